Context: an optimization exercise on an open-source flow, tuned for a short achievable clock period. The choices shown serve that exercise and are no tape-out recipe. Where RTL was checked, it was by simulation tests only, not by an equivalence proof against the original. The runs stand in the order in which they began. Some may have run side by side, so a run need not build on the results above it, and the first need not be the original design. Some runs may be left out. An edit can pass the tests and still lose a function that they never use. Function not checked in runs 1 to 4, 11 and 14: the RTL went through the layout flow alone. The flow treats the clock pin as an ideal source, which a real chip does not have. Power is estimated from default activity; no workload was simulated.

[design/flow/run.sh]
#!/bin/bash
# synth_recipe.tcl (not shown) runs the flow's synth.tcl, then flattens the netlist and writes it again
# the make line also repeats each setting of config.mk as NAME=value (left out here)
make -C /OpenROAD-flow-scripts/flow DESIGN_CONFIG=/design/flow/config.mk WORK_HOME=/design/flow/orfs CLKGATE_MAP_FILE= SYNTH_SCRIPT=/design/flow/synth_recipe.tcl finish
[design/flow/design.v]
`default_nettype none
package aipPkg;
  localparam int DataWidth   = 32;
  localparam int ConfigWidth = 5;
  localparam int StatusWidth = 8;
  localparam int MemAddrMax  = 16;
  localparam logic [DataWidth-1:0] IpId = 32'h1000500A;
  localparam logic [ConfigWidth-1:0] CfgMemIn0Data = 5'd0;
  localparam logic [ConfigWidth-1:0] CfgMemIn0Addr = 5'd1;
  localparam logic [ConfigWidth-1:0] CfgMemIn1Data = 5'd2;
  localparam logic [ConfigWidth-1:0] CfgMemIn1Addr = 5'd3;
  localparam logic [ConfigWidth-1:0] CfgMemOutData = 5'd4;
  localparam logic [ConfigWidth-1:0] CfgMemOutAddr = 5'd5;
  localparam logic [ConfigWidth-1:0] CfgConfData   = 5'd6;
  localparam logic [ConfigWidth-1:0] CfgConfAddr   = 5'd7;
  localparam logic [ConfigWidth-1:0] CfgStatus     = 5'd30;
  localparam logic [ConfigWidth-1:0] CfgId         = 5'd31;
  typedef struct packed {
    logic [MemAddrMax-1:0] rdAddrMemIn0;
    logic [MemAddrMax-1:0] rdAddrMemIn1;
    logic [DataWidth-1:0]  wrDataMemOut;
    logic [MemAddrMax-1:0] wrAddrMemOut;
    logic                  wrEnMemOut;
    logic                  busy;
    logic                  done;       
    logic [4:0]            padding;
  } coreReq_t;
  typedef struct packed {
    logic [DataWidth-1:0] rdDataMemIn0;
    logic [DataWidth-1:0] rdDataMemIn1;
    logic [DataWidth-1:0] confReg;
    logic                 start;
  } coreResp_t;
  typedef struct packed {
    logic [DataWidth-3*StatusWidth-1:0] zero;
    logic [StatusWidth-1:0]             mask;
    logic [StatusWidth-1:0]             pending;
    logic [StatusWidth-1:0]             coreStatus;   
  } statusRd_t;
  typedef struct packed {
    logic [DataWidth-3*StatusWidth-1:0] unusedHi;
    logic [StatusWidth-1:0]             newMask;
    logic [StatusWidth-1:0]             clearPending;   
    logic [StatusWidth-1:0]             unusedLo;
  } statusWr_t;
  typedef union packed {
    statusRd_t rd;
    statusWr_t wr;
  } statusWord_u;
endpackage
`default_nettype wire
`default_nettype none
import aipPkg::*;
module aipTop (
  input  logic                           clk,
  input  logic                           rst,
  input  logic                           en_i,
  input  logic [aipPkg::ConfigWidth-1:0] configAIP_i,
  input  logic [aipPkg::DataWidth-1:0]   dataInAIP_i,
  input  logic                           readAIP_i,
  input  logic                           writeAIP_i,
  input  logic                           startAIP_i,
  input  aipPkg::coreReq_t               coreReq_i,
  output logic [aipPkg::DataWidth-1:0]   dataOutAIP_o,
  output logic                           intAIP_o,
  output aipPkg::coreResp_t              coreResp_o
);
  logic in0Write, in0Load, in1Write, in1Load, outRead, outLoad, confWrite, statusWrite;
  assign in0Write    = writeAIP_i && (configAIP_i == CfgMemIn0Data);
  assign in0Load     = writeAIP_i && (configAIP_i == CfgMemIn0Addr);
  assign in1Write    = writeAIP_i && (configAIP_i == CfgMemIn1Data);
  assign in1Load     = writeAIP_i && (configAIP_i == CfgMemIn1Addr);
  assign outRead     = readAIP_i  && (configAIP_i == CfgMemOutData);
  assign outLoad     = writeAIP_i && (configAIP_i == CfgMemOutAddr);
  assign confWrite   = writeAIP_i && (configAIP_i == CfgConfData);
  assign statusWrite = writeAIP_i && (configAIP_i == CfgStatus);
  logic [2:0] wrPtr0, wrPtr1;
  logic [3:0] rdPtrOut, rdPtrNext;
  always_comb begin
    rdPtrNext = rdPtrOut;
    if (en_i) begin
      if (outLoad)      rdPtrNext = dataInAIP_i[3:0];
      else if (outRead) rdPtrNext = rdPtrOut + 4'd1;
    end
  end
  always_ff @(posedge clk or negedge rst) begin
    if (!rst) begin
      wrPtr0   <= '0;
      wrPtr1   <= '0;
      rdPtrOut <= '0;
    end else begin
      rdPtrOut <= rdPtrNext;
      if (en_i) begin
        if (in0Load)       wrPtr0 <= dataInAIP_i[2:0];
        else if (in0Write) wrPtr0 <= wrPtr0 + 3'd1;
        if (in1Load)       wrPtr1 <= dataInAIP_i[2:0];
        else if (in1Write) wrPtr1 <= wrPtr1 + 3'd1;
      end
    end
  end
  logic [DataWidth-1:0] memIn0 [8];
  logic [DataWidth-1:0] memIn1 [8];
  logic [DataWidth-1:0] memOut [16];
  always_ff @(posedge clk) begin
    if (in0Write) memIn0[wrPtr0] <= dataInAIP_i;
    if (in1Write) memIn1[wrPtr1] <= dataInAIP_i;
    if (coreReq_i.wrEnMemOut) memOut[coreReq_i.wrAddrMemOut[3:0]] <= coreReq_i.wrDataMemOut;
  end
  assign coreResp_o.rdDataMemIn0 = memIn0[coreReq_i.rdAddrMemIn0[2:0]];
  assign coreResp_o.rdDataMemIn1 = memIn1[coreReq_i.rdAddrMemIn1[2:0]];
  logic [3:0]           rdSel;
  logic [DataWidth-1:0] memOutRd;
  assign rdSel = rst ? rdPtrNext : 4'd0;
  always_ff @(posedge clk) begin
    if (coreReq_i.wrEnMemOut && (coreReq_i.wrAddrMemOut[3:0] == rdSel))
      memOutRd <= coreReq_i.wrDataMemOut;
    else
      memOutRd <= memOut[rdSel];
  end
  logic [DataWidth-1:0] confReg;
  always_ff @(posedge clk or negedge rst) begin
    if (!rst)           confReg <= '0;
    else if (confWrite) confReg <= dataInAIP_i;
  end
  assign coreResp_o.confReg = confReg;
  assign coreResp_o.start   = startAIP_i;
  logic [StatusWidth-1:0] pending, pendingNext, mask, maskNext;
  logic                   intReg;
  assign pendingNext = (pending & ~(statusWrite ? dataInAIP_i[15:8] : 8'h00))
                     | {6'b0, coreReq_i.done, 1'b0};
  assign maskNext    = statusWrite ? dataInAIP_i[23:16] : mask;
  always_ff @(posedge clk or negedge rst) begin
    if (!rst) begin
      pending <= '0;
      mask    <= '0;
      intReg  <= 1'b0;
    end else begin
      pending <= pendingNext;
      mask    <= maskNext;
      intReg  <= |(pendingNext & maskNext);
    end
  end
  assign intAIP_o = intReg;
  always_comb begin
    case (configAIP_i)
      CfgMemOutData: dataOutAIP_o = memOutRd;
      CfgStatus:     dataOutAIP_o = {8'h00, mask, pending, 7'h00, coreReq_i.busy};
      CfgId:         dataOutAIP_o = IpId;
      default:       dataOutAIP_o = '0;
    endcase
  end
endmodule
`default_nettype wire
[design/flow/config.mk]
export PLATFORM = sky130hd
export DESIGN_NAME = aipTop
export DESIGN_NICKNAME = aipTop
export VERILOG_FILES = /design/flow/design.v
export SDC_FILE = /design/flow/constraint.sdc
export NUM_CORES = 4
export LEC_CHECK = 0
export CAP_MARGIN = 20
export CORE_MARGIN = 2
export CORE_UTILIZATION = 40
export SETUP_SLACK_MARGIN = 1.5
export SLEW_MARGIN = 20
[design/flow/constraint.sdc]
create_clock -name core_clock -period 4.0 [get_ports {clk}]
set_input_delay 0.8000 -clock core_clock [delete_from_list [all_inputs] [get_ports {clk}]]
set_output_delay 0.8000 -clock core_clock [all_outputs]
set_load 0.01 [all_outputs]
==> results of run 1 <==
-- cells by family after synthesis --
logic type	count (synthesis)	share of synthesized area (%)
AOI/OAI and AO/OA	107	1.84
adders and majority gates	3	0.0903
buffers and inverters	104	1.08
DFF	1087	77.7
muxes	408	17.4
and+or+nand+nor	149	1.89
-- layer usage --
layer	vias to the layer above	part of all wire (%)	GRT usage, %
met5	-	0.081	0
met4	16	2.7	5.90
met3	164	7.7	4.32
li1	8911	-	-
met2	781	50	33.1
met1	11345	40	26.2
-- sequential cells by signal, summed over array words and instances (netlist names), named ones only --
| signal | flops |
|---|---|
| memOut | 512 |
| intReg | 1 |
| memIn0 | 256 |
| mask | 8 |
| rdPtrOut | 4 |
| wrPtr0 | 3 |
| memIn1 | 256 |
| wrPtr1 | 3 |
| confReg | 32 |
| pending | 8 |
-- placed cells by master, fill, tap and decap left out, types with 25 or more instances in the layout --
cell type,Yosys,final
edfxtp_1,1024,1024
mux4_2,242,242
buf_6,1,129
clkbuf_16,0,115
clkdlybuf4s50_1,0,106
buf_4,2,99
buf_12,0,79
mux2_4,0,60
dfrtp_1,59,58
mux2i_1,65,49
mux2_2,101,41
nand2_1,35,34
buf_16,0,27
clkinv_2,0,25
-- stage by stage --
| step | total power, mW | std cells | util (%) |
|---|---|---|---|
| 2_1_floorplan | 13.9 | 1858 | - |
| 3_3_place_gp | 14.7 | 3470 | 45.3 |
| 3_5_place_dp | 14.7 | 3470 | 45.3 |
| 4_1_cts | 25.7 | 3795 | 51.2 |
| 5_1_grt | 26.4 | 3854 | 52.2 |
| 6_report | 25.7 | 3859 | 52.2 |
-- power groups by stage --
stage          sequential, mW  clock (mW)  combinational [mW]
6_report                 12.8        10.6                2.27
5_1_grt                  12.8        11.2                2.40
4_1_cts                  12.8        10.8                2.11
3_5_place_dp             13.0           0                1.67
3_3_place_gp             13.0           0                1.64
2_1_floorplan            13.0           0               0.857
-- area by class of cell --
cell class | instances | area [sq um]
diodes | 8 | 20.0
clock buffers | 130 | 2900
clock inverters | 72 | 878
fillers | 7985 | 49400
inverters | 11 | 46.3
multi-input cells | 667 | 9740
flip-flops and latches | 1087 | 32300
well taps | 1380 | 1730
repair buffers | 504 | 6350
-- final timing paths --
path	start	end	slack, ns	cells after the start
worst min-delay path	rst	confReg[30]	0.05	1
worst max register to register	wrPtr1[1]	memIn1[3][16]	2.25	3
max in group asynchronous	rst	confReg[17]	2.97	2
worst max-delay path	flop	dataOutAIP_o[31]	0.51	9
min in group core_clock	confReg[17]	confReg[17]	0.50	1
worst min register to register	confReg[17]	confReg[17]	0.50	1
-- repair_timing --
item	CTS	global route
setup buffers	105	51
resized for setup	587	176
gates cloned	18	5
setup endpoints to repair	497	611
pin swaps	29	30
==> flow_metrics.tcl, run 1 <==
set metrics [dict create \
    syn-cell-area_sq_um 41600 \
    p_seq_share_pct 49.9 \
    final_cell_area_sq_um 54000 \
    slowest_delay_ns 0.52 \
    drc_errors 0 \
    switchingPower_mw 5.48 \
    setup_viol_count_final 0 \
    final_max_slew_viol_count 0 \
    via_per_inst 5.50 \
    placed_cell_area_sq_um 46800 \
    seq_area_frac_synth_pct 77.7 \
    ys_ff_latch 1087 \
    critPathTopFamily "buffers and inverters" \
    gp_congestion 0.784 \
    synth_area_leaders "edfxtp_1 (74%), mux4_2 (13%), dfrtp_1 (3.6%)" \
    cts_tree "done" \
    fin_crit_sh_pct 87.2 \
    core_area_sq_um 103000 \
    cp_data_required_time_ns 3.20 \
    clock_path_buffers 3 \
    leakagePower_nw 18.0 \
    ioPinCount 261 \
    cp-start-kind "flop" \
    die_x_microns 326 \
    numCtsBuffers 110 \
    place.port_buffers 215 \
    clkLatencyLatePin_ns 0.71 \
    drt_first_iter_violations 1937 \
    crit_fanout 4 \
    cts.sinks 1087 \
    pwr-share-clk_pct 41.3 \
    slew_headroom_pct 34.3 \
    cp_cell_sequence "buf_12 > buf_12 > buf_8 > buf_16 > buf_12 > mux4_2 > mux2i_4 > o22ai_2 > buf_2" \
    p_sw_share_pct 21.4 \
    ant_nets 0 \
    first_pass_iters 5 \
    hold_viol_final 0 \
    start_util_pct 40.2 \
    fp.dieH_microns 326 \
    antenna_found_initial 18 \
    rows 118 \
    synth_edf_count 1024 \
    powerDensity_nw_per_um2 475 \
    grt_max_degree 44 \
    synthToLayoutAreaGrowth_pct 29.8 \
    die_area_sq_um 107000 \
    ys.flop_type "edfxtp_1" \
    cts_root_buffer "clkbuf_16" \
    postSynthCellCount 1858 \
    fin_tns_setup_ns 0 \
    critPathKind "reg2out" \
    tightest_slew_ns 0.983 \
    end_kind "output port" \
    avgSynthCellArea_sq_um 22.4 \
    grt_pass1_vias 21930 \
    fin_nets 2515 \
    p_comb_share_pct 8.8 \
    ir_worst_vdd_uv 368 \
    worst_slack_ns 0.510 \
    async_flop_share_pct 5.43 \
    detail_route.wl_per_cell_microns 27.5 \
    synth_nets 1992 \
    crit_top_cell "buf_12" \
    rsz0062_at_grt "true" \
    yosys_warnings 1 \
    yosysMostFrequentCell "edfxtp_1" \
    crit_arrival_ns 2.69 \
    drv_cap 0 \
    drive_gt1_share_pct 40.8 \
    synth_top_area_cell "edfxtp_1" \
    synth_cell_types 56 \
    wl_microns 106000 \
    htreeDepth 3 \
    vias 21217 \
    min_path_type "in2async" \
    cts.clk_slew.worst_paths_ns 0.06 \
    hold_slack_ns 0.0516 \
    cp_num_buf_inv 6 \
    p_int_mw 20.2 \
    min_period_ns 3.49 \
    outcome "no timing/DRC/antenna violations" \
    maxClockFrequency_ghz 0.287 \
    cp_slowest_cell "mux4_2" \
    clock_skew_ns 0.0534 \
    place_ws_ns -0.260 \
    overflow 0 \
    cts_hold_buf 0 \
    grt_pass1_wl_microns 152000 \
    grt_use_total_pct 19.8 \
    synth_common_cells "edfxtp_1 (1,024), mux4_2 (242), mux2_2 (101)" \
    yosysTopAreaCellShare_pct 73.9 \
    hpwl_microns 57600 \
]
==> inputs of run 2 (changes only) <==
--- a/design/flow/design.v
+++ b/design/flow/design.v
@@ -98,13 +98,20 @@
       end
     end
   end
-  logic [DataWidth-1:0] memIn0 [8];
-  logic [DataWidth-1:0] memIn1 [8];
-  logic [DataWidth-1:0] memOut [16];
-  always_ff @(posedge clk) begin
-    if (in0Write) memIn0[wrPtr0] <= dataInAIP_i;
-    if (in1Write) memIn1[wrPtr1] <= dataInAIP_i;
-    if (coreReq_i.wrEnMemOut) memOut[coreReq_i.wrAddrMemOut[3:0]] <= coreReq_i.wrDataMemOut;
+  logic [7:0][DataWidth-1:0]  memIn0;
+  logic [7:0][DataWidth-1:0]  memIn1;
+  logic [15:0][DataWidth-1:0] memOut;
+  for (genvar w = 0; w < 8; w++) begin : g_memIn
+    always_ff @(posedge clk) begin
+      if (in0Write && wrPtr0 == 3'(w)) memIn0[w] <= dataInAIP_i;
+      if (in1Write && wrPtr1 == 3'(w)) memIn1[w] <= dataInAIP_i;
+    end
+  end
+  for (genvar w = 0; w < 16; w++) begin : g_memOut
+    always_ff @(posedge clk) begin
+      if (coreReq_i.wrEnMemOut && coreReq_i.wrAddrMemOut[3:0] == 4'(w))
+        memOut[w] <= coreReq_i.wrDataMemOut;
+    end
   end
   assign coreResp_o.rdDataMemIn0 = memIn0[coreReq_i.rdAddrMemIn0[2:0]];
   assign coreResp_o.rdDataMemIn1 = memIn1[coreReq_i.rdAddrMemIn1[2:0]];
==> run 2 against run 1 <==
Effect of this change:
- worst setup slack gained 0.51 ns
- count of clock-buffer cells in the layout grew 23
- worst hold slack gained 0.43 ns
- largest cell class unchanged
- highest routed layer unchanged
- cell area grew 4.8%
- first-iteration DRC count grew 25%
- critical endpoint is now coreResp_o[74]
- critical path depth shrank 2
- cell count grew 13%
- routed wire length grew 16%
- sequential share of layout area shrank 1.8 points
- via count grew 15%
- utilization grew 0.62 points
- register-to-register slack lost 0.90 ns
==> flow_metrics.tcl, run 2 <==
set metrics [dict create \
    outcome "no timing/DRC/antenna violations" \
    final_common_cell "edfxtp_1" \
    synth_common_cells "edfxtp_1 (1,024), nand2_1 (259), mux2i_1 (164)" \
    synthToLayoutAreaGrowth_pct 31.2 \
    drc_errors 0 \
    post-route-util_pct 52.8 \
    synth_area_leaders "edfxtp_1 (71%), mux4_2 (6.7%), mux2i_1 (3.8%)" \
    fin_crit_sh_pct 74.5 \
    rows 120 \
    start_util_pct 40.3 \
    die_area_sq_um 110000 \
    ys.flop_type "edfxtp_1" \
    hold_viol_final 0 \
    synth_nets 2491 \
    overflow 0 \
    min_period_ns 2.98 \
    numCtsBuffers 111 \
    crit_fanout 5 \
    core_area_sq_um 107000 \
    largest_reg_flops 512 \
    synth_cell_types 61 \
    place_inst 3968 \
    drt_first_iter_violations 2421 \
    synth_top_area_cell "edfxtp_1" \
    drive_gt1_share_pct 33.8 \
    cts.clk_slew.worst_paths_ns 0.06 \
    hold_slack_ns 0.477 \
    fin_cells 4363 \
    cts_tree "done" \
    detail_route.wl_per_cell_microns 28.2 \
    fin_nets 3004 \
    syn-cell-area_sq_um 43100 \
    final_max_slew_viol_count 0 \
    crit_arrival_ns 2.18 \
    wl_microns 123000 \
    vias 24502 \
    async_flop_share_pct 5.29 \
    fp.dieH_microns 332 \
    min_path_type "in2async" \
    htreeDepth 3 \
    cts_root_buffer "clkbuf_16" \
    gp_congestion 0.798 \
    cp_data_required_time_ns 3.20 \
    yosysMostFrequentCell "edfxtp_1" \
    rsz0062_at_grt "true" \
    slew_headroom_pct 41.8 \
    place_ws_ns 0.142 \
    ys_ff_latch 1115 \
    clock_skew_ns 0.0216 \
    clock_path_buffers 3 \
    fin_tns_setup_ns 0 \
    avgSynthCellArea_sq_um 18.4 \
    hpwl_microns 64500 \
    tightest_slew_ns 0.872 \
    ant_nets 0 \
    end_kind "output port" \
    critPathKind "in2out" \
    seq_area_frac_synth_pct 76.2 \
    yosys_warnings 1 \
    via_per_inst 5.62 \
    grt_max_degree 56 \
    grt_pass1_vias 24814 \
    final_cell_mix "edfxtp_1 (1,024), nand2_1 (245), mux2i_1 (162)" \
    first_pass_iters 5 \
    grt_pass1_wl_microns 172000 \
    maxClockFrequency_ghz 0.335 \
    ir_worst_vdd_uv 395 \
    rrSetupSlack_ns 1.35 \
    antenna_found_initial 12 \
    ioPinCount 261 \
    worst_slack_ns 1.02 \
    clkLatencyLatePin_ns 0.70 \
    grt_use_total_pct 21.7 \
    cp-start-kind "primary input" \
    postSynthCellCount 2347 \
    place.port_buffers 215 \
    cts.sinks 1115 \
    drv_cap 0 \
    leakagePower_nw 19.7 \
    synth_edf_count 1024 \
    die_x_microns 332 \
    yosysTopAreaCellShare_pct 71.3 \
    powerDensity_nw_per_um2 477 \
    setup_viol_count_final 0 \
]
[run 2: area by class of cell]
type / count / area (sq um)
Sequential cell: 1115 / 32900
Inverter: 15 / 61.3
Fill cell: 8263 / 50500
Timing Repair Buffer: 534 / 7300
Tap cell: 1403 / 1760
Antenna cell: 5 / 12.5
Multi-Input combinational cell: 1083 / 11100
Clock inverter: 55 / 460
Clock buffer: 153 / 3050
[run 2: worst paths after layout]
| check | end | cells past startpoint | start |
|---|---|---|---|
| worst min-delay path | confReg[3] | 2 | rst |
| worst max-delay path | coreResp_o[74] | 7 | coreReq_i[72] |
| worst max register to register | memOutRd[28] | 13 | rdPtrOut[0] |
| worst min register to register | confReg[25] | 1 | confReg[25] |
| min in group core_clock | confReg[25] | 1 | confReg[25] |
| max in group asynchronous | confReg[12] | 2 | rst |
[run 2: cells by family after synthesis]
family	after synthesis	synth area share (%)
adders and majority gates	13	0.377
xor gates and xnor gates	1	0.0203
buffers and inverters	149	1.64
muxes	388	13.0
AOI/OAI and AO/OA	263	4.42
DFF	1115	76.2
and+or+nand+nor	418	4.35
[run 2: stage by stage]
stage               total power, mW  cell area [sq um]
finish                         27.0              56600
global route                   27.8              56600
CTS                            26.9              55500
detailed placement             16.3              48700
global placement               16.2              48700
floorplan                      15.0              43900
[run 2: where the power goes]
group          internal, mW  leakage [nW]  switching, mW  total (mW)
Sequential             13.0          10.3          0.174        13.2
Combinational          1.75          7.70           1.95        3.71
Clock                  5.65          1.71           4.37        10.0
[run 2: critical path, cell delays in order]
cell and delay [ns]:
buf_16 0.12, buf_12 0.13, buf_12 0.10, buf_16 0.11, mux4_2 0.50, mux2_4 0.29, buf_6 0.12
[run 2: timing repair]
item,CTS,global route
resized for setup,744,138
gates cloned,42,11
endpoints found under the hold margin,4,0
endpoints found under the setup margin,308,442
pin swaps,78,52
setup buffers,107,21
hold buffers,1,0
[run 2: routing by layer]
layer | track usage [%] | wire, microns | vias to the layer above
li1 | - | - | 10459
met1 | 27.2 | 47000 | 12721
met2 | 36.3 | 61700 | 1085
met3 | 5.33 | 10100 | 225
met4 | 8.26 | 4140 | 12
met5 | 0 | 83 | -
==> inputs of run 3 (changes only) <==
--- a/design/flow/design.v
+++ b/design/flow/design.v
@@ -115,14 +115,22 @@
   end
   assign coreResp_o.rdDataMemIn0 = memIn0[coreReq_i.rdAddrMemIn0[2:0]];
   assign coreResp_o.rdDataMemIn1 = memIn1[coreReq_i.rdAddrMemIn1[2:0]];
-  logic [3:0]           rdSel;
-  logic [DataWidth-1:0] memOutRd;
-  assign rdSel = rst ? rdPtrNext : 4'd0;
+  logic [3:0]           wrAddrOut, rdPtrInc, rdPtrLd;
+  logic                 wrOut;
+  logic [DataWidth-1:0] candHold, candInc, candLd, candZero, memOutRd;
+  assign wrAddrOut = coreReq_i.wrAddrMemOut[3:0];
+  assign wrOut     = coreReq_i.wrEnMemOut;
+  assign rdPtrInc  = rdPtrOut + 4'd1;
+  assign rdPtrLd   = dataInAIP_i[3:0];
+  assign candHold = (wrOut && wrAddrOut == rdPtrOut) ? coreReq_i.wrDataMemOut : memOut[rdPtrOut];
+  assign candInc  = (wrOut && wrAddrOut == rdPtrInc) ? coreReq_i.wrDataMemOut : memOut[rdPtrInc];
+  assign candLd   = (wrOut && wrAddrOut == rdPtrLd)  ? coreReq_i.wrDataMemOut : memOut[rdPtrLd];
+  assign candZero = (wrOut && wrAddrOut == 4'd0)     ? coreReq_i.wrDataMemOut : memOut[0];
   always_ff @(posedge clk) begin
-    if (coreReq_i.wrEnMemOut && (coreReq_i.wrAddrMemOut[3:0] == rdSel))
-      memOutRd <= coreReq_i.wrDataMemOut;
-    else
-      memOutRd <= memOut[rdSel];
+    if (!rst)                   memOutRd <= candZero;
+    else if (en_i && outLoad)   memOutRd <= candLd;
+    else if (en_i && outRead)   memOutRd <= candInc;
+    else                        memOutRd <= candHold;
   end
   logic [DataWidth-1:0] confReg;
   always_ff @(posedge clk or negedge rst) begin
==> run 3 against run 2 <==
Effect of this change:
- worst hold slack better by 0.030 ns
- via count is 25% higher
- register-to-register slack worse by 0.08 ns
- flip-flop and latch count stayed put
- largest cell class unchanged
- clock skew is 0.043 ns higher
- critical path type unchanged
- critical path depth is 1 lower
==> flow_metrics.tcl, run 3 <==
set metrics [dict create \
    async_flop_share_pct 5.29 \
    die_area_sq_um 132000 \
    core_area_sq_um 128000 \
    place.port_buffers 215 \
    start_util_pct 40.4 \
    min_from "confReg[6]" \
    synth_xor_area_share_pct 0.295 \
    synth_fa_ha_area_share_pct 0.314 \
    slowest_delay_ns 0.50 \
    critPathKind "in2out" \
    crit_arrival_ns 2.19 \
    fin_crit_sh_pct 74.7 \
    yosysMostFrequentCell "edfxtp_1" \
    gp_congestion 0.813 \
    ys_ff_latch 1115 \
    grt_pass1_wl_microns 229000 \
    crit_start "coreReq_i[72]" \
    final_common_cell "edfxtp_1" \
    ys.flop_type "edfxtp_1" \
    maxClockFrequency_ghz 0.335 \
    synth_cell_types 60 \
    setup_viol_count_final 0 \
    via_per_inst 6.20 \
    grt_pass1_vias 31273 \
    ant_nets 0 \
    avgSynthCellArea_sq_um 19.6 \
    cp_cell_sequence "buf_16 > buf_16 > buf_12 > mux4_2 > mux2_4 > buf_6" \
    crit_top_cell "buf_16" \
    largest_reg_flops 512 \
    r2r_start "rdPtrOut[0]" \
    fin_nets 3243 \
    yosys_warnings 1 \
    hold_slack_ns 0.506 \
    grt_max_degree 55 \
    post-route-util_pct 51.3 \
    synth_comb_area_leader "multiplexers" \
    final_cell_area_sq_um 65700 \
    cp_slowest_cell "mux4_2" \
    ioPinCount 261 \
    synth_top_area_cell "edfxtp_1" \
    postSynthCellCount 2641 \
    antenna_found_initial 4 \
    synth-compound-area-share_pct 2.31 \
    cp_data_required_time_ns 3.20 \
    grt_use_total_pct 24.3 \
    clock_skew_ns 0.0649 \
    synthSimpleGateAreaFrac_pct 3.71 \
    end_kind "output port" \
    vias 30536 \
    seq_area_frac_synth_pct 62.9 \
    outcome "no timing/DRC/antenna violations" \
    fp.dieH_microns 364 \
    yosysTopAreaCellShare_pct 57.6 \
    hold_viol_final 0 \
    clock_path_buffers 3 \
    rsz0062_at_grt "true" \
    ir_worst_vdd_uv 403 \
    die_x_microns 364 \
    leakagePower_nw 22.3 \
    wl_microns 161000 \
    final_max_slew_viol_count 0 \
    overflow 0 \
    cts.clk_slew.worst_paths_ns 0.06 \
    powerDensity_nw_per_um2 526 \
    slew_headroom_pct 40.2 \
    min_path_type "reg2reg" \
    min_period_ns 2.99 \
    clkLatencyLatePin_ns 0.74 \
    first_pass_iters 7 \
    fillers 10050 \
    placed_cell_area_sq_um 57400 \
    tightest_slew_ns 0.894 \
    drc_errors 0 \
    drive_gt1_share_pct 47.1 \
    synth.area.mux_share_pct 28.5 \
    cp-start-kind "primary input" \
    syn-cell-area_sq_um 51700 \
    cts.sinks 1115 \
    fin_tns_setup_ns 0 \
    synth_common_cells "edfxtp_1 (992), mux4_2 (575), nand2_1 (167)" \
    synthToLayoutAreaGrowth_pct 26.9 \
    final_cell_mix "edfxtp_1 (992), mux4_2 (575), nand2_1 (149)" \
    synth_nets 2785 \
    numCtsBuffers 118 \
    rrSetupSlack_ns 1.27 \
    synth_area_leaders "edfxtp_1 (58%), mux4_2 (25%), dfrtp_1 (2.9%)" \
    cts_tree "done" \
    drv_cap 0 \
    hpwl_microns 84700 \
    cts_root_buffer "clkbuf_16" \
    drt_first_iter_violations 3476 \
    synth_edf_count 992 \
    detail_route.wl_per_cell_microns 32.7 \
    crit_fanout 8 \
    rows 131 \
    htreeDepth 3 \
]
==> run 3: changes by cell type after synthesis, moves of 37 or more <==
cell and delta:
mux4_2 +447, a21oi_1 -40, nor2b_1 +37, nand2_1 -92, clkbuf_1 +42, mux2i_1 -158
==> run 3: through the flow <==
stage          instances  worst slack (ns)  power (mW)
3_3_place_gp        4523             0.187        20.9
5_1_grt             4927             0.999        35.7
4_1_cts             4908              1.01        34.3
6_report            4929              1.01        34.5
3_5_place_dp        4523             0.204        20.9
2_1_floorplan       2641              1.30        18.8
==> run 3: cell type report <==
type                    count  area [sq um]  share of cell area (%)
flip-flops and latches   1115         32600                    49.6
multi-input cells        1316         19400                    29.6
repair buffers            539          7490                    11.4
clock buffers             156          3200                    4.87
well taps                1729          2160                    3.30
clock inverters            63           782                    1.19
inverters                   9          33.8                  0.0515
diodes                      2          5.00                 0.00762
==> run 3: critical path, delay by kind of cell <==
kind	cells	cell delay, ns
buf+inv	4	0.55
mux	2	0.81
==> run 3: final timing paths <==
| kind | cells after the start | end |
|---|---|---|
| min | 1 | confReg[6] |
| max in group asynchronous | 4 | confReg[31] |
| min reg2reg | 1 | confReg[6] |
| max reg2reg | 11 | memOutRd[11] |
| min in group asynchronous | 2 | rdPtrOut[2] |
| max | 6 | coreResp_o[82] |
==> run 3: per-layer routing <==
layer / wire length, microns / track usage, %
met3: 13100 / 4.23
met4: 5960 / 8.19
met2: 80400 / 41.0
met5: 41 / 0
met1: 61800 / 31.9
==> run 3: report_power, final <==
group	switching (mW)	internal (mW)
sequential	0.338	13.1
combinational	4.48	5.46
clock	4.68	6.49
total	9.50	25.0
==> run 3: timing repair <==
action / CTS / global route
setup endpoints to repair: 202 / 378
hold buffers: 1 / 0
pin swaps: 92 / 66
resized for setup: 740 / 111
setup buffers: 117 / 13
hold endpoints to repair: 2 / 0
cloned: 48 / 6
==> run 3: cells by family after synthesis <==
logic type	Yosys count
AO/OA/AOI/OAI	150
XOR/XNOR	15
adder cells (fa/ha/maj)	13
buffers and inverters	210
flip-flops	1115
multiplexers	734
AND/OR/NAND/NOR	404
==> inputs of run 4 (changes only) <==
--- a/design/flow/design.v
+++ b/design/flow/design.v
@@ -50,6 +50,26 @@
 endpackage
 `default_nettype wire
 `default_nettype none
+module aipDec8 (
+  input  logic [2:0] addr_i,
+  output logic [7:0] sel_o
+);
+  always_comb begin
+    for (int w = 0; w < 8; w++) sel_o[w] = (addr_i == 3'(w));
+  end
+endmodule
+module aipRdDec (
+  input  logic [4:0] code_i,
+  output logic       memOut_o,
+  output logic       status_o,
+  output logic       id_o
+);
+  assign memOut_o = (code_i == 5'd4);
+  assign status_o = (code_i == 5'd30);
+  assign id_o     = (code_i == 5'd31);
+endmodule
+`default_nettype wire
+`default_nettype none
 import aipPkg::*;
 module aipTop (
   input  logic                           clk,
@@ -75,27 +95,19 @@
   assign confWrite   = writeAIP_i && (configAIP_i == CfgConfData);
   assign statusWrite = writeAIP_i && (configAIP_i == CfgStatus);
   logic [2:0] wrPtr0, wrPtr1;
-  logic [3:0] rdPtrOut, rdPtrNext;
-  always_comb begin
-    rdPtrNext = rdPtrOut;
-    if (en_i) begin
-      if (outLoad)      rdPtrNext = dataInAIP_i[3:0];
-      else if (outRead) rdPtrNext = rdPtrOut + 4'd1;
-    end
-  end
+  logic [3:0] rdPtrOut;
   always_ff @(posedge clk or negedge rst) begin
     if (!rst) begin
       wrPtr0   <= '0;
       wrPtr1   <= '0;
       rdPtrOut <= '0;
-    end else begin
-      rdPtrOut <= rdPtrNext;
-      if (en_i) begin
-        if (in0Load)       wrPtr0 <= dataInAIP_i[2:0];
-        else if (in0Write) wrPtr0 <= wrPtr0 + 3'd1;
-        if (in1Load)       wrPtr1 <= dataInAIP_i[2:0];
-        else if (in1Write) wrPtr1 <= wrPtr1 + 3'd1;
-      end
+    end else if (en_i) begin
+      if (in0Load)       wrPtr0 <= dataInAIP_i[2:0];
+      else if (in0Write) wrPtr0 <= wrPtr0 + 3'd1;
+      if (in1Load)       wrPtr1 <= dataInAIP_i[2:0];
+      else if (in1Write) wrPtr1 <= wrPtr1 + 3'd1;
+      if (outLoad)       rdPtrOut <= dataInAIP_i[3:0];
+      else if (outRead)  rdPtrOut <= rdPtrOut + 4'd1;
     end
   end
   logic [7:0][DataWidth-1:0]  memIn0;
@@ -113,8 +125,17 @@
         memOut[w] <= coreReq_i.wrDataMemOut;
     end
   end
-  assign coreResp_o.rdDataMemIn0 = memIn0[coreReq_i.rdAddrMemIn0[2:0]];
-  assign coreResp_o.rdDataMemIn1 = memIn1[coreReq_i.rdAddrMemIn1[2:0]];
+  logic [7:0] rdSel0, rdSel1;
+  aipDec8 rdDec0 (.addr_i(coreReq_i.rdAddrMemIn0[2:0]), .sel_o(rdSel0));
+  aipDec8 rdDec1 (.addr_i(coreReq_i.rdAddrMemIn1[2:0]), .sel_o(rdSel1));
+  always_comb begin
+    coreResp_o.rdDataMemIn0 = '0;
+    coreResp_o.rdDataMemIn1 = '0;
+    for (int w = 0; w < 8; w++) begin
+      coreResp_o.rdDataMemIn0 |= {DataWidth{rdSel0[w]}} & memIn0[w];
+      coreResp_o.rdDataMemIn1 |= {DataWidth{rdSel1[w]}} & memIn1[w];
+    end
+  end
   logic [3:0]           wrAddrOut, rdPtrInc, rdPtrLd;
   logic                 wrOut;
   logic [DataWidth-1:0] candHold, candInc, candLd, candZero, memOutRd;
@@ -156,13 +177,12 @@
     end
   end
   assign intAIP_o = intReg;
-  always_comb begin
-    case (configAIP_i)
-      CfgMemOutData: dataOutAIP_o = memOutRd;
-      CfgStatus:     dataOutAIP_o = {8'h00, mask, pending, 7'h00, coreReq_i.busy};
-      CfgId:         dataOutAIP_o = IpId;
-      default:       dataOutAIP_o = '0;
-    endcase
-  end
+  logic                 rdMemOut, rdStatus, rdId;
+  logic [DataWidth-1:0] statusWord;
+  aipRdDec rdDec (.code_i(configAIP_i), .memOut_o(rdMemOut), .status_o(rdStatus), .id_o(rdId));
+  assign statusWord   = {8'h00, mask, pending, 7'h00, coreReq_i.busy};
+  assign dataOutAIP_o = ({DataWidth{rdMemOut}} & memOutRd)
+                      | ({DataWidth{rdStatus}} & statusWord)
+                      | ({DataWidth{rdId}}     & IpId);
 endmodule
 `default_nettype wire
--- a/design/flow/config.mk
+++ b/design/flow/config.mk
@@ -10,3 +10,5 @@
 export CORE_UTILIZATION = 40
 export SETUP_SLACK_MARGIN = 1.5
 export SLEW_MARGIN = 20
+export SYNTH_HIERARCHICAL = 1
+export SYNTH_MINIMUM_KEEP_SIZE = 0
==> run 4 against run 3 <==
Effect of this change:
- still clean
- area after synthesis down 3.0%
- sequential power about the same
- synthesized cell count down 1.7%
- critical endpoint is now dataOutAIP_o[17]
- largest cell class unchanged
==> flow_metrics.tcl, run 4 <==
set metrics [dict create \
    outcome "no timing/DRC/antenna violations" \
    syn-cell-area_sq_um 50200 \
    ir_worst_vdd_uv 417 \
    p_comb_share_pct 26.0 \
    fin_nets 3221 \
    rsz0062_at_grt "true" \
    crit_top_cell "buf_6" \
    synth_edf_count 992 \
    fp.dieH_microns 358 \
    postSynthCellCount 2597 \
    min_path_type "in2async" \
    cts.sinks 1115 \
    hold_viol_final 0 \
    rrSetupSlack_ns 1.14 \
    synth_fa_ha_area_share_pct 0.324 \
    cp_slowest_cell "nor4_4" \
    grt_pass1_wl_microns 234000 \
    cp_num_buf_inv 7 \
    cp_data_required_time_ns 3.20 \
    ioPinCount 261 \
    numCtsBuffers 115 \
    grt_pass1_vias 31532 \
    antenna_found_initial 13 \
    final_common_cell "edfxtp_1" \
    worst_slack_ns 1.02 \
    crit_fanout 5 \
    setup_viol_count_final 0 \
    largest_reg_flops 512 \
    hpwl_microns 87200 \
    synth_comb_area_leader "multiplexers" \
    ant_nets 0 \
    die_x_microns 358 \
    ys_ff_latch 1115 \
    yosysMostFrequentCell "edfxtp_1" \
    gp_congestion 0.807 \
    final_max_slew_viol_count 0 \
    switchingPower_mw 8.61 \
    detail_route.wl_per_cell_microns 34.6 \
    drc_errors 0 \
    wl_microns 167000 \
    grt_use_total_pct 25.7 \
    maxClockFrequency_ghz 0.336 \
    final_cell_mix "edfxtp_1 (992), mux4_2 (479), a22oi_2 (161)" \
    leakagePower_nw 20.9 \
    fin_tns_setup_ns 0 \
    slowest_delay_ns 0.28 \
    overflow 0 \
    pwr-share-clk_pct 33.1 \
    synth_nets 2741 \
    clock_path_buffers 3 \
    avgSynthCellArea_sq_um 19.3 \
    place.port_buffers 215 \
    powerDensity_nw_per_um2 511 \
    place_ws_ns 0.103 \
    drive_gt1_share_pct 46.0 \
    crit_arrival_ns 2.18 \
    synth_common_cells "edfxtp_1 (992), mux4_2 (479), a22oi_1 (260)" \
    cp_cell_sequence "buf_6 > buf_6 > nor4_4 > buf_6 > buf_12 > buf_16 > buf_8 > a22o_1 > buf_4" \
    slew_headroom_pct 26.4 \
    die_area_sq_um 128000 \
    synthToLayoutAreaGrowth_pct 27.1 \
    via_per_inst 6.52 \
    rows 129 \
    synthSimpleGateAreaFrac_pct 2.38 \
    cts_tree "done" \
    clkLatencyLatePin_ns 0.76 \
    htreeDepth 3 \
    ys.flop_type "edfxtp_1" \
    worst-r2r-cell-count 9 \
    grt_max_degree 103 \
    critPathKind "in2out" \
    first_pass_iters 6 \
    drv_cap 0 \
    synth.area.mux_share_pct 23.2 \
    p_seq_share_pct 40.9 \
    critPathTopFamily "buffers and inverters" \
    synth_xor_area_share_pct 0.242 \
    drt_first_iter_violations 3982 \
    synth-compound-area-share_pct 6.92 \
    min_period_ns 2.98 \
    synth_top_area_cell "edfxtp_1" \
    end_kind "output port" \
    cts_root_buffer "clkbuf_16" \
    p_sw_share_pct 26.4 \
    seq_area_frac_synth_pct 64.9 \
    tightest_slew_ns 1.10 \
    r2r_start "rdPtrOut[0]" \
    yosys_warnings 10 \
    core_area_sq_um 124000 \
    synth_area_leaders "edfxtp_1 (59%), mux4_2 (21%), a22oi_1 (3.9%)" \
    clock_skew_ns 0.0475 \
    yosysTopAreaCellShare_pct 59.4 \
    async_flop_share_pct 5.29 \
    cts.clk_slew.worst_paths_ns 0.06 \
    start_util_pct 40.4 \
    cp-start-kind "primary input" \
    timing.rr.end "memOutRd[23]" \
    vias 31430 \
    fin_crit_sh_pct 74.4 \
    p_int_mw 24.0 \
    synth_cell_types 54 \
]
## run 4: cell types whose count changed in the layout (fill, tap and decap cells not counted), sizes merged, moves of 28 or more
| cell | before | now |
|---|---|---|
| nand2 | 167 | 38 |
| nand3 | 92 | 6 |
| a22oi | 4 | 260 |
| buf | 424 | 464 |
| a211oi | 31 | 1 |
| mux2 | 153 | 65 |
| nand4 | 3 | 70 |
| o22ai | 28 | 0 |
| mux4 | 575 | 479 |
| nor2b | 39 | 4 |
| o32a | 0 | 31 |
| o21ai | 14 | 79 |
| a32oi | 1 | 31 |
| a31oi | 2 | 32 |
## run 4: logic make-up (layout without fill, tap and decap cells)
group	count (synthesis)	after routing
fa+ha+maj	13	13
xor+xnor	13	13
flops	1115	1115
compound gates	476	476
other cells	0	5
buf+inv	224	804
simple gates	209	209
mux	547	547
## run 4: worst max-delay path by stage
| stage | end | startpoint | cells past startpoint | slack (ns) |
|---|---|---|---|---|
| after CTS | dataOutAIP_o[14] | configAIP_i[1] | 8 | 0.99 |
| final | dataOutAIP_o[17] | configAIP_i[0] | 9 | 1.02 |
| after global routing | dataOutAIP_o[4] | configAIP_i[0] | 10 | 1.00 |
| after floorplan | memOut[384] | coreReq_i[8] | 2 | 1.20 |
| after detailed placement | coreResp_o[73] | coreReq_i[74] | 6 | 0.10 |
| after global placement | coreResp_o[73] | coreReq_i[73] | 6 | 0.16 |
## run 4: final cells by class
type	instances	area, sq um
clock buffer	150	3140
tap	1637	2050
antenna	5	12.5
timing repair buffer	576	7250
clock inverter	67	694
sequential	1115	32600
fill	9708	60300
inverter	11	41.3
multi-input combinational	1258	18100
## run 4: worst reg2reg max path: stages, from the launching register on
cell and delay (ns):
dfrtp_4 0.51, ha_4 0.34, buf_12 0.15, buf_12 0.11, buf_16 0.12, mux4_2 0.51, mux4_2 0.49, a32oi_2 0.19
a31oi_2 0.13, buf_4 0.18
## run 4: per-stage QoR
stage               hold slack [ns]  area (sq um)  std cells  util, %  total power [mW]
finish                        0.157         63800       4819     51.4              32.6
global route                  0.126         63800       4816     51.4              33.6
CTS                          0.0914         63000       4782     50.8              32.5
detailed placement            0.485         55700       4392     44.9              20.1
global placement              0.476         55700       4392     44.9              20.0
floorplan                     0.453         50400       2597        -              18.2
## run 4: timing repair
item,CTS,global route
hold buffers,0,0
pin swaps,122,120
setup buffers,126,27
gates cloned,47,5
endpoints found under the setup margin,160,149
gates resized for setup,846,122
endpoints found under the hold margin,0,0
## run 4: power by group through the flow
stage          logic, mW  clock network, mW  registers [mW]
2_1_floorplan       4.67                  0            13.5
3_3_place_gp        6.41                  0            13.6
3_5_place_dp        6.50                  0            13.6
4_1_cts             8.25               10.9            13.3
5_1_grt             8.85               11.4            13.4
6_report            8.47               10.8            13.3
## run 4: modules after synthesis (local to each module, per instance)
module    cells inside  copies in the design  flops+latches  cell area, sq um
aipDec8              8                     2              0              65.1
aipTop            2575                     1           1115             50000
aipRdDec             6                     1              0              36.3
## run 4: metal layers
metal	wire length (microns)	vias to the layer above	GRT usage (%)
met4	5840	16	8.55
met3	17000	365	6.70
met5	108	-	0
li1	-	12389	-
met2	80500	1934	41.4
met1	63400	16726	34.1
==> inputs of run 5 (changes only) <==
--- a/design/flow/design.v
+++ b/design/flow/design.v
@@ -94,20 +94,26 @@
   assign outLoad     = writeAIP_i && (configAIP_i == CfgMemOutAddr);
   assign confWrite   = writeAIP_i && (configAIP_i == CfgConfData);
   assign statusWrite = writeAIP_i && (configAIP_i == CfgStatus);
-  logic [2:0] wrPtr0, wrPtr1;
-  logic [3:0] rdPtrOut;
+  logic [2:0]  wrPtr0, wrPtr1;
+  logic [15:0] rdPtrOH;     
+  logic [15:0] rdPtrLdOH;   
+  logic [15:0] rdPtrIncOH;
+  assign rdPtrIncOH = {rdPtrOH[14:0], rdPtrOH[15]};
+  always_comb begin
+    for (int w = 0; w < 16; w++) rdPtrLdOH[w] = (dataInAIP_i[3:0] == 4'(w));
+  end
   always_ff @(posedge clk or negedge rst) begin
     if (!rst) begin
       wrPtr0   <= '0;
       wrPtr1   <= '0;
-      rdPtrOut <= '0;
+      rdPtrOH  <= 16'h0001;
     end else if (en_i) begin
       if (in0Load)       wrPtr0 <= dataInAIP_i[2:0];
       else if (in0Write) wrPtr0 <= wrPtr0 + 3'd1;
       if (in1Load)       wrPtr1 <= dataInAIP_i[2:0];
       else if (in1Write) wrPtr1 <= wrPtr1 + 3'd1;
-      if (outLoad)       rdPtrOut <= dataInAIP_i[3:0];
-      else if (outRead)  rdPtrOut <= rdPtrOut + 4'd1;
+      if (outLoad)       rdPtrOH <= rdPtrLdOH;
+      else if (outRead)  rdPtrOH <= rdPtrIncOH;
     end
   end
   logic [7:0][DataWidth-1:0]  memIn0;
@@ -119,34 +125,52 @@
       if (in1Write && wrPtr1 == 3'(w)) memIn1[w] <= dataInAIP_i;
     end
   end
+  logic [15:0] wrOutOH;   
+  always_comb begin
+    for (int w = 0; w < 16; w++)
+      wrOutOH[w] = coreReq_i.wrEnMemOut && (coreReq_i.wrAddrMemOut[3:0] == 4'(w));
+  end
   for (genvar w = 0; w < 16; w++) begin : g_memOut
     always_ff @(posedge clk) begin
-      if (coreReq_i.wrEnMemOut && coreReq_i.wrAddrMemOut[3:0] == 4'(w))
-        memOut[w] <= coreReq_i.wrDataMemOut;
-    end
-  end
-  logic [7:0] rdSel0, rdSel1;
-  aipDec8 rdDec0 (.addr_i(coreReq_i.rdAddrMemIn0[2:0]), .sel_o(rdSel0));
-  aipDec8 rdDec1 (.addr_i(coreReq_i.rdAddrMemIn1[2:0]), .sel_o(rdSel1));
+      if (wrOutOH[w]) memOut[w] <= coreReq_i.wrDataMemOut;
+    end
+  end
+  logic [3:0][7:0] rdSel0, rdSel1;
+  for (genvar l = 0; l < 4; l++) begin : g_rdLane
+    aipDec8 rdDec0 (.addr_i(coreReq_i.rdAddrMemIn0[2:0]), .sel_o(rdSel0[l]));
+    aipDec8 rdDec1 (.addr_i(coreReq_i.rdAddrMemIn1[2:0]), .sel_o(rdSel1[l]));
+  end
   always_comb begin
     coreResp_o.rdDataMemIn0 = '0;
     coreResp_o.rdDataMemIn1 = '0;
-    for (int w = 0; w < 8; w++) begin
-      coreResp_o.rdDataMemIn0 |= {DataWidth{rdSel0[w]}} & memIn0[w];
-      coreResp_o.rdDataMemIn1 |= {DataWidth{rdSel1[w]}} & memIn1[w];
-    end
-  end
-  logic [3:0]           wrAddrOut, rdPtrInc, rdPtrLd;
-  logic                 wrOut;
+    for (int b = 0; b < DataWidth; b++) begin
+      for (int w = 0; w < 8; w++) begin
+        coreResp_o.rdDataMemIn0[b] |= rdSel0[b/8][w] & memIn0[w][b];
+        coreResp_o.rdDataMemIn1[b] |= rdSel1[b/8][w] & memIn1[w][b];
+      end
+    end
+  end
+  logic                 hitHold, hitInc, hitLd, hitZero;
+  logic [DataWidth-1:0] rdHold, rdInc, rdLd;
   logic [DataWidth-1:0] candHold, candInc, candLd, candZero, memOutRd;
-  assign wrAddrOut = coreReq_i.wrAddrMemOut[3:0];
-  assign wrOut     = coreReq_i.wrEnMemOut;
-  assign rdPtrInc  = rdPtrOut + 4'd1;
-  assign rdPtrLd   = dataInAIP_i[3:0];
-  assign candHold = (wrOut && wrAddrOut == rdPtrOut) ? coreReq_i.wrDataMemOut : memOut[rdPtrOut];
-  assign candInc  = (wrOut && wrAddrOut == rdPtrInc) ? coreReq_i.wrDataMemOut : memOut[rdPtrInc];
-  assign candLd   = (wrOut && wrAddrOut == rdPtrLd)  ? coreReq_i.wrDataMemOut : memOut[rdPtrLd];
-  assign candZero = (wrOut && wrAddrOut == 4'd0)     ? coreReq_i.wrDataMemOut : memOut[0];
+  assign hitHold = |(wrOutOH & rdPtrOH);
+  assign hitInc  = |(wrOutOH & rdPtrIncOH);
+  assign hitLd   = |(wrOutOH & rdPtrLdOH);
+  assign hitZero = wrOutOH[0];
+  always_comb begin
+    rdHold = '0;
+    rdInc  = '0;
+    rdLd   = '0;
+    for (int w = 0; w < 16; w++) begin
+      rdHold |= {DataWidth{rdPtrOH[w]}}    & memOut[w];
+      rdInc  |= {DataWidth{rdPtrIncOH[w]}} & memOut[w];
+      rdLd   |= {DataWidth{rdPtrLdOH[w]}}  & memOut[w];
+    end
+  end
+  assign candHold = hitHold ? coreReq_i.wrDataMemOut : rdHold;
+  assign candInc  = hitInc  ? coreReq_i.wrDataMemOut : rdInc;
+  assign candLd   = hitLd   ? coreReq_i.wrDataMemOut : rdLd;
+  assign candZero = hitZero ? coreReq_i.wrDataMemOut : memOut[0];
   always_ff @(posedge clk) begin
     if (!rst)                   memOutRd <= candZero;
     else if (en_i && outLoad)   memOutRd <= candLd;
@@ -177,12 +201,17 @@
     end
   end
   assign intAIP_o = intReg;
-  logic                 rdMemOut, rdStatus, rdId;
   logic [DataWidth-1:0] statusWord;
-  aipRdDec rdDec (.code_i(configAIP_i), .memOut_o(rdMemOut), .status_o(rdStatus), .id_o(rdId));
-  assign statusWord   = {8'h00, mask, pending, 7'h00, coreReq_i.busy};
-  assign dataOutAIP_o = ({DataWidth{rdMemOut}} & memOutRd)
-                      | ({DataWidth{rdStatus}} & statusWord)
-                      | ({DataWidth{rdId}}     & IpId);
+  logic [3:0] rdMemOut, rdStatus, rdId;
+  for (genvar l = 0; l < 4; l++) begin : g_hostLane
+    aipRdDec rdDec (.code_i(configAIP_i), .memOut_o(rdMemOut[l]), .status_o(rdStatus[l]),
+                    .id_o(rdId[l]));
+  end
+  assign statusWord = {8'h00, mask, pending, 7'h00, coreReq_i.busy};
+  always_comb begin
+    for (int b = 0; b < DataWidth; b++)
+      dataOutAIP_o[b] = (rdMemOut[b/8] & memOutRd[b]) | (rdStatus[b/8] & statusWord[b])
+                      | (rdId[b/8] & IpId[b]);
+  end
 endmodule
 `default_nettype wire
--- a/design/flow/config.mk
+++ b/design/flow/config.mk
@@ -7,7 +7,7 @@
 export LEC_CHECK = 0
 export CAP_MARGIN = 20
 export CORE_MARGIN = 2
-export CORE_UTILIZATION = 40
+export CORE_UTILIZATION = 65
 export SETUP_SLACK_MARGIN = 1.5
 export SLEW_MARGIN = 20
 export SYNTH_HIERARCHICAL = 1
==> run 5 against run 4 <==
Effect of this change:
- worst hold slack gained 0.0091 ns
- cell area decreased by 4.2%
- combinational power down 27%
- register-to-register slack better by 0.32 ns
- via count grew 28%
- utilization up 32 points
- non-clock buffer count is 50 higher
- sequential power rose by 4%
- flip-flop and latch count is 12 higher
- routed wire length increased by 19%
- sequential share of layout area is 2.7 points higher
- critical path depth shrank 1
- largest cell class unchanged
- highest routed layer unchanged
==> flow_metrics.tcl, run 5 <==
set metrics [dict create \
    drv_cap 0 \
    outcome "no timing/DRC/antenna violations" \
    grt_pass1_wl_microns 266000 \
    synth_nets 3379 \
    fin_nets 3829 \
    fin_tns_setup_ns 0 \
    clock_skew_ns 0.0353 \
    clock_path_buffers 3 \
    die_x_microns 276 \
    die_area_sq_um 76400 \
    cts.clk_slew.worst_paths_ns 0.07 \
    critPathTopFamily "buffers and inverters" \
    grt_pass1_vias 39124 \
    detail_route.wl_per_cell_microns 41.7 \
    ioPinCount 261 \
    place_ws_ns 0.183 \
    cp_data_required_time_ns 3.20 \
    tightest_slew_ns 1.23 \
    yosys_warnings 10 \
    rsz0062_at_grt "true" \
    htreeDepth 3 \
    ant_nets 0 \
    first_pass_iters 13 \
    place.port_buffers 215 \
    crit_start "coreReq_i[73]" \
    cts_hold_buf 0 \
    cts_tree "done" \
    ir_worst_vdd_uv 451 \
    clkLatencyLatePin_ns 0.70 \
    hold_viol_final 0 \
    vias 40235 \
    postSynthCellCount 3236 \
    final_cell_mix "edfxtp_1 (992), a22o_1 (292), a22oi_1 (283)" \
    setup_viol_count_final 0 \
    numCtsBuffers 106 \
    crit_arrival_ns 2.27 \
    final_common_cell "edfxtp_1" \
    place_inst 4298 \
    slew_headroom_pct 18.0 \
    min_path_type "in2async" \
    maxClockFrequency_ghz 0.325 \
    start_util_pct 65.9 \
    antenna_found_initial 14 \
    cts.sinks 1127 \
    final_max_slew_viol_count 0 \
    syn-cell-area_sq_um 48200 \
    post-route-util_pct 83.5 \
    via_per_inst 8.48 \
    rows 99 \
    grt_max_degree 67 \
    cts_root_buffer "clkbuf_16" \
    fin_crit_sh_pct 76.8 \
    r2r_start "rdPtrOH[13]" \
    overflow 0 \
    grt_use_total_pct 47.9 \
    avgSynthCellArea_sq_um 14.9 \
    hpwl_microns 87600 \
    slowest_delay_ns 0.26 \
    fin_cells 4746 \
    powerDensity_nw_per_um2 499 \
    drt_first_iter_violations 7780 \
    cp-start-kind "primary input" \
    drive_gt1_share_pct 31.4 \
    drc_errors 0 \
    cp_cell_sequence "buf_12 > buf_16 > buf_4 > nor3b_2 > buf_6 > a22oi_1 > nand4_1 > buf_2" \
    min_period_ns 3.07 \
    cp_slowest_cell "nor3b_2" \
    wl_microns 198000 \
    core_area_sq_um 73200 \
    leakagePower_nw 20.9 \
    synthToLayoutAreaGrowth_pct 26.7 \
    gp_congestion 0.969 \
    end_kind "output port" \
    cp_num_buf_inv 5 \
    crit_fanout 8 \
    worst_slack_ns 0.926 \
    fp.dieH_microns 276 \
    largest_reg_flops 512 \
    critPathKind "in2out" \
]
## run 5: area by class of cell
class | instances | area [sq um]
Tap cell | 959 | 1200
Timing Repair Buffer | 626 | 7080
Sequential cell | 1127 | 32900
Antenna cell | 8 | 20.0
Multi-Input combinational cell | 1811 | 16300
Clock inverter | 63 | 614
Fill cell | 3281 | 12100
Clock buffer | 138 | 2980
Inverter | 14 | 56.3
## run 5: final timing paths
path,to,slack (ns),cells after the start
setup / recovery,coreResp_o[82],0.93,8
hold / removal,confReg[22],0.17,1
setup reg to reg,memOutRd[8],1.46,9
hold reg to reg,confReg[6],0.52,1
max in group asynchronous,rdPtrOH[15],2.79,2
min in group core_clock,memIn0[226],0.34,1
## run 5: worst register-to-register path, stage by stage (launching register included)
cell and delay, ns:
dfrtp_4 0.50, mux4_2 0.48, and4_1 0.21, a21oi_2 0.13
and4b_2 0.30, nor2b_4 0.07, buf_12 0.14, buf_12 0.16
a221oi_2 0.29, a31oi_1 0.12
## run 5: metrics by stage
step	hold slack (ns)	power [mW]	cell area, sq um
floorplan	0.470	16.8	48600
global placement	0.486	18.8	52800
detailed placement	0.495	19.0	52800
CTS	0.111	29.5	59700
global route	0.155	31.0	61100
finish	0.166	30.5	61100
## run 5: power breakdown
group	internal, mW	switching, mW
clock	5.92	4.65
combinational	2.34	3.83
sequential	13.2	0.559
## run 5: routing by layer
| metal | track usage (%) | wire length, microns |
|---|---|---|
| met1 | 57.0 | 58600 |
| met3 | 16.2 | 32000 |
| met4 | 35.4 | 20900 |
| met2 | 72.9 | 86300 |
| met5 | 0.125 | 93 |
## run 5: what timing repair did
action | in CTS | in global routing
gates cloned | 34 | 4
gates resized for setup | 894 | 165
setup endpoints to repair | 689 | 343
setup buffers | 137 | 64
pin swaps | 175 | 121
==> inputs of run 6 (changes only) <==
--- a/design/flow/config.mk
+++ b/design/flow/config.mk
@@ -7,7 +7,7 @@
 export LEC_CHECK = 0
 export CAP_MARGIN = 20
 export CORE_MARGIN = 2
-export CORE_UTILIZATION = 65
+export CORE_UTILIZATION = 40
 export SETUP_SLACK_MARGIN = 1.5
 export SLEW_MARGIN = 20
 export SYNTH_HIERARCHICAL = 1
==> run 6 against run 5 <==
Effect of this change:
- first-iteration DRC count down 27%
- register-to-register slack about the same
- clock power up 5%
- via count down 8.0%
- routed wire length down 6.6%
- fmax up 4.2%
- area after synthesis unchanged
- sequential power about the same
==> flow_metrics.tcl, run 6 <==
set metrics [dict create \
    outcome "no timing/DRC/antenna violations" \
    drc_errors 0 \
    clock_skew_ns 0.0179 \
    htreeDepth 3 \
    gp_congestion 0.882 \
    met2_length_microns 81600 \
    wl_microns 185000 \
    rrSetupSlack_ns 1.46 \
    top_layer_used "met5" \
    p_int_mw 21.9 \
    critPathKind "in2out" \
    detail_route.wl_per_cell_microns 34.5 \
    min_path_type "in2async" \
    drive_gt1_share_pct 29.2 \
    cts.clk_slew.worst_paths_ns 0.06 \
    rsz0062_at_grt "true" \
    p_seq_share_pct 44.6 \
    first_pass_iters 9 \
    final_cell_mix "edfxtp_1 (992), a22oi_1 (313), a22o_1 (289)" \
    placed_cell_area_sq_um 53900 \
    grt_pass1_vias 35748 \
    die_x_microns 351 \
    crit_arrival_ns 2.15 \
    fin_nets 3786 \
    vias 37009 \
    drv_cap 0 \
    grt_pass1_wl_microns 258000 \
    end_kind "output port" \
    yosys_warnings 10 \
    cp_num_buf_inv 5 \
    grt_use_total_pct 29.0 \
    overflow 0 \
    core_area_sq_um 120000 \
    final_cell_area_sq_um 61200 \
    final_max_slew_viol_count 0 \
    cp-start-kind "primary input" \
    cp_data_required_time_ns 3.20 \
    slowest_delay_ns 0.26 \
    leakagePower_nw 20.7 \
    p_sw_share_pct 28.8 \
    via_per_inst 6.90 \
    cts_tree "done" \
    fin_cells 5360 \
    syn-cell-area_sq_um 48200 \
    synth_nets 3379 \
    hpwl_microns 94500 \
    met1_length_microns 67700 \
    fin_tns_setup_ns 0 \
    setup_viol_count_final 0 \
    min_period_ns 2.95 \
    cts.sinks 1127 \
    die_area_sq_um 123000 \
    avgSynthCellArea_sq_um 14.9 \
    numCtsBuffers 115 \
    crit_fanout 8 \
    clkLatencyLatePin_ns 0.72 \
    ant_nets 0 \
    synthToLayoutAreaGrowth_pct 26.9 \
    tightest_slew_ns 0.969 \
    grt_max_degree 67 \
    hold_viol_final 0 \
    ir_worst_vdd_uv 438 \
    ioPinCount 261 \
    drt_first_iter_violations 5673 \
    powerDensity_nw_per_um2 503 \
    postSynthCellCount 3236 \
    clock_path_buffers 3 \
    p_comb_share_pct 19.2 \
    fp.dieH_microns 351 \
    fin_crit_sh_pct 73.7 \
    rows 127 \
    cp_slowest_cell "nand4_1" \
    maxClockFrequency_ghz 0.339 \
    cp_cell_sequence "buf_12 > buf_12 > nor3b_4 > buf_6 > buf_6 > a22oi_2 > nand4_1 > buf_2" \
    cts_root_buffer "clkbuf_16" \
    met3_length_microns 25300 \
    start_util_pct 40.3 \
    antenna_found_initial 14 \
    final_common_cell "edfxtp_1" \
    slew_headroom_pct 35.4 \
    switchingPower_mw 8.85 \
    largest_reg_flops 512 \
    pwr-share-clk_pct 36.2 \
    cts_hold_buf 0 \
    place_inst 4973 \
    critPathTopFamily "buffers and inverters" \
    place.port_buffers 215 \
]
[run 6: final timing paths]
check / start / endpoint / cells after the start
hold / removal: rst / wrPtr1[2] / 1
setup / recovery: coreReq_i[74] / coreResp_o[87] / 8
min in group core_clock: dataInAIP_i[0] / memIn1[0] / 1
max in group asynchronous: rst / confReg[27] / 2
setup reg to reg: rdPtrOH[10] / memOutRd[8] / 8
hold reg to reg: confReg[0] / confReg[0] / 1
[run 6: area by class of cell]
cell class	count	area [sq um]
well taps	1612	2020
clock buffers	146	3040
fillers	9884	58600
repair buffers	582	6450
inverters	14	56.3
diodes	5	12.5
flip-flops and latches	1127	32900
clock inverters	71	860
multi-input cells	1803	15900
[run 6: stage by stage]
step	total power, mW	setup slack [ns]	utilization (%)	hold slack [ns]
after floorplan	16.8	1.03	-	0.470
after detailed placement	19.1	0.148	45.0	0.495
final	30.8	1.05	51.1	0.0258
after global routing	31.5	1.06	51.1	0.0285
after global placement	19.1	0.172	45.0	0.489
after CTS	30.4	1.05	50.3	0.0202
[run 6: repair_timing]
action                     4_1_cts  5_1_grt
cloned                          21        3
gates resized for setup        791      169
pin swaps                      135      100
setup endpoints to repair      723      274
setup buffers                  113       28
[run 6: per-layer routing]
layer,up-vias,track usage (%)
met5,-,0
li1,14786,-
met3,786,8.39
met2,3126,44.2
met1,18299,38.0
met4,12,13.8
[run 6: power groups by stage]
stage	Combinational (mW)	Clock [mW]	Sequential, mW
floorplan	3.05	0	13.7
global placement	5.05	0	14.0
detailed placement	5.07	0	14.0
CTS	5.51	11.2	13.7
global route	6.05	11.7	13.7
finish	5.92	11.1	13.7
==> inputs of run 7 (changes only) <==
==> design/flow/flow/run.sh (new file) <==
#!/bin/bash
# The standard layout, with an extra greedy sizing pass on the worst setup paths after CTS and
# after global routing (flow/post_cts.tcl, flow/post_grt.tcl, flow/sizer.tcl).
set -euo pipefail
W=$(pwd)
export GS_DIR=$W/flow
bash standard.sh POST_CTS_TCL=$W/flow/post_cts.tcl POST_GLOBAL_ROUTE_TCL=$W/flow/post_grt.tcl finish > $W/flow_make.log 2>&1
==> design/flow/flow/post_cts.tcl (new file) <==
# Extra sizing pass after CTS: resize cells on the worst setup paths, then legalize.
source $::env(GS_DIR)/sizer.tcl
estimate_parasitics -placement
gs_run 40 30
detailed_placement
check_placement -verbose
estimate_parasitics -placement
==> design/flow/flow/post_grt.tcl (new file) <==
# Extra sizing pass after global routing, on global-route parasitics, then legalize and
# reroute the nets that moved.
source $::env(GS_DIR)/sizer.tcl
global_route -start_incremental
estimate_parasitics -global_routing
gs_run 40 30
detailed_placement
global_route -end_incremental
check_placement -verbose
estimate_parasitics -global_routing
write_guides $::env(RESULTS_DIR)/route.guide
==> design/flow/flow/sizer.tcl (new file) <==
# Greedy sizing of the cells on the worst setup paths: for each cell on the path, try every
# equivalent cell and keep the one giving the best worst slack.
# Cells the flow may not use (DONT_USE_CELLS patterns), never chosen here
if {![info exists ::gs_dont]} {
  set ::gs_dont {}
  if {[info exists ::env(DONT_USE_CELLS)]} {
    foreach pat $::env(DONT_USE_CELLS) {
      foreach c [get_lib_cells -quiet */$pat] { lappend ::gs_dont [get_name $c] }
    }
  }
}
proc gs_wns {} { return [expr {1e9*[sta::worst_slack_cmd max]}] }
proc gs_equivs {inst} {
  set cur [get_name [get_lib_cells -of_objects $inst]]
  if {![regexp {^(.*)_(\d+)$} $cur -> base n]} { return {} }
  set out {}
  foreach c [get_lib_cells */${base}_*] {
    set nm [get_name $c]
    if {[regexp "^${base}_\\d+\$" $nm] && [lsearch $::gs_dont $nm] < 0} { lappend out $nm }
  }
  return $out
}
proc gs_hold {} { return [expr {1e9*[sta::worst_slack_cmd min]}] }
proc gs_viol {} { return [expr {[sta::max_slew_violation_count] + [sta::max_capacitance_violation_count]}] }
set ::gs_rej_hold 0
set ::gs_rej_viol 0
proc gs_run {iters npaths} {
  set hold_floor [expr {min(0.0, [gs_hold])}]
  set viol0 [gs_viol]
  set idle 0
  for {set it 0} {$it < $iters} {incr it} {
    set w0 [gs_wns]
    set paths [find_timing_paths -path_delay max -group_path_count $npaths -sort_by_slack]
    set insts [dict create]
    foreach p $paths {
      set ep [get_full_name [get_property $p endpoint]]
      if {[string match *RESET_B $ep] || [string match *SET_B $ep]} continue
      if {[get_property $p slack] > $w0 + 0.3} continue
      foreach pin [[$p path] pins] {
        set inst [get_cells -of_objects $pin]
        if {$inst eq "NULL" || $inst eq ""} continue
        set nm [get_full_name $inst]
        if {![dict exists $insts $nm]} { dict set insts $nm $inst }
      }
    }
    set improved 0
    dict for {nm inst} $insts {
      set cur [get_name [get_lib_cells -of_objects $inst]]
      if {[string match *clkbuf* $cur] || [string match *df* $cur] || [string match *dlyg* $cur] || [string match *dlymetal* $cur]} continue
      set best $cur; set bw [gs_wns]
      foreach c [gs_equivs $inst] {
        if {$c eq $cur} continue
        replace_cell $inst $c
        set w [gs_wns]
        if {$w > $bw + 0.001} {
          if {[gs_hold] < $hold_floor} { incr ::gs_rej_hold } elseif {[gs_viol] > $viol0} { incr ::gs_rej_viol } else { set bw $w; set best $c }
        }
      }
      replace_cell $inst $best
      if {$best ne $cur} { incr improved }
    }
    puts "gs iter $it wns [format %.4f $w0] -> [format %.4f [gs_wns]] changed $improved hold [format %.4f [gs_hold]] viol [gs_viol] rejected hold $::gs_rej_hold viol $::gs_rej_viol"
    if {$improved == 0} { incr idle } else { set idle 0 }
    if {$idle >= 2} break
  }
}
==> design/flow/standard.sh (new file) <==
#!/bin/bash
# synth_recipe.tcl (not shown) runs the flow's synth.tcl, then flattens the netlist and writes it again
# the make line also repeats each setting of config.mk as NAME=value (left out here)
make -C /OpenROAD-flow-scripts/flow DESIGN_CONFIG=/design/flow/config.mk WORK_HOME=/design/flow/orfs CLKGATE_MAP_FILE= SYNTH_SCRIPT=/design/flow/synth_recipe.tcl "${@:-finish}"
removed: design/flow/run.sh
==> run 7 against run 6 <==
Effect of this change:
- synthesized cell count stayed put
- the run now fails in 5_1_grt
- area after synthesis did not move
==> flow_metrics.tcl, run 7 <==
set metrics [dict create \
    error "[ERROR STA-2204] get_property _d0cda692fe7e0000_p_Instance _10da9a92fe7e0000_p_Instance is not an object." \
    worstEndpointType "top-level output" \
    grt_max_degree 67 \
    worst_endpoint "coreResp_o[87]" \
    avgSynthCellArea_sq_um 14.9 \
    ioPinCount 261 \
    die_x_microns 351 \
    syn-cell-area_sq_um 48200 \
    synth_nets 3379 \
    gp_congestion 0.882 \
    yosys_warnings 10 \
    place.port_buffers 215 \
    antenna_found_initial 14 \
    failed_stage "5_1_grt" \
    cts.sinks 1127 \
    start_util_pct 40.3 \
    hpwl_microns 94500 \
    rows 127 \
    postSynthCellCount 3236 \
    outcome "stopped before the end" \
    fp.dieH_microns 351 \
]
## run 7: how the worst max path moves through the flow
stage               slack (ns)  depth (start not counted)               end
floorplan                 1.03                         10      memOutRd[12]
global placement          0.17                          6  dataOutAIP_o[30]
detailed placement        0.15                          6  dataOutAIP_o[30]
## run 7: power by group through the flow
stage / registers, mW / logic (mW) / clock network (mW)
after detailed placement: 14.0 / 5.07 / 0
after floorplan: 13.7 / 3.05 / 0
after global placement: 14.0 / 5.05 / 0
## run 7: metrics by stage
stage | setup slack (ns) | hold slack, ns | util, % | area [sq um] | std cells
global placement | 0.172 | 0.489 | 45.0 | 53900 | 4973
floorplan | 1.03 | 0.470 | - | 48600 | 3236
detailed placement | 0.148 | 0.495 | 45.0 | 53900 | 4973
==> inputs of run 8 (changes only) <==
==> design/flow/flow/run.sh (replaced) <==
#!/bin/bash
# The standard layout, with an extra greedy sizing pass on the worst setup paths after CTS and
# after global routing (flow/post_cts.tcl, flow/post_grt.tcl, flow/sizer.tcl), and pins grouped by
# function along the die edges (flow/io.tcl).
set -euo pipefail
W=$(pwd)
export GS_DIR=$W/flow
bash standard.sh IO_CONSTRAINTS=$W/flow/io.tcl POST_CTS_TCL=$W/flow/post_cts.tcl POST_GLOBAL_ROUTE_TCL=$W/flow/post_grt.tcl finish > $W/flow_make.log 2>&1
==> design/flow/flow/io.tcl (new file) <==
set_io_pin_constraint -group -order -region left:* -pin_names {coreResp_o[96] coreResp_o[95] coreResp_o[94] coreResp_o[93] coreResp_o[92] coreResp_o[91] coreResp_o[90] coreResp_o[89] coreResp_o[88] coreResp_o[87] coreResp_o[86] coreResp_o[85] coreResp_o[84] coreResp_o[83] coreResp_o[82] coreResp_o[81] coreReq_i[74] coreReq_i[73] coreReq_i[72] coreResp_o[80] coreResp_o[79] coreResp_o[78] coreResp_o[77] coreResp_o[76] coreResp_o[75] coreResp_o[74] coreResp_o[73] coreResp_o[72] coreResp_o[71] coreResp_o[70] coreResp_o[69] coreResp_o[68] coreResp_o[67] coreResp_o[66] coreResp_o[65]}
set_io_pin_constraint -group -order -region right:* -pin_names {coreResp_o[64] coreResp_o[63] coreResp_o[62] coreResp_o[61] coreResp_o[60] coreResp_o[59] coreResp_o[58] coreResp_o[57] coreResp_o[56] coreResp_o[55] coreResp_o[54] coreResp_o[53] coreResp_o[52] coreResp_o[51] coreResp_o[50] coreResp_o[49] coreReq_i[58] coreReq_i[57] coreReq_i[56] coreResp_o[48] coreResp_o[47] coreResp_o[46] coreResp_o[45] coreResp_o[44] coreResp_o[43] coreResp_o[42] coreResp_o[41] coreResp_o[40] coreResp_o[39] coreResp_o[38] coreResp_o[37] coreResp_o[36] coreResp_o[35] coreResp_o[34] coreResp_o[33]}
set_io_pin_constraint -group -order -region top:* -pin_names {dataOutAIP_o[31] dataOutAIP_o[30] dataOutAIP_o[29] dataOutAIP_o[28] dataOutAIP_o[27] dataOutAIP_o[26] dataOutAIP_o[25] dataOutAIP_o[24] dataOutAIP_o[23] dataOutAIP_o[22] dataOutAIP_o[21] dataOutAIP_o[20] dataOutAIP_o[19] dataOutAIP_o[18] dataOutAIP_o[17] dataOutAIP_o[16] configAIP_i[4] configAIP_i[3] configAIP_i[2] configAIP_i[1] configAIP_i[0] readAIP_i writeAIP_i en_i coreReq_i[6] intAIP_o dataOutAIP_o[15] dataOutAIP_o[14] dataOutAIP_o[13] dataOutAIP_o[12] dataOutAIP_o[11] dataOutAIP_o[10] dataOutAIP_o[9] dataOutAIP_o[8] dataOutAIP_o[7] dataOutAIP_o[6] dataOutAIP_o[5] dataOutAIP_o[4] dataOutAIP_o[3] dataOutAIP_o[2] dataOutAIP_o[1] dataOutAIP_o[0]}
==> run 8 against run 7 <==
Effect of this change:
- now clean on timing, DRC and antenna
- area after synthesis unchanged
- synthesized cell count unchanged
==> flow_metrics.tcl, run 8 <==
set metrics [dict create \
    synth_nets 3379 \
    grt_max_degree 67 \
    crit_fanout 8 \
    die_area_sq_um 123000 \
    post-route-util_pct 52.2 \
    overflow 0 \
    fin_tns_setup_ns 0 \
    outcome "no timing/DRC/antenna violations" \
    die_x_microns 351 \
    drc_errors 0 \
    grt_pass1_vias 36117 \
    maxClockFrequency_ghz 0.315 \
    cts_tree "done" \
    postSynthCellCount 3236 \
    place.port_buffers 215 \
    final_cell_mix "edfxtp_1 (992), a22oi_1 (294), a22o_1 (287)" \
    detail_route.wl_per_cell_microns 36.5 \
    largest_reg_flops 512 \
    fin_crit_sh_pct 79.3 \
    yosys_warnings 10 \
    cts.sinks 1127 \
    leakagePower_nw 21.2 \
    rows 127 \
    first_pass_iters 8 \
    syn-cell-area_sq_um 48200 \
    via_per_inst 7.01 \
    setup_viol_count_final 0 \
    end_kind "output port" \
    place_ws_ns 0.203 \
    final_max_slew_viol_count 0 \
    min_path_type "in2async" \
    critPathKind "in2out" \
    antenna_found_initial 22 \
    cp_data_required_time_ns 3.20 \
    worst-r2r-cell-count 9 \
    fp.dieH_microns 351 \
    powerDensity_nw_per_um2 501 \
    drt_first_iter_violations 5960 \
    clkLatencyLatePin_ns 0.76 \
    ir_worst_vdd_uv 568 \
    cts.clk_slew.worst_paths_ns 0.06 \
    wl_microns 199000 \
    fin_nets 3852 \
    drive_gt1_share_pct 31.5 \
    min_period_ns 3.17 \
    ant_nets 0 \
    slew_headroom_pct 19.9 \
    cp-start-kind "primary input" \
    clock_skew_ns 0.0641 \
    avgSynthCellArea_sq_um 14.9 \
    synthToLayoutAreaGrowth_pct 29.7 \
    gp_congestion 0.913 \
    vias 38116 \
    hpwl_microns 104000 \
    crit_arrival_ns 2.37 \
    final_common_cell "edfxtp_1" \
    core_area_sq_um 120000 \
    hold_viol_final 0 \
    grt_use_total_pct 31.0 \
    drv_cap 0 \
    ioPinCount 261 \
    grt_pass1_wl_microns 272000 \
    tightest_slew_ns 1.20 \
    worst_slack_ns 0.828 \
    start_util_pct 40.3 \
]
==> run 8: critical path: stages <==
cell,delay (ns)
buf_6,0.10
buf_6,0.13
buf_12,0.14
and3b_1,0.29
buf_1,0.20
a22oi_2,0.16
nand4_1,0.28
buf_2,0.25
==> run 8: worst paths after layout <==
path	end	slack (ns)	from
worst max-delay path	coreResp_o[77]	0.83	coreReq_i[74]
worst min-delay path	rdPtrOH[6]	0.15	rst
worst max register to register	memOutRd[8]	1.51	rdPtrOH[6]
worst min register to register	confReg[29]	0.51	confReg[29]
max in group asynchronous	confReg[4]	2.85	rst
min in group core_clock	memIn1[32]	0.37	dataInAIP_i[0]
==> run 8: power breakdown <==
group	switching [mW]	internal, mW
logic	3.90	2.40
clock network	4.85	6.37
registers	0.570	13.2
==> run 8: final cells by class <==
class	count	area [sq um]
antenna	13	32.5
clock buffer	146	3130
clock inverter	74	865
fill	9823	57300
inverter	14	52.6
multi-input combinational	1808	16300
sequential	1127	32900
tap	1612	2020
timing repair buffer	642	7260
==> run 8: stage by stage <==
| stage | hold WS (ns) | power (mW) | instance area (sq um) | instances |
|---|---|---|---|---|
| finish | 0.153 | 31.3 | 62600 | 5436 |
| global placement | 0.490 | 19.3 | 53900 | 4970 |
| floorplan | 0.470 | 16.8 | 48600 | 3236 |
| detailed placement | 0.495 | 19.3 | 53900 | 4970 |
==> run 8: layer usage <==
layer | GRT usage (%) | vias to the layer above | routed length [microns]
met1 | 42.7 | 19049 | 76000
met5 | 0.0785 | - | 76
met2 | 44.4 | 3326 | 83200
li1 | - | 14936 | -
met3 | 9.26 | 795 | 27800
met4 | 15.3 | 10 | 11500
==> inputs of run 9 (changes only) <==
==> design/flow/flow/run.sh (replaced) <==
#!/bin/bash
# The standard layout, with an extra greedy sizing pass on the worst setup paths after CTS and
# after global routing (flow/post_cts.tcl, flow/post_grt.tcl, flow/sizer.tcl).
set -euo pipefail
W=$(pwd)
export GS_DIR=$W/flow
bash standard.sh POST_CTS_TCL=$W/flow/post_cts.tcl POST_GLOBAL_ROUTE_TCL=$W/flow/post_grt.tcl finish > $W/flow_make.log 2>&1
==> design/flow/flow/post_cts.tcl (replaced) <==
# Extra sizing pass after CTS: resize cells on the worst setup paths, then legalize.
source $::env(GS_DIR)/sizer.tcl
estimate_parasitics -placement
if {[catch {gs_run 40 30} err]} { puts "gs_run stopped: $err" }
detailed_placement
check_placement -verbose
estimate_parasitics -placement
--- a/design/flow/flow/post_grt.tcl
+++ b/design/flow/flow/post_grt.tcl
@@ -3,7 +3,7 @@
 source $::env(GS_DIR)/sizer.tcl
 global_route -start_incremental
 estimate_parasitics -global_routing
-gs_run 40 30
+if {[catch {gs_run 40 30} err]} { puts "gs_run stopped: $err" }
 detailed_placement
 global_route -end_incremental
 check_placement -verbose
--- a/design/flow/flow/sizer.tcl
+++ b/design/flow/flow/sizer.tcl
@@ -37,10 +37,10 @@
       if {[string match *RESET_B $ep] || [string match *SET_B $ep]} continue
       if {[get_property $p slack] > $w0 + 0.3} continue
       foreach pin [[$p path] pins] {
-        set inst [get_cells -of_objects $pin]
-        if {$inst eq "NULL" || $inst eq ""} continue
-        set nm [get_full_name $inst]
-        if {![dict exists $insts $nm]} { dict set insts $nm $inst }
+        foreach inst [get_cells -quiet -of_objects $pin] {
+          set nm [get_full_name $inst]
+          if {![dict exists $insts $nm]} { dict set insts $nm $inst }
+        }
       }
     }
     set improved 0
removed: design/flow/flow/io.tcl
==> run 9 against run 8 <==
Effect of this change:
- still clean
- critical path depth unchanged
- synthesized cell count is the same
- fmax increased by 1.9%
- power decreased by 1.7%
==> flow_metrics.tcl, run 9 <==
set metrics [dict create \
    cts_tree "done" \
    min_path_type "in2async" \
    drv_cap 0 \
    final_common_cell "edfxtp_1" \
    fin_tns_setup_ns 0 \
    tightest_slew_ns 0.980 \
    postSynthCellCount 3236 \
    fillers 9862 \
    vias 37231 \
    finalPower_mw 30.8 \
    post-route-util_pct 51.2 \
    first_pass_iters 9 \
    final_cell_area_sq_um 61300 \
    outcome "no timing/DRC/antenna violations" \
    gp_congestion 0.882 \
    fp.dieH_microns 351 \
    synth_nets 3379 \
    synthToLayoutAreaGrowth_pct 27.1 \
    place_inst 4973 \
    largest_reg_flops 512 \
    yosys_warnings 10 \
    grt_use_total_pct 29.0 \
    layout.area.seq_sq_um 32900 \
    crit_fanout 8 \
    worst_slack_ns 0.887 \
    cp-start-kind "primary input" \
    multi_input_area_sq_um 16000 \
    grt_max_degree 67 \
    grt_pass1_wl_microns 258000 \
    avgSynthCellArea_sq_um 14.9 \
    met3_length_microns 24600 \
    place.port_buffers 215 \
    ant_nets 0 \
    ir_worst_vdd_uv 439 \
    min_period_ns 3.11 \
    grt_pass1_vias 35761 \
    drc_errors 0 \
    cp_data_required_time_ns 3.20 \
    rows 127 \
    ioPinCount 261 \
    cts.sinks 1127 \
    clock_skew_ns 0.0180 \
    die_area_sq_um 123000 \
    place_ws_ns 0.148 \
    crit_arrival_ns 2.31 \
    hold_slack_ns 0.0329 \
    overflow 0 \
    start_util_pct 40.3 \
    antenna_found_initial 14 \
    cts.clk_slew.worst_paths_ns 0.06 \
    maxClockFrequency_ghz 0.321 \
    critPathKind "in2out" \
    leakagePower_nw 20.6 \
    placed_cell_area_sq_um 53900 \
    fin_nets 3790 \
    drt_first_iter_violations 5414 \
    wl_microns 185000 \
    drive_gt1_share_pct 29.0 \
    detail_route.wl_per_cell_microns 34.5 \
    met1_length_microns 68300 \
    setup_viol_count_final 0 \
    final_cell_mix "edfxtp_1 (992), a22oi_1 (307), a22o_1 (289)" \
    fin_crit_sh_pct 77.8 \
    via_per_inst 6.94 \
    fin_cells 5368 \
    top_layer_used "met5" \
    final_max_slew_viol_count 0 \
    hold_viol_final 0 \
    hpwl_microns 94500 \
    syn-cell-area_sq_um 48200 \
    slew_headroom_pct 34.6 \
    die_x_microns 351 \
    met2_length_microns 82400 \
    clkLatencyLatePin_ns 0.73 \
    core_area_sq_um 120000 \
    end_kind "output port" \
    powerDensity_nw_per_um2 502 \
]
-- run 9: layout make-up --
type	instances	share of cell area, %
multi-input combinational	1803	26.0
clock buffer	146	4.96
tap	1612	3.29
timing repair buffer	586	10.6
clock inverter	71	1.40
inverter	14	0.0918
antenna	9	0.0367
sequential	1127	53.6
-- run 9: final timing paths --
path                                startpoint        endpoint  slack, ns  cells after the start
worst max register to register     rdPtrOH[10]     memOutRd[8]       1.48                      8
worst max-delay path             coreReq_i[73]  coreResp_o[87]       0.89                      8
worst min register to register      confReg[0]      confReg[0]       0.50                      1
max in group asynchronous                  rst     confReg[27]       3.12                      2
worst min-delay path                       rst       wrPtr1[2]       0.03                      1
min in group core_clock         dataInAIP_i[0]       memIn1[0]       0.45                      1
-- run 9: routing by layer --
metal	up-vias	GRT usage, %
met5	-	0
met4	14	13.7
met3	781	8.37
met2	3168	44.3
met1	18482	38.0
li1	14786	-
-- run 9: critical path: stages --
cell and delay [ns]:
buf_12 0.12, buf_2 0.32, nor3b_4 0.09, buf_6 0.13
buf_6 0.13, a22oi_1 0.23, nand4_1 0.27, buf_1 0.21
-- run 9: report_power, final --
group / switching (mW) / internal, mW / leakage, nW / total [mW]
combinational: 3.69 / 2.23 / 8.39 / 5.93
clock: 4.69 / 6.45 / 1.88 / 11.1
sequential: 0.486 / 13.2 / 10.4 / 13.7
==> inputs of run 10 (changes only) <==
==> design/flow/flow/run.sh (replaced) <==
#!/bin/bash
# The standard layout, with an extra greedy sizing pass on the worst setup paths after CTS
# (flow/post_cts.tcl, flow/sizer.tcl).
set -euo pipefail
W=$(pwd)
export GS_DIR=$W/flow
bash standard.sh POST_CTS_TCL=$W/flow/post_cts.tcl finish > $W/flow_make.log 2>&1
==> design/flow/flow/post_cts.tcl (replaced) <==
# Extra sizing pass after CTS, on placement parasitics: resize cells on the worst setup paths,
# then legalize.
source $::env(GS_DIR)/sizer.tcl
estimate_parasitics -placement
if {[catch {gs_run 20 400 0.4} err]} { puts "gs_run stopped: $err" }
detailed_placement
check_placement -verbose
estimate_parasitics -placement
puts "after sizing and legalizing: wns [gs_wns] hold [gs_hold]"
==> design/flow/flow/sizer.tcl (replaced) <==
# Greedy sizing of the cells on the worst setup paths. For each cell on those paths, try every
# cell of the same function (other drive strengths) and keep the one that most improves the
# worst slack through the cell, without lowering the design's worst setup slack, its worst hold
# slack below min(0, start) or adding max-slew/max-capacitance violations.
if {![info exists ::gs_dont]} {
  set ::gs_dont {}
  if {[info exists ::env(DONT_USE_CELLS)]} {
    foreach pat $::env(DONT_USE_CELLS) {
      foreach c [get_lib_cells -quiet */$pat] { lappend ::gs_dont [get_name $c] }
    }
  }
}
set ::gs_reest ""
proc gs_update {} { if {$::gs_reest ne ""} { estimate_parasitics $::gs_reest } }
proc gs_wns {} { return [expr {1e9*[sta::worst_slack_cmd max]}] }
proc gs_hold {} { return [expr {1e9*[sta::worst_slack_cmd min]}] }
proc gs_viol {} { return [expr {[sta::max_slew_violation_count] + [sta::max_capacitance_violation_count]}] }
proc gs_equivs {inst} {
  set cur [get_name [get_lib_cells -of_objects $inst]]
  if {![regexp {^(.*)_(\d+)$} $cur -> base n]} { return {} }
  set out {}
  foreach c [get_lib_cells */${base}_*] {
    set nm [get_name $c]
    if {[regexp "^${base}_\\d+\$" $nm] && [lsearch $::gs_dont $nm] < 0} { lappend out $nm }
  }
  return $out
}
proc gs_local {inst} {
  set s 1e9
  foreach p [get_pins -quiet -of_objects $inst -filter "direction==output"] {
    set v [get_property $p slack_max]
    if {$v ne "" && $v < $s} { set s $v }
  }
  return $s
}
proc gs_run {iters npaths window} {
  set hold_floor [expr {min(0.0, [gs_hold])}]
  set viol0 [gs_viol]
  set idle 0
  for {set it 0} {$it < $iters} {incr it} {
    set w0 [gs_wns]
    set paths [find_timing_paths -path_delay max -group_path_count $npaths -endpoint_path_count 1 -sort_by_slack]
    set insts [dict create]
    foreach p $paths {
      set ep [get_full_name [get_property $p endpoint]]
      if {[string match *RESET_B $ep] || [string match *SET_B $ep]} continue
      if {[get_property $p slack] > $w0 + $window} continue
      foreach pin [[$p path] pins] {
        foreach inst [get_cells -quiet -of_objects $pin] {
          set nm [get_full_name $inst]
          if {![dict exists $insts $nm]} { dict set insts $nm $inst }
        }
      }
    }
    set improved 0
    dict for {nm inst} $insts {
      set cur [get_name [get_lib_cells -of_objects $inst]]
      if {[string match *clkbuf* $cur] || [string match *df* $cur] || [string match *dly* $cur]} continue
      set best $cur
      set bl [gs_local $inst]
      set bw [gs_wns]
      foreach c [gs_equivs $inst] {
        if {$c eq $cur} continue
        replace_cell $inst $c
        gs_update
        set w [gs_wns]
        set l [gs_local $inst]
        if {$w >= $bw - 0.0005 && ($l > $bl + 0.002 || $w > $bw + 0.001)} {
          if {[gs_hold] >= $hold_floor && [gs_viol] <= $viol0} { set bw $w; set bl $l; set best $c }
        }
      }
      replace_cell $inst $best
      gs_update
      if {$best ne $cur} { incr improved }
    }
    puts "gs iter $it paths [llength $paths] cells [dict size $insts] wns [format %.4f $w0] -> [format %.4f [gs_wns]] changed $improved hold [format %.4f [gs_hold]]"
    if {$improved == 0} { incr idle } else { set idle 0 }
    if {$idle >= 2} break
  }
}
removed: design/flow/flow/post_grt.tcl
==> run 10 against run 9 <==
Effect of this change:
- still clean on timing, DRC and antenna
- routed wire length rose by 0.65%
- cell area rose by 1.2%
- via count up 0.16%
- clock power hardly changed
- fmax increased by 6.2%
- worst hold slack worse by 0.0033 ns
- flip-flop and latch count unchanged
- sequential share of layout area down 0.64 points
- first-iteration DRC count is 13% higher
- register-to-register slack barely moved
- largest power group unchanged
- highest routed layer unchanged
==> flow_metrics.tcl, run 10 <==
set metrics [dict create \
    cts_tree "done" \
    largest_reg_flops 512 \
    hpwl_microns 94500 \
    ioPinCount 261 \
    antenna_found_initial 14 \
    setup_viol_count_final 0 \
    grt_max_degree 67 \
    leakagePower_nw 21.1 \
    rrSetupSlack_ns 1.47 \
    crit_top_cell "buf_6" \
    synthToLayoutAreaGrowth_pct 28.7 \
    grt_use_total_pct 29.2 \
    end_kind "output port" \
    slowest_delay_ns 0.19 \
    avgSynthCellArea_sq_um 14.9 \
    hold_viol_final 0 \
    drt_first_iter_violations 6142 \
    wl_microns 187000 \
    min_path_type "in2async" \
    fin_crit_sh_pct 73.3 \
    gp_congestion 0.882 \
    fillers 9769 \
    die_area_sq_um 123000 \
    syn-cell-area_sq_um 48200 \
    slew_headroom_pct 35.2 \
    min_period_ns 2.93 \
    detail_route.wl_per_cell_microns 34.7 \
    cts.clk_slew.worst_paths_ns 0.06 \
    place_ws_ns 0.148 \
    finalPower_mw 30.9 \
    via_per_inst 6.94 \
    rsz0062_at_grt "true" \
    start_util_pct 40.3 \
    vias 37289 \
    cp_slowest_cell "nor3_4" \
    drive_gt1_share_pct 31.0 \
    clock_skew_ns 0.0181 \
    grt_pass1_vias 35989 \
    die_x_microns 351 \
    outcome "no timing/DRC/antenna violations" \
    crit_start "coreReq_i[58]" \
    cp_cell_sequence "buf_12 > buf_12 > buf_6 > buf_6 > nor3_4 > buf_6 > buf_6 > a22oi_2 > nand4_1 > buf_2" \
    core_area_sq_um 120000 \
    maxClockFrequency_ghz 0.341 \
    final_common_cell "edfxtp_1" \
    place.port_buffers 215 \
    multi_input_area_sq_um 16500 \
    fp.dieH_microns 351 \
    final_cell_mix "edfxtp_1 (992), a221oi_1 (285), a22o_1 (284), a22oi_1 (284), buf_6 (175)" \
    postSynthCellCount 3236 \
    crit_arrival_ns 2.13 \
    drv_cap 0 \
    tightest_slew_ns 0.971 \
    drc_errors 0 \
    fin_nets 3799 \
    yosys_warnings 10 \
    rows 127 \
    ir_worst_vdd_uv 443 \
    timing.rr.end "memOutRd[6]" \
    clkLatencyLatePin_ns 0.72 \
    critPathKind "in2out" \
    r2r_start "rdPtrOH[12]" \
    fin_cells 5374 \
    synth_nets 3379 \
    cp_data_required_time_ns 3.20 \
    grt_pass1_wl_microns 260000 \
    layout.area.seq_sq_um 32900 \
    ant_nets 0 \
    crit_path_end "coreResp_o[41]" \
    powerDensity_nw_per_um2 498 \
    first_pass_iters 7 \
    crit_fanout 5 \
    place_inst 4973 \
    worst-r2r-cell-count 9 \
    fin_tns_setup_ns 0 \
    cts.sinks 1127 \
    overflow 0 \
    cp-start-kind "primary input" \
    worst_slack_ns 1.07 \
    final_max_slew_viol_count 0 \
]
[run 10: worst min-delay path by stage]
stage,startpoint,endpoint,slack (ns),depth (start not counted)
2_1_floorplan,pending[1],pending[1],0.47,1
3_3_place_gp,confReg[10],confReg[10],0.49,1
3_5_place_dp,confReg[29],confReg[29],0.49,1
5_1_grt,rst,wrPtr1[2],0.03,1
6_report,rst,wrPtr1[2],0.03,1
[run 10: power breakdown]
group	leakage (nW)	internal, mW	total, mW	switching [mW]
clock network	1.88	6.45	11.1	4.69
logic	8.91	2.31	6.07	3.75
registers	10.4	13.2	13.7	0.490
total	21.1	22.0	30.9	8.94
[run 10: worst max-delay path: cells and delay by family]
kind | cells | cell delay, ns
AO/OA/AOI/OAI | 1 | 0.07
buffers and inverters | 7 | 0.90
AND/OR/NAND/NOR | 2 | 0.35
[run 10: stage by stage]
| stage | instance area [sq um] | hold slack (ns) | util, % |
|---|---|---|---|
| 2_1_floorplan | 48600 | 0.470 | - |
| 3_3_place_gp | 53900 | 0.489 | 45.0 |
| 3_5_place_dp | 53900 | 0.495 | 45.0 |
| 5_1_grt | 62100 | 0.0274 | 51.8 |
| 6_report | 62100 | 0.0297 | 51.8 |
[run 10: cell type report]
type | instances | area share [%]
antenna | 6 | 0.0242
clock buffer | 146 | 4.90
inverter | 14 | 0.0907
clock inverter | 71 | 1.38
sequential | 1127 | 53.0
tap | 1612 | 3.25
multi-input combinational | 1803 | 26.7
timing repair buffer | 595 | 10.7
[run 10: routing by layer]
metal	vias up	GRT usage [%]	wire length, microns
met3	812	8.71	25500
met2	3144	44.7	82700
met5	-	0	55
met4	10	14.0	10500
met1	18515	38.0	67800
li1	14808	-	-
==> inputs of run 11 (changes only) <==
--- a/design/flow/design.v
+++ b/design/flow/design.v
@@ -135,8 +135,8 @@
       if (wrOutOH[w]) memOut[w] <= coreReq_i.wrDataMemOut;
     end
   end
-  logic [3:0][7:0] rdSel0, rdSel1;
-  for (genvar l = 0; l < 4; l++) begin : g_rdLane
+  logic [7:0][7:0] rdSel0, rdSel1;
+  for (genvar l = 0; l < 8; l++) begin : g_rdLane
     aipDec8 rdDec0 (.addr_i(coreReq_i.rdAddrMemIn0[2:0]), .sel_o(rdSel0[l]));
     aipDec8 rdDec1 (.addr_i(coreReq_i.rdAddrMemIn1[2:0]), .sel_o(rdSel1[l]));
   end
@@ -145,8 +145,8 @@
     coreResp_o.rdDataMemIn1 = '0;
     for (int b = 0; b < DataWidth; b++) begin
       for (int w = 0; w < 8; w++) begin
-        coreResp_o.rdDataMemIn0[b] |= rdSel0[b/8][w] & memIn0[w][b];
-        coreResp_o.rdDataMemIn1[b] |= rdSel1[b/8][w] & memIn1[w][b];
+        coreResp_o.rdDataMemIn0[b] |= rdSel0[b/4][w] & memIn0[w][b];
+        coreResp_o.rdDataMemIn1[b] |= rdSel1[b/4][w] & memIn1[w][b];
       end
     end
   end
@@ -202,16 +202,16 @@
   end
   assign intAIP_o = intReg;
   logic [DataWidth-1:0] statusWord;
-  logic [3:0] rdMemOut, rdStatus, rdId;
-  for (genvar l = 0; l < 4; l++) begin : g_hostLane
+  logic [7:0] rdMemOut, rdStatus, rdId;
+  for (genvar l = 0; l < 8; l++) begin : g_hostLane
     aipRdDec rdDec (.code_i(configAIP_i), .memOut_o(rdMemOut[l]), .status_o(rdStatus[l]),
                     .id_o(rdId[l]));
   end
   assign statusWord = {8'h00, mask, pending, 7'h00, coreReq_i.busy};
   always_comb begin
     for (int b = 0; b < DataWidth; b++)
-      dataOutAIP_o[b] = (rdMemOut[b/8] & memOutRd[b]) | (rdStatus[b/8] & statusWord[b])
-                      | (rdId[b/8] & IpId[b]);
+      dataOutAIP_o[b] = (rdMemOut[b/4] & memOutRd[b]) | (rdStatus[b/4] & statusWord[b])
+                      | (rdId[b/4] & IpId[b]);
   end
 endmodule
 `default_nettype wire
==> design/flow/run.sh (new file) <==
#!/bin/bash
# synth_recipe.tcl (not shown) runs the flow's synth.tcl, then flattens the netlist and writes it again
# the make line also repeats each setting of config.mk as NAME=value (left out here)
make -C /OpenROAD-flow-scripts/flow DESIGN_CONFIG=/design/flow/config.mk WORK_HOME=/design/flow/orfs CLKGATE_MAP_FILE= SYNTH_SCRIPT=/design/flow/synth_recipe.tcl finish
removed: design/flow/flow/run.sh
removed: design/flow/flow/post_cts.tcl
removed: design/flow/flow/sizer.tcl
removed: design/flow/standard.sh
==> run 11 against run 10 <==
Effect of this change:
- largest power group unchanged
- die area is 1.9% higher
- clock skew is 0.013 ns higher
- sequential power hardly changed
- critical path depth is 2 lower
- worst setup slack better by 0.050 ns
- largest cell class unchanged
- count of clock-buffer cells in the layout is 6 lower
- flip-flop and latch count stayed put
==> flow_metrics.tcl, run 11 <==
set metrics [dict create \
    outcome "no timing/DRC/antenna violations" \
    syn-cell-area_sq_um 49200 \
    ioPinCount 261 \
    numCtsBuffers 115 \
    cp_data_required_time_ns 3.20 \
    grt_use_total_pct 29.8 \
    grt_pass1_vias 37414 \
    start_util_pct 40.4 \
    drive_gt1_share_pct 30.4 \
    tightest_slew_ns 0.938 \
    drc_errors 0 \
    fin_cells 5534 \
    timing.rr.end "memOutRd[14]" \
    cts.sinks 1127 \
    critPathKind "in2out" \
    fin_tns_setup_ns 0 \
    setup_viol_count_final 0 \
    maxClockFrequency_ghz 0.347 \
    die_x_microns 355 \
    first_pass_iters 9 \
    ir_worst_vdd_uv 409 \
    min_period_ns 2.88 \
    grt_pass1_wl_microns 272000 \
    fp.dieH_microns 355 \
    worst-r2r-cell-count 7 \
    cts.clk_slew.worst_paths_ns 0.06 \
    postSynthCellCount 3312 \
    synth_nets 3455 \
    via_per_inst 7.00 \
    drt_first_iter_violations 6448 \
    finalPower_mw 27.3 \
    r2r_start "rdPtrOH[1]" \
    hold_viol_final 0 \
    met2_length_microns 85300 \
    fin_nets 3943 \
    synthToLayoutAreaGrowth_pct 29.2 \
    drv_cap 0 \
    cts_tree "done" \
    holdPathStages 1 \
    cp-start-kind "primary input" \
    clock_path_buffers 3 \
    final_common_cell "edfxtp_1" \
    gp_congestion 0.905 \
    yosys_warnings 10 \
    hold-path-endpoint "memIn1[64]" \
    rsz0062_at_grt "true" \
    rows 128 \
    final_cell_area_sq_um 63600 \
    ant_nets 0 \
    detail_route.wl_per_cell_microns 35.3 \
    crit_fanout 8 \
    vias 38735 \
    crit_arrival_ns 2.08 \
    placed_cell_area_sq_um 54700 \
    met1_length_microns 70800 \
    rrSetupSlack_ns 1.51 \
    clkLatencyLatePin_ns 0.74 \
    end_kind "output port" \
    fillers 9781 \
    final_cell_mix "edfxtp_1 (992), a22o_1 (345), a221oi_1 (336)" \
    avgSynthCellArea_sq_um 14.9 \
    top_layer_used "met5" \
    place_inst 5095 \
    clock_skew_ns 0.0313 \
    htreeDepth 3 \
    slew_headroom_pct 37.4 \
    overflow 0 \
    die_area_sq_um 126000 \
    largest_reg_flops 512 \
    hpwl_microns 97700 \
    powerDensity_nw_per_um2 430 \
    min_from "dataInAIP_i[0]" \
    fin_crit_sh_pct 72.1 \
    met3_length_microns 26600 \
    grt_max_degree 57 \
    core_area_sq_um 122000 \
    leakagePower_nw 21.6 \
    wl_microns 195000 \
    cts_root_buffer "clkbuf_16" \
    place.port_buffers 215 \
    antenna_found_initial 19 \
    min_path_type "in2reg" \
    final_max_slew_viol_count 0 \
]
==> run 11: worst max-delay path by stage <==
| stage | startpoint | end | slack (ns) | cells past startpoint |
|---|---|---|---|---|
| 2_1_floorplan | coreReq_i[10] | memOut[288] | 1.26 | 5 |
| 3_3_place_gp | configAIP_i[3] | dataOutAIP_o[20] | 0.08 | 5 |
| 3_5_place_dp | configAIP_i[3] | dataOutAIP_o[20] | 0.06 | 5 |
| 4_1_cts | coreReq_i[57] | coreResp_o[47] | 1.15 | 7 |
| 5_1_grt | coreReq_i[72] | coreResp_o[90] | 1.08 | 8 |
| 6_report | coreReq_i[58] | coreResp_o[39] | 1.12 | 8 |
==> run 11: what timing repair did <==
item,4_1_cts,5_1_grt
setup buffers,126,43
resized for setup,845,134
cloned,37,6
hold endpoints to repair,8,0
endpoints found under the setup margin,447,127
pin swaps,142,120
hold buffers,1,0
==> run 11: metrics by stage <==
| stage | worst slack (ns) | utilization (%) | hold WS [ns] |
|---|---|---|---|
| finish | 1.12 | 52.2 | 0.452 |
| global route | 1.08 | 52.2 | 0.435 |
| CTS | 1.15 | 51.3 | 0.449 |
| detailed placement | 0.0647 | 44.8 | 0.481 |
| global placement | 0.0802 | 44.8 | 0.473 |
| floorplan | 1.26 | - | 0.470 |
==> run 11: area by class of cell <==
| class | instances | area (sq um) | area share, % |
|---|---|---|---|
| flip-flops and latches | 1127 | 32900 | 51.8 |
| repair buffers | 608 | 7170 | 11.3 |
| clock inverters | 77 | 1050 | 1.65 |
| clock buffers | 140 | 3040 | 4.79 |
| inverters | 17 | 63.8 | 0.100 |
| well taps | 1625 | 2030 | 3.20 |
| diodes | 9 | 22.5 | 0.0354 |
| multi-input cells | 1931 | 17300 | 27.2 |
==> run 11: power by group <==
part / switching (mW) / internal [mW]
Sequential: 0.288 / 13.1
Combinational: 1.31 / 1.06
Clock: 4.80 / 6.75
==> run 11: critical path, cell delays in order <==
cell     delay, ns
buf_16        0.15
buf_16        0.18
buf_12        0.13
nor3_4        0.27
buf_4         0.17
a22oi_2       0.06
nand4_1       0.15
buf_2         0.16
==> run 11: metal layers <==
layer | global-route usage [%] | vias to the layer above
met5 | 0 | -
met2 | 44.3 | 3283
met3 | 9.12 | 916
met1 | 38.9 | 19145
met4 | 16.1 | 22
li1 | - | 15369
==> inputs of run 12 (changes only) <==
--- a/design/flow/design.v
+++ b/design/flow/design.v
@@ -135,8 +135,8 @@
       if (wrOutOH[w]) memOut[w] <= coreReq_i.wrDataMemOut;
     end
   end
-  logic [7:0][7:0] rdSel0, rdSel1;
-  for (genvar l = 0; l < 8; l++) begin : g_rdLane
+  logic [15:0][7:0] rdSel0, rdSel1;
+  for (genvar l = 0; l < 16; l++) begin : g_rdLane
     aipDec8 rdDec0 (.addr_i(coreReq_i.rdAddrMemIn0[2:0]), .sel_o(rdSel0[l]));
     aipDec8 rdDec1 (.addr_i(coreReq_i.rdAddrMemIn1[2:0]), .sel_o(rdSel1[l]));
   end
@@ -145,8 +145,8 @@
     coreResp_o.rdDataMemIn1 = '0;
     for (int b = 0; b < DataWidth; b++) begin
       for (int w = 0; w < 8; w++) begin
-        coreResp_o.rdDataMemIn0[b] |= rdSel0[b/4][w] & memIn0[w][b];
-        coreResp_o.rdDataMemIn1[b] |= rdSel1[b/4][w] & memIn1[w][b];
+        coreResp_o.rdDataMemIn0[b] |= rdSel0[b/2][w] & memIn0[w][b];
+        coreResp_o.rdDataMemIn1[b] |= rdSel1[b/2][w] & memIn1[w][b];
       end
     end
   end
@@ -202,16 +202,16 @@
   end
   assign intAIP_o = intReg;
   logic [DataWidth-1:0] statusWord;
-  logic [7:0] rdMemOut, rdStatus, rdId;
-  for (genvar l = 0; l < 8; l++) begin : g_hostLane
+  logic [15:0] rdMemOut, rdStatus, rdId;
+  for (genvar l = 0; l < 16; l++) begin : g_hostLane
     aipRdDec rdDec (.code_i(configAIP_i), .memOut_o(rdMemOut[l]), .status_o(rdStatus[l]),
                     .id_o(rdId[l]));
   end
   assign statusWord = {8'h00, mask, pending, 7'h00, coreReq_i.busy};
   always_comb begin
     for (int b = 0; b < DataWidth; b++)
-      dataOutAIP_o[b] = (rdMemOut[b/4] & memOutRd[b]) | (rdStatus[b/4] & statusWord[b])
-                      | (rdId[b/4] & IpId[b]);
+      dataOutAIP_o[b] = (rdMemOut[b/2] & memOutRd[b]) | (rdStatus[b/2] & statusWord[b])
+                      | (rdId[b/2] & IpId[b]);
   end
 endmodule
 `default_nettype wire
==> run 12 against run 11 <==
Effect of this change:
- non-clock buffer count shrank 28
- utilization up 0.35 points
- routed wire length down 0.52%
- count of clock-buffer cells in the layout unchanged
- global-route usage fell by 0.97 points
- worst hold slack lost 0.37 ns
- clock power about the same
- flip-flop and latch count did not move
- critical path depth stayed put
- die area up 1.3%
- critical path type unchanged
- largest power group unchanged
==> flow_metrics.tcl, run 12 <==
set metrics [dict create \
    outcome "no timing/DRC/antenna violations" \
    postSynthCellCount 3421 \
    setup_viol_count_final 0 \
    critPathKind "in2out" \
    worst-r2r-cell-count 9 \
    cp-start-kind "primary input" \
    cts.sinks 1127 \
    drv_cap 0 \
    vias 39187 \
    powerDensity_nw_per_um2 481 \
    fin_cells 5635 \
    min_path_type "in2async" \
    drt_first_iter_violations 6621 \
    largest_reg_flops 512 \
    end_kind "output port" \
    crit_start "coreReq_i[74]" \
    gp_congestion 0.893 \
    grt_max_degree 63 \
    grt_pass1_wl_microns 268000 \
    maxClockFrequency_ghz 0.366 \
    r2r_start "rdPtrOH[0]" \
    hold_slack_ns 0.0808 \
    rsz0062_at_grt "true" \
    timing.rr.end "memOutRd[1]" \
    synthToLayoutAreaGrowth_pct 30.3 \
    rows 129 \
    fin_tns_setup_ns 0 \
    clkLatencyLatePin_ns 0.75 \
    start_util_pct 40.3 \
    via_per_inst 6.95 \
    cts_root_buffer "clkbuf_16" \
    cts_tree "done" \
    hpwl_microns 97600 \
    overflow 0 \
    fin_nets 4035 \
    final_cell_mix "edfxtp_1 (992), a22oi_1 (343), a22o_1 (272)" \
    ant_nets 0 \
    rrSetupSlack_ns 1.47 \
    grt_use_total_pct 28.8 \
    tightest_slew_ns 0.974 \
    die_area_sq_um 127000 \
    fp.dieH_microns 357 \
    ir_worst_vdd_uv 350 \
    syn-cell-area_sq_um 49800 \
    crit_arrival_ns 1.93 \
    clock_skew_ns 0.0354 \
    fin_crit_sh_pct 68.3 \
    detail_route.wl_per_cell_microns 34.4 \
    yosys_warnings 10 \
    crit_path_end "coreResp_o[96]" \
    leakagePower_nw 22.1 \
    final_max_slew_viol_count 0 \
    die_x_microns 357 \
    antenna_found_initial 14 \
    crit_fanout 7 \
    slew_headroom_pct 35.0 \
    ioPinCount 261 \
    cts.clk_slew.worst_paths_ns 0.06 \
    first_pass_iters 9 \
    place.port_buffers 215 \
    avgSynthCellArea_sq_um 14.6 \
    place_inst 5231 \
    drc_errors 0 \
    numCtsBuffers 116 \
    drive_gt1_share_pct 33.1 \
    htreeDepth 3 \
    core_area_sq_um 124000 \
    min_period_ns 2.73 \
    synth_nets 3564 \
    cp_data_required_time_ns 3.20 \
    grt_pass1_vias 38307 \
    wl_microns 194000 \
    clock_path_buffers 3 \
    hold_viol_final 0 \
    final_common_cell "edfxtp_1" \
]
==> run 12: final cells by class <==
type | instances | area (sq um)
repair buffers | 580 | 7300
clock inverters | 80 | 936
clock buffers | 140 | 3040
diodes | 4 | 10.0
well taps | 1637 | 2050
flip-flops and latches | 1127 | 32900
fillers | 9898 | 58700
inverters | 16 | 60.1
multi-input cells | 2051 | 18600
==> run 12: power by group <==
part           total, mW  leakage [nW]  switching [mW]  internal (mW)
Clock               11.3          1.92            4.79           6.55
Combinational       6.09          9.84            3.67           2.42
Sequential          13.8          10.4           0.588           13.2
==> run 12: critical path, cell delays in order <==
cell and delay [ns]:
buf_16 0.14, buf_12 0.14, buf_12 0.12, buf_6 0.12, nor3b_4 0.25, a22oi_2 0.12
nand4_1 0.09, buf_2 0.14
==> run 12: per-layer routing <==
metal	up-vias	part of all wire [%]	global-route usage [%]	wire length, microns
met1	19380	36	36.6	69600
met3	894	13	8.21	24400
met5	-	0.043	0	83
met4	14	6.6	15.1	12700
met2	3095	45	44.8	87200
li1	15804	-	-	-
==> run 12: how the worst min path moves through the flow <==
stage               slack, ns           to        start
finish                   0.08  confReg[25]          rst
global route             0.09  confReg[25]          rst
CTS                      0.07  confReg[24]          rst
detailed placement       0.49  confReg[15]  confReg[15]
global placement         0.49  confReg[17]  confReg[17]
floorplan                0.47   pending[1]   pending[1]
==> run 12: through the flow <==
stage               utilization [%]  setup WS (ns)  cell area (sq um)  total power, mW
detailed placement             44.8          0.109              55400             19.1
finish                         52.5           1.27              64900             31.3
floorplan                         -          0.998              50000             16.7
CTS                            50.7           1.25              62700             30.7
global route                   52.5           1.22              64900             32.0
global placement               44.8          0.108              55400             19.1
==> run 12: timing repair <==
action,in CTS,in global routing
gates cloned,43,27
setup buffers,61,49
setup endpoints to repair,199,128
hold buffers,0,0
pin swaps,153,192
gates resized for setup,894,233
endpoints found under the hold margin,0,0
==> inputs of run 13 (changes only) <==
--- a/design/flow/config.mk
+++ b/design/flow/config.mk
@@ -7,7 +7,7 @@
 export LEC_CHECK = 0
 export CAP_MARGIN = 20
 export CORE_MARGIN = 2
-export CORE_UTILIZATION = 40
+export CORE_UTILIZATION = 50
 export SETUP_SLACK_MARGIN = 1.5
 export SLEW_MARGIN = 20
 export SYNTH_HIERARCHICAL = 1
==> run 13 against run 12 <==
Effect of this change:
- via count increased by 3.2%
- flip-flop and latch count unchanged
- critical path type unchanged
- still clean on timing, DRC and antenna
- sequential power about the same
==> flow_metrics.tcl, run 13 <==
set metrics [dict create \
    avgSynthCellArea_sq_um 14.6 \
    htreeDepth 3 \
    rsz0062_at_grt "true" \
    clkLatencyLatePin_ns 0.73 \
    syn-cell-area_sq_um 49800 \
    die_area_sq_um 102000 \
    cp_slowest_cell "and3b_2" \
    leakagePower_nw 22.5 \
    crit_arrival_ns 2.00 \
    core_area_sq_um 98600 \
    numCtsBuffers 112 \
    cts.clk_slew.worst_paths_ns 0.07 \
    drc_errors 0 \
    crit_fanout 6 \
    hpwl_microns 94900 \
    end_kind "output port" \
    hold_viol_final 0 \
    cts_root_buffer "clkbuf_16" \
    clock_skew_ns 0.0341 \
    cp-start-kind "primary input" \
    drive_gt1_share_pct 33.8 \
    rows 115 \
    synthToLayoutAreaGrowth_pct 31.0 \
    fin_nets 4058 \
    start_util_pct 50.5 \
    synth_nets 3564 \
    largest_reg_flops 512 \
    setup_viol_count_final 0 \
    cp_cell_sequence "buf_16 > buf_16 > buf_6 > and3b_2 > a22oi_2 > nand4_1 > buf_2" \
    die_x_microns 320 \
    drv_cap 0 \
    wl_microns 204000 \
    postSynthCellCount 3421 \
    antenna_found_initial 16 \
    crit_top_cell "buf_16" \
    final_common_cell "edfxtp_1" \
    ant_nets 0 \
    clock_path_buffers 3 \
    final_cell_mix "edfxtp_1 (992), a22oi_1 (351), a22o_1 (274)" \
    final_max_slew_viol_count 0 \
    ir_worst_vdd_uv 475 \
    detail_route.wl_per_cell_microns 38.4 \
    ioPinCount 261 \
    maxClockFrequency_ghz 0.357 \
    tightest_slew_ns 1.26 \
    yosys_warnings 10 \
    finalPower_mw 31.8 \
    place.port_buffers 215 \
    placed_cell_area_sq_um 54800 \
    cp_num_buf_inv 4 \
    drt_first_iter_violations 6477 \
    slew_headroom_pct 15.7 \
    vias 40445 \
    grt_pass1_wl_microns 282000 \
    powerDensity_nw_per_um2 487 \
    critPathKind "in2out" \
    fin_tns_setup_ns 0 \
    cts.sinks 1127 \
    grt_use_total_pct 38.1 \
    final_cell_area_sq_um 65300 \
    min_period_ns 2.80 \
    slowest_delay_ns 0.22 \
    fp.dieH_microns 320 \
    via_per_inst 7.62 \
    overflow 0 \
    gp_congestion 0.939 \
    post-route-util_pct 66.2 \
    critPathTopFamily "buffers and inverters" \
    fin_crit_sh_pct 70.0 \
    grt_max_degree 65 \
    grt_pass1_vias 39670 \
    first_pass_iters 7 \
    outcome "no timing/DRC/antenna violations" \
    cp_data_required_time_ns 3.20 \
    cts_tree "done" \
    min_path_type "in2async" \
]
==> run 13: where the power goes <==
group	total (mW)	leakage (nW)	switching [mW]	internal (mW)
logic	6.65	10.1	4.10	2.55
registers	13.7	10.4	0.459	13.2
clock network	11.4	1.96	4.61	6.81
==> run 13: timing repair <==
item,in CTS,in global routing
gates resized for setup,958,225
gates cloned,69,12
setup buffers,93,58
hold buffers,0,0
endpoints found under the setup margin,268,139
pin swaps,172,187
==> run 13: metal layers <==
metal	wire (microns)	part of all wire [%]	vias up	GRT usage [%]
met5	98	0.048	-	0
met4	16100	7.9	16	22.6
met3	25000	12	1097	9.90
met2	91700	45	3552	59.9
met1	70800	35	19915	47.8
li1	-	-	15865	-
==> run 13: per-stage QoR <==
| stage | setup slack, ns | hold slack (ns) | instances |
|---|---|---|---|
| 4_1_cts | 1.23 | 0.136 | 5231 |
| 3_3_place_gp | 0.286 | 0.487 | 4856 |
| 5_1_grt | 1.17 | 0.142 | 5305 |
| 6_report | 1.20 | 0.152 | 5307 |
| 3_5_place_dp | 0.239 | 0.492 | 4856 |
| 2_1_floorplan | 0.998 | 0.470 | 3421 |
==> run 13: layout make-up <==
cell class	count	area [sq um]
diodes	6	15.0
clock buffers	141	3070
clock inverters	72	958
fillers	6616	33300
inverters	16	60.1
multi-input cells	2051	18800
flip-flops and latches	1127	32900
well taps	1287	1610
repair buffers	607	7870
==> run 13: final timing paths <==
check | cells after the start | startpoint | slack (ns) | end
setup / recovery | 7 | coreReq_i[57] | 1.20 | coreResp_o[57]
hold / removal | 1 | rst | 0.15 | confReg[27]
setup reg to reg | 8 | rdPtrOH[14] | 1.43 | memOutRd[30]
hold reg to reg | 1 | confReg[1] | 0.50 | confReg[1]
max in group asynchronous | 2 | rst | 2.78 | rdPtrOH[10]
min in group core_clock | 1 | dataInAIP_i[1] | 0.46 | memIn1[161]
==> inputs of run 14 (changes only) <==
--- a/design/flow/design.v
+++ b/design/flow/design.v
@@ -202,16 +202,16 @@
   end
   assign intAIP_o = intReg;
   logic [DataWidth-1:0] statusWord;
-  logic [15:0] rdMemOut, rdStatus, rdId;
-  for (genvar l = 0; l < 16; l++) begin : g_hostLane
+  logic [31:0] rdMemOut, rdStatus, rdId;
+  for (genvar l = 0; l < 32; l++) begin : g_hostLane
     aipRdDec rdDec (.code_i(configAIP_i), .memOut_o(rdMemOut[l]), .status_o(rdStatus[l]),
                     .id_o(rdId[l]));
   end
   assign statusWord = {8'h00, mask, pending, 7'h00, coreReq_i.busy};
   always_comb begin
     for (int b = 0; b < DataWidth; b++)
-      dataOutAIP_o[b] = (rdMemOut[b/2] & memOutRd[b]) | (rdStatus[b/2] & statusWord[b])
-                      | (rdId[b/2] & IpId[b]);
+      dataOutAIP_o[b] = (rdMemOut[b] & memOutRd[b]) | (rdStatus[b] & statusWord[b])
+                      | (rdId[b] & IpId[b]);
   end
 endmodule
 `default_nettype wire
--- a/design/flow/config.mk
+++ b/design/flow/config.mk
@@ -7,7 +7,7 @@
 export LEC_CHECK = 0
 export CAP_MARGIN = 20
 export CORE_MARGIN = 2
-export CORE_UTILIZATION = 50
+export CORE_UTILIZATION = 40
 export SETUP_SLACK_MARGIN = 1.5
 export SLEW_MARGIN = 20
 export SYNTH_HIERARCHICAL = 1
==> run 14 against run 13 <==
Effect of this change:
- critical endpoint is now coreResp_o[41]
- combinational power decreased by 58%
- sequential power hardly changed
- largest power group unchanged
- die area up 27%
- fmax grew 1.5%
- power down 14%
- non-clock buffer count grew 20
- count of clock-buffer cells in the layout increased by 4
- worst hold slack better by 0.31 ns
- highest routed layer unchanged
- area after synthesis increased by 1.9%
- flip-flop and latch count unchanged
- largest cell class unchanged
- critical path depth down 1
- via count rose by 0.92%
==> flow_metrics.tcl, run 14 <==
set metrics [dict create \
    die_x_microns 360 \
    synth_nets 3639 \
    pwr-share-clk_pct 40.8 \
    detail_route.wl_per_cell_microns 35.4 \
    min_path_type "in2reg" \
    drc_errors 0 \
    hold_viol_final 0 \
    cp_data_required_time_ns 3.20 \
    grt_max_degree 68 \
    powerDensity_nw_per_um2 409 \
    leakagePower_nw 22.3 \
    hpwl_microns 99300 \
    worst-r2r-cell-count 8 \
    placed_cell_area_sq_um 56400 \
    via_per_inst 7.08 \
    finalPower_mw 27.4 \
    postSynthCellCount 3496 \
    cp-start-kind "primary input" \
    clkLatencyLatePin_ns 0.75 \
    critPathKind "in2out" \
    drt_first_iter_violations 6707 \
    numCtsBuffers 116 \
    start_util_pct 40.4 \
    syn-cell-area_sq_um 50800 \
    drive_gt1_share_pct 33.3 \
    fin_crit_sh_pct 69.0 \
    fin_tns_setup_ns 0 \
    p_seq_share_pct 49.0 \
    final_cell_mix "edfxtp_1 (992), a22o_1 (329), a221oi_1 (317)" \
    hold-path-endpoint "memIn1[99]" \
    wl_microns 204000 \
    cp_cell_sequence "buf_16 > buf_12 > and3b_2 > a22oi_2 > nand4_1 > buf_2" \
    post-route-util_pct 53.2 \
    vias 40818 \
    min_period_ns 2.76 \
    tightest_slew_ns 0.956 \
    maxClockFrequency_ghz 0.362 \
    rrSetupSlack_ns 1.46 \
    htreeDepth 3 \
    synthToLayoutAreaGrowth_pct 31.8 \
    hold_slack_ns 0.464 \
    rsz0062_at_grt "true" \
    cp_num_buf_inv 3 \
    holdPathStages 1 \
    avgSynthCellArea_sq_um 14.5 \
    place.port_buffers 215 \
    setup_viol_count_final 0 \
    clock_path_buffers 3 \
    first_pass_iters 9 \
    critPathTopFamily "buffers and inverters" \
    largest_reg_flops 512 \
    drv_cap 0 \
    cts.sinks 1127 \
    cts_tree "done" \
    crit_arrival_ns 1.96 \
    ir_worst_vdd_uv 380 \
    outcome "no timing/DRC/antenna violations" \
    antenna_found_initial 22 \
    grt_use_total_pct 29.6 \
    fin_cells 5763 \
    grt_pass1_wl_microns 282000 \
    grt_pass1_vias 39206 \
    timing.rr.end "memOutRd[16]" \
    cp_slowest_cell "nand4_1" \
    fillers 9966 \
    p_comb_share_pct 10.1 \
    cts_root_buffer "clkbuf_16" \
    final_cell_area_sq_um 66900 \
    slowest_delay_ns 0.26 \
    die_area_sq_um 130000 \
    yosys_warnings 10 \
    switchingPower_mw 6.60 \
    cts.clk_slew.worst_paths_ns 0.06 \
    rows 130 \
    final_max_slew_viol_count 0 \
    end_kind "output port" \
    fp.dieH_microns 360 \
    place_ws_ns 0.295 \
    p_int_mw 20.8 \
    core_area_sq_um 126000 \
    ant_nets 0 \
    overflow 0 \
    worst_slack_ns 1.24 \
    clock_skew_ns 0.0580 \
    place_inst 5303 \
    final_common_cell "edfxtp_1" \
    min_from "dataInAIP_i[3]" \
    r2r_start "rdPtrOH[3]" \
    crit_fanout 5 \
    slew_headroom_pct 35.4 \
    gp_congestion 0.910 \
    fin_nets 4148 \
    p_sw_share_pct 24.1 \
    ioPinCount 261 \
]
-- run 14: power groups by stage --
stage / Sequential [mW] / Clock [mW] / Combinational (mW)
floorplan: 13.6 / 0 / 0.922
global placement: 13.7 / 0 / 2.05
detailed placement: 13.7 / 0 / 2.07
CTS: 13.4 / 11.3 / 2.52
global route: 13.5 / 11.8 / 2.89
finish: 13.4 / 11.2 / 2.77
-- run 14: layer usage --
layer	global-route usage, %	wire, microns	part of all wire [%]
met5	0	202	0.099
met4	16.2	14100	6.9
met3	7.94	25700	13
met2	46.0	91800	45
met1	37.5	72500	36
-- run 14: cell type report --
cell class	count	area [sq um]	area share, %
Clock inverter	75	833	1.25
Timing Repair Buffer	627	8530	12.7
Multi-Input combinational cell	2117	19300	28.9
Antenna cell	6	15.0	0.0224
Tap cell	1650	2060	3.09
Inverter	16	60.1	0.0898
Clock buffer	145	3160	4.72
Sequential cell	1127	32900	49.2
-- run 14: repair_timing --
action,4_1_cts,5_1_grt
hold buffers,1,0
hold endpoints to repair,5,0
setup endpoints to repair,132,127
pin swaps,164,150
setup buffers,84,61
gates cloned,63,25
resized for setup,898,211
-- run 14: worst max-delay path by stage --
stage	startpoint	end	slack [ns]	depth (start not counted)
after floorplan	coreReq_i[8]	memOutRd[25]	1.07	10
after global placement	coreReq_i[10]	memOutRd[28]	0.30	8
after detailed placement	coreReq_i[10]	memOutRd[28]	0.29	7
after CTS	coreReq_i[58]	coreResp_o[56]	1.22	6
after global routing	coreReq_i[56]	coreResp_o[54]	1.22	7
final	coreReq_i[58]	coreResp_o[41]	1.24	6
==> inputs of run 15 (changes only) <==
--- a/design/flow/design.v
+++ b/design/flow/design.v
@@ -202,16 +202,16 @@
   end
   assign intAIP_o = intReg;
   logic [DataWidth-1:0] statusWord;
-  logic [31:0] rdMemOut, rdStatus, rdId;
-  for (genvar l = 0; l < 32; l++) begin : g_hostLane
+  logic [15:0] rdMemOut, rdStatus, rdId;
+  for (genvar l = 0; l < 16; l++) begin : g_hostLane
     aipRdDec rdDec (.code_i(configAIP_i), .memOut_o(rdMemOut[l]), .status_o(rdStatus[l]),
                     .id_o(rdId[l]));
   end
   assign statusWord = {8'h00, mask, pending, 7'h00, coreReq_i.busy};
   always_comb begin
     for (int b = 0; b < DataWidth; b++)
-      dataOutAIP_o[b] = (rdMemOut[b] & memOutRd[b]) | (rdStatus[b] & statusWord[b])
-                      | (rdId[b] & IpId[b]);
+      dataOutAIP_o[b] = (rdMemOut[b/2] & memOutRd[b]) | (rdStatus[b/2] & statusWord[b])
+                      | (rdId[b/2] & IpId[b]);
   end
 endmodule
 `default_nettype wire
==> design/flow/flow/run.sh (new file) <==
#!/bin/bash
# The standard layout, with an extra greedy sizing pass on the worst setup paths after global
# routing (flow/post_grt.tcl, flow/sizer.tcl).
set -euo pipefail
W=$(pwd)
export GS_DIR=$W/flow
bash standard.sh POST_GLOBAL_ROUTE_TCL=$W/flow/post_grt.tcl finish > $W/flow_make.log 2>&1
==> design/flow/flow/post_grt.tcl (new file) <==
# Extra sizing pass after global routing. Each trial re-estimates the global-route parasitics, so
# the sizes are chosen on the same wires the router made. Then legalize, reroute the nets that
# moved and rewrite the guides for detailed routing.
source $::env(GS_DIR)/sizer.tcl
set ::gs_reest -global_routing
estimate_parasitics -global_routing
puts "before sizing: wns [gs_wns] hold [gs_hold]"
if {[catch {gs_run 4 400 0.2} err]} { puts "gs_run stopped: $err" }
if {[gs_hold] < 0.0} { repair_timing -hold -hold_margin 0.0 }
global_route -start_incremental
detailed_placement
global_route -end_incremental
check_placement -verbose
estimate_parasitics -global_routing
puts "after sizing and legalizing: wns [gs_wns] hold [gs_hold]"
write_guides $::env(RESULTS_DIR)/route.guide
==> design/flow/flow/sizer.tcl (new file) <==
# Greedy sizing of the cells on the worst setup paths. For each cell on those paths, try every
# cell of the same function (other drive strengths) and keep the one that most improves the
# worst slack through the cell, without lowering the design's worst setup slack, its worst hold
# slack below min(0, start) or adding max-slew/max-capacitance violations.
if {![info exists ::gs_dont]} {
  set ::gs_dont {}
  if {[info exists ::env(DONT_USE_CELLS)]} {
    foreach pat $::env(DONT_USE_CELLS) {
      foreach c [get_lib_cells -quiet */$pat] { lappend ::gs_dont [get_name $c] }
    }
  }
}
set ::gs_reest ""
set ::gs_steps {-1 1 2}
proc gs_update {} { if {$::gs_reest ne ""} { estimate_parasitics $::gs_reest } }
proc gs_wns {} { return [expr {1e9*[sta::worst_slack_cmd max]}] }
proc gs_hold {} { return [expr {1e9*[sta::worst_slack_cmd min]}] }
proc gs_viol {} { return [expr {[sta::max_slew_violation_count] + [sta::max_capacitance_violation_count]}] }
proc gs_equivs {inst} {
  set cur [get_name [get_lib_cells -of_objects $inst]]
  if {![regexp {^(.*)_(\d+)$} $cur -> base n]} { return {} }
  set all {}
  foreach c [get_lib_cells */${base}_*] {
    set nm [get_name $c]
    if {[regexp "^${base}_(\\d+)\$" $nm -> k] && [lsearch $::gs_dont $nm] < 0} { lappend all [list $k $nm] }
  }
  set all [lsort -integer -index 0 $all]
  set pos -1
  for {set k 0} {$k < [llength $all]} {incr k} { if {[lindex $all $k 1] eq $cur} { set pos $k } }
  set out {}
  foreach d $::gs_steps {
    set k [expr {$pos + $d}]
    if {$pos >= 0 && $k >= 0 && $k < [llength $all]} { lappend out [lindex $all $k 1] }
  }
  return $out
}
proc gs_local {inst} {
  set s 1e9
  foreach p [get_pins -quiet -of_objects $inst -filter "direction==output"] {
    set v [get_property $p slack_max]
    if {$v ne "" && $v < $s} { set s $v }
  }
  return $s
}
proc gs_run {iters npaths window} {
  set hold_floor [expr {min(0.0, [gs_hold])}]
  set viol0 [gs_viol]
  set idle 0
  for {set it 0} {$it < $iters} {incr it} {
    set w0 [gs_wns]
    set paths [find_timing_paths -path_delay max -group_path_count $npaths -endpoint_path_count 1 -sort_by_slack]
    set insts [dict create]
    foreach p $paths {
      set ep [get_full_name [get_property $p endpoint]]
      if {[string match *RESET_B $ep] || [string match *SET_B $ep]} continue
      if {[get_property $p slack] > $w0 + $window} continue
      foreach pin [[$p path] pins] {
        foreach inst [get_cells -quiet -of_objects $pin] {
          set nm [get_full_name $inst]
          if {![dict exists $insts $nm]} { dict set insts $nm $inst }
        }
      }
    }
    set improved 0
    dict for {nm inst} $insts {
      set cur [get_name [get_lib_cells -of_objects $inst]]
      if {[string match *clkbuf* $cur] || [string match *df* $cur] || [string match *dly* $cur]} continue
      set best $cur
      set bl [gs_local $inst]
      set bw [gs_wns]
      foreach c [gs_equivs $inst] {
        if {$c eq $cur} continue
        replace_cell $inst $c
        gs_update
        set w [gs_wns]
        set l [gs_local $inst]
        if {$w >= $bw - 0.0005 && ($l > $bl + 0.002 || $w > $bw + 0.001)} {
          if {[gs_hold] >= $hold_floor && [gs_viol] <= $viol0} { set bw $w; set bl $l; set best $c }
        }
      }
      replace_cell $inst $best
      gs_update
      if {$best ne $cur} { incr improved }
    }
    puts "gs iter $it paths [llength $paths] cells [dict size $insts] wns [format %.4f $w0] -> [format %.4f [gs_wns]] changed $improved hold [format %.4f [gs_hold]]"
    if {$improved == 0} { incr idle } else { set idle 0 }
    if {$idle >= 2} break
  }
}
==> design/flow/standard.sh (new file) <==
#!/bin/bash
# synth_recipe.tcl (not shown) runs the flow's synth.tcl, then flattens the netlist and writes it again
# the make line also repeats each setting of config.mk as NAME=value (left out here)
make -C /OpenROAD-flow-scripts/flow DESIGN_CONFIG=/design/flow/config.mk WORK_HOME=/design/flow/orfs CLKGATE_MAP_FILE= SYNTH_SCRIPT=/design/flow/synth_recipe.tcl "${@:-finish}"
removed: design/flow/run.sh
==> run 15 against run 14 <==
Effect of this change:
- critical path type unchanged
- routed wire length is 3.0% lower
- clock power hardly changed
- count of clock-buffer cells in the layout is 5 lower
- critical endpoint is now coreResp_o[77]
- flip-flop and latch count stayed put
- cell area is 0.35% higher
- still clean on timing, DRC and antenna
- global-route usage is 0.75 points lower
==> flow_metrics.tcl, run 15 <==
set metrics [dict create \
    core_area_sq_um 124000 \
    wl_microns 198000 \
    cp-start-kind "primary input" \
    antenna_found_initial 14 \
    drt_first_iter_violations 6231 \
    ioPinCount 261 \
    post_cts_buffers 61 \
    via_per_inst 7.05 \
    fp.dieH_microns 357 \
    outcome "no timing/DRC/antenna violations" \
    met1_length_microns 70900 \
    crit_start "coreReq_i[73]" \
    cts.clk_slew.worst_paths_ns 0.06 \
    met3_length_microns 24700 \
    die_x_microns 357 \
    final_max_slew_viol_count 0 \
    cts_hold_buf 0 \
    maxClockFrequency_ghz 0.369 \
    gp_congestion 0.893 \
    cp_slowest_cell "a22oi_1" \
    postSynthCellCount 3421 \
    grt_max_degree 63 \
    r2r_start "rdPtrOH[0]" \
    tightest_slew_ns 0.960 \
    synthToLayoutAreaGrowth_pct 34.8 \
    drive_gt1_share_pct 36.5 \
    cts_root_buffer "clkbuf_16" \
    cp_data_required_time_ns 3.20 \
    hold_viol_final 0 \
    clkLatencyLatePin_ns 0.75 \
    detail_route.wl_per_cell_microns 35.2 \
    cts_tree "done" \
    drc_errors 0 \
    htreeDepth 3 \
    slowest_delay_ns 0.28 \
    final_cell_mix "edfxtp_1 (992), a22oi_1 (289), a22o_1 (260)" \
    fin_nets 4035 \
    worst-r2r-cell-count 8 \
    hpwl_microns 97600 \
    min_path_type "in2async" \
    grt_pass1_vias 38307 \
    grt_use_total_pct 28.8 \
    grt_pass1_wl_microns 268000 \
    yosys_warnings 10 \
    ir_worst_vdd_uv 359 \
    rows 129 \
    crit_fanout 7 \
    first_pass_iters 7 \
    powerDensity_nw_per_um2 470 \
    ant_nets 0 \
    leakagePower_nw 23.4 \
    overflow 0 \
    start_util_pct 40.3 \
    fin_crit_sh_pct 67.7 \
    min_period_ns 2.71 \
    crit_arrival_ns 1.91 \
    numCtsBuffers 116 \
    avgSynthCellArea_sq_um 14.6 \
    end_kind "output port" \
    cp_cell_sequence "clkbuf_16 > buf_12 > and3b_2 > a22oi_1 > nand4_4 > buf_6" \
    fin_tns_setup_ns 0 \
    crit_path_end "coreResp_o[77]" \
    met2_length_microns 89000 \
    rrSetupSlack_ns 1.48 \
    die_area_sq_um 127000 \
    synth_nets 3564 \
    cts.sinks 1127 \
    critPathKind "in2out" \
    placed_cell_area_sq_um 55400 \
    clock_skew_ns 0.0368 \
    syn-cell-area_sq_um 49800 \
    vias 39724 \
    timing.rr.end "memOutRd[25]" \
    final_common_cell "edfxtp_1" \
    final_cell_area_sq_um 67100 \
    place.port_buffers 215 \
    largest_reg_flops 512 \
    slew_headroom_pct 36.0 \
    drv_cap 0 \
    clock_path_buffers 3 \
    top_layer_used "met5" \
    ctsResizeCount 894 \
    fillers 9583 \
    setup_viol_count_final 0 \
]
-- run 15: how the worst min path moves through the flow --
stage                       end  slack (ns)  cells past startpoint
CTS                 confReg[24]        0.07                      1
finish              confReg[25]        0.10                      1
global placement    confReg[17]        0.49                      1
floorplan            pending[1]        0.47                      1
detailed placement  confReg[15]        0.49                      1
-- run 15: stage by stage --
stage               std cells  total power [mW]  util [%]  setup WS (ns)  hold slack (ns)
finish                   5637              31.5      54.3           1.29            0.104
CTS                      5555              30.7      50.7           1.25           0.0721
detailed placement       5231              19.1      44.8          0.109            0.493
global placement         5231              19.1      44.8          0.108            0.486
floorplan                3421              16.7         -          0.998            0.470
-- run 15: worst max-delay path, delay by kind of cell --
| family | cells | cell delay [ns] |
|---|---|---|
| simple gates | 2 | 0.38 |
| compound gates | 1 | 0.28 |
| buf+inv | 3 | 0.44 |
-- run 15: layer usage --
layer	global-route usage, %	up-vias
li1	-	15810
met1	36.6	19732
met2	44.8	3202
met3	8.21	970
met4	15.1	10
met5	0	-
-- run 15: power by group --
part	switching, mW	internal (mW)
Combinational	3.81	2.54
Clock	4.79	6.55
Sequential	0.604	13.2
Total	9.20	22.3
-- run 15: cell type report --
type	count	area (sq um)	area share, %
clock buffer	140	3040	4.53
multi-input combinational	2051	20800	30.9
inverter	16	60.1	0.0895
tap	1637	2050	3.05
sequential	1127	32900	49.0
clock inverter	80	936	1.39
timing repair buffer	580	7370	11.0
antenna	6	15.0	0.0224
==> inputs of run 16 (changes only) <==
--- a/design/flow/flow/post_grt.tcl
+++ b/design/flow/flow/post_grt.tcl
@@ -5,7 +5,7 @@
 set ::gs_reest -global_routing
 estimate_parasitics -global_routing
 puts "before sizing: wns [gs_wns] hold [gs_hold]"
-if {[catch {gs_run 4 400 0.2} err]} { puts "gs_run stopped: $err" }
+if {[catch {gs_run 5 500 0.25} err]} { puts "gs_run stopped: $err" }
 if {[gs_hold] < 0.0} { repair_timing -hold -hold_margin 0.0 }
 global_route -start_incremental
 detailed_placement
--- a/design/flow/flow/sizer.tcl
+++ b/design/flow/flow/sizer.tcl
@@ -11,7 +11,7 @@
   }
 }
 set ::gs_reest ""
-set ::gs_steps {-1 1 2}
+set ::gs_steps {-1 1 2 3}
 proc gs_update {} { if {$::gs_reest ne ""} { estimate_parasitics $::gs_reest } }
 proc gs_wns {} { return [expr {1e9*[sta::worst_slack_cmd max]}] }
 proc gs_hold {} { return [expr {1e9*[sta::worst_slack_cmd min]}] }
==> run 16 against run 15 <==
Effect of this change:
- critical path depth unchanged
- die area unchanged
- power up 0.38%
- clock power about the same
- utilization up 0.35 points
- cell count unchanged
- via count down 0.10%
- count of clock-buffer cells in the layout unchanged
==> flow_metrics.tcl, run 16 <==
set metrics [dict create \
    slew_headroom_pct 38.5 \
    ant_nets 0 \
    cp_num_buf_inv 3 \
    gp_congestion 0.893 \
    place.port_buffers 215 \
    core_area_sq_um 124000 \
    critPathKind "in2out" \
    clock_path_buffers 3 \
    maxClockFrequency_ghz 0.366 \
    worst-r2r-cell-count 6 \
    first_pass_iters 9 \
    die_x_microns 357 \
    yosys_warnings 10 \
    drv_cap 0 \
    min_period_ns 2.73 \
    hold_viol_final 0 \
    rrSetupSlack_ns 1.53 \
    syn-cell-area_sq_um 49800 \
    ioPinCount 261 \
    end_kind "output port" \
    ctsResizeCount 894 \
    placed_cell_area_sq_um 55400 \
    drive_gt1_share_pct 37.1 \
    clkLatencyLatePin_ns 0.74 \
    die_area_sq_um 127000 \
    cp_data_required_time_ns 3.20 \
    grt_pass1_wl_microns 268000 \
    detail_route.wl_per_cell_microns 35.2 \
    grt_use_total_pct 28.8 \
    final_common_cell "edfxtp_1" \
    wl_microns 198000 \
    r2r_start "rdPtrOH[11]" \
    cts_tree "done" \
    slowest_delay_ns 0.25 \
    fp.dieH_microns 357 \
    hold_slack_ns 0.123 \
    grt_pass1_vias 38307 \
    rows 129 \
    timing.rr.end "memOutRd[8]" \
    cts_hold_buf 0 \
    leakagePower_nw 23.7 \
    postSynthCellCount 3421 \
    post_cts_buffers 61 \
    grt_max_degree 63 \
    ir_worst_vdd_uv 356 \
    cp-start-kind "primary input" \
    place_ws_ns 0.109 \
    overflow 0 \
    outcome "no timing/DRC/antenna violations" \
    cts.sinks 1127 \
    synthToLayoutAreaGrowth_pct 35.6 \
    fin_nets 4035 \
    via_per_inst 7.04 \
    crit_fanout 11 \
    worst_slack_ns 1.27 \
    clock_skew_ns 0.0325 \
    critPathTopFamily "buffers and inverters" \
    avgSynthCellArea_sq_um 14.6 \
    final_cell_mix "edfxtp_1 (992), a22oi_1 (288), a22o_1 (259)" \
    tightest_slew_ns 0.923 \
    drt_first_iter_violations 6261 \
    final_max_slew_viol_count 0 \
    cts_root_buffer "clkbuf_16" \
    start_util_pct 40.3 \
    cts.clk_slew.worst_paths_ns 0.06 \
    numCtsBuffers 116 \
    drc_errors 0 \
    antenna_found_initial 14 \
    crit_arrival_ns 1.93 \
    powerDensity_nw_per_um2 469 \
    fin_tns_setup_ns 0 \
    cp_cell_sequence "buf_12 > buf_4 > and3b_4 > a22oi_4 > nand4_4 > buf_6" \
    setup_viol_count_final 0 \
    finalPower_mw 31.7 \
    htreeDepth 3 \
    min_path_type "in2async" \
    largest_reg_flops 512 \
    cp_slowest_cell "and3b_4" \
    synth_nets 3564 \
    final_cell_area_sq_um 67600 \
    fillers 9526 \
    fin_crit_sh_pct 68.3 \
    hpwl_microns 97600 \
    vias 39683 \
]
[run 16: report_power, final]
| part | total (mW) | internal (mW) | switching [mW] |
|---|---|---|---|
| logic | 6.46 | 2.61 | 3.85 |
| clock network | 11.4 | 6.55 | 4.80 |
| registers | 13.8 | 13.2 | 0.607 |
| total | 31.7 | 22.4 | 9.26 |
[run 16: layer usage]
| metal | GRT usage [%] | part of all wire, % | vias to the layer above |
|---|---|---|---|
| met5 | 0 | 0.023 | - |
| met4 | 15.1 | 6.5 | 8 |
| met3 | 8.21 | 13 | 922 |
| met2 | 44.8 | 45 | 3225 |
| met1 | 36.6 | 36 | 19722 |
| li1 | - | - | 15806 |
[run 16: layout make-up]
| type | count | area [sq um] | area share [%] |
|---|---|---|---|
| multi-input combinational | 2051 | 21100 | 31.2 |
| inverter | 16 | 60.1 | 0.0889 |
| antenna | 6 | 15.0 | 0.0222 |
| clock buffer | 140 | 3040 | 4.50 |
| tap | 1637 | 2050 | 3.03 |
| sequential | 1127 | 32900 | 48.7 |
| timing repair buffer | 580 | 7470 | 11.0 |
| clock inverter | 80 | 936 | 1.39 |
[run 16: how the worst max path moves through the flow]
| stage | from | to | cells after the start |
|---|---|---|---|
| 2_1_floorplan | coreReq_i[9] | memOutRd[10] | 9 |
| 3_3_place_gp | coreReq_i[10] | memOutRd[0] | 9 |
| 3_5_place_dp | coreReq_i[10] | memOutRd[0] | 9 |
| 4_1_cts | configAIP_i[3] | dataOutAIP_o[12] | 6 |
| 6_report | coreReq_i[74] | coreResp_o[88] | 6 |
[run 16: through the flow]
| step | std cells | util, % |
|---|---|---|
| final | 5637 | 54.7 |
| after CTS | 5555 | 50.7 |
| after detailed placement | 5231 | 44.8 |
| after global placement | 5231 | 44.8 |
| after floorplan | 3421 | - |

what the ideal ports hide:
The flow's constraints put no driver on any port. The routed layouts listed below were extracted and timed again, unchanged, in two steps.
Step 1 sets driving cells, clkbuf_16 on the clock port and buf_2 on the other inputs (assumed; they add their load-dependent delay and slew).
Step 2 moves the port delays by t, midway between the first and last clock arrival at a register: inputs arrive t later, outputs are due t later. That takes back most of the time a late clock gives input paths.
Three values: no drivers, after step 1, after step 2; two values: the first two.
run	t (ns)	setup slack, ns	worst setup path after step 2
run 1	0.744	0.510 / 0.446 / 0.473	input to output
run 2	0.762	1.019 / 0.842 / 0.446	input to register
run 3	0.779	1.014 / 0.918 / 0.595	input to register
run 4	0.815	1.023 / 0.912 / 0.532	input to register
run 5	0.747	0.926 / 0.847 / 0.611	input to register
run 6	0.796	1.051 / 0.995 / 0.694	input to register
run 8	0.798	0.828 / 0.794 / 0.657	input to register
run 9	0.798	0.887 / 0.818 / 0.713	input to register
run 10	0.794	1.067 / 0.988 / 0.719	input to register
run 11	0.802	1.117 / 0.949 / 0.689	input to register
run 12	0.791	1.268 / 0.797 / 0.638	input to register
run 13	0.793	1.199 / 0.782 / 0.632	input to register
run 14	0.789	1.240 / 0.810 / 0.633	input to register
run 15	0.793	1.291 / 0.869 / 0.621	input to register
run 16	0.792	1.267 / 0.880 / 0.699	input to register
After both steps setup and hold are still met in every run listed. The setup slack of run 15, which loses most, moves by -0.422 ns with the drivers and by -0.670 ns with both steps.
